Background: an optimization exercise with open tools, aiming at small area and a short achievable clock period. Do not read the settings as production practice.
RTL that was checked went through simulation tests only; none was proved equivalent to the original.
Order is by start time. A run may have started before the one above it ended, and the first run may already hold edits.
The series may have gaps, and a smaller design here may also do less where the tests do not look.
For runs 2 to 4, only the layout was checked, not whether the RTL still works.
No activity file was given, so power comes from the tool's default toggle rates.

--- design/flow/config.mk ---
export PLATFORM = sky130hd
export DESIGN_NAME = fb_slot_scheduler
export DESIGN_NICKNAME = fb_slot_scheduler
export VERILOG_FILES = /design/flow/design.v
export SDC_FILE = /design/flow/constraint.sdc
export NUM_CORES = 4
export LEC_CHECK = 0
export CAP_MARGIN = 20
export CORE_MARGIN = 2
export CORE_UTILIZATION = 45
export PLACE_DENSITY = 0.6
export SETUP_SLACK_MARGIN = 0.25
export SLEW_MARGIN = 20
--- design/flow/constraint.sdc ---
create_clock -name core_clock -period 7.0 [get_ports {aclk}]
set_input_delay 1.4000 -clock core_clock [delete_from_list [all_inputs] [get_ports {aclk}]]
set_output_delay 1.4000 -clock core_clock [all_outputs]
set_load 0.01 [all_outputs]
--- design/flow/design.v ---
module fb_slot_scheduler #(
    parameter int NSLOT     = 256,
    parameter int SLOT_BITS = 12
) (
    input  logic        aclk,
    input  logic        reset_i,
    output logic [7:0]  m_slot_tdata,
    output logic        m_slot_tvalid,
    input  logic        m_slot_tready,
    input  logic [7:0]  s_done_tdata,
    input  logic        s_done_tvalid,
    output logic        s_done_tready,
    input  logic [31:0] s_nack_tdata,
    input  logic        s_nack_tvalid,
    output logic        s_nack_tready,
    output logic [31:0] m_event_tdata,
    output logic        m_event_tvalid,
    input  logic        m_event_tready,
    input  logic [15:0] s_ack_tdata,
    input  logic        s_ack_tvalid,
    output logic        s_ack_tready,
    output logic        allow_o,
    output logic [8:0]  allow_count_o,
    output logic        err_o
);
    localparam int IDX_W = (NSLOT > 1) ? $clog2(NSLOT) : 1;
    typedef enum logic {ST_INIT, ST_RUN} state_t;
    state_t state_q, state_d;
    logic [7:0]       fifo_mem [256];
    logic [7:0]       rd_ptr, wr_ptr;
    logic [8:0]       count;
    logic [NSLOT-1:0] busy;
    logic       run, init_wr, pop, ack_fire, ack_ok, push;
    logic [7:0] ack_slot, push_data;
    logic       ev_free, nack_fire, done_fire;
    logic [7:0] ev_slot;
    assign run      = (state_q == ST_RUN);
    assign init_wr  = (state_q == ST_INIT) && (count != 9'(NSLOT));
    assign pop      = m_slot_tvalid && m_slot_tready;
    assign ack_fire = s_ack_tvalid && s_ack_tready;
    assign ack_slot = s_ack_tdata[7:0];
    assign ack_ok   = ack_fire && (s_ack_tdata[11:8] == 4'h0)
                      && ({1'b0, ack_slot} < 9'(NSLOT)) && busy[ack_slot[IDX_W-1:0]];
    assign push      = init_wr || ack_ok;
    assign push_data = init_wr ? wr_ptr : ack_slot;
    assign m_slot_tvalid = run && (count != 9'd0);
    assign m_slot_tdata  = fifo_mem[rd_ptr];
    assign s_ack_tready  = run;
    assign allow_count_o = count;
    assign ev_free       = !m_event_tvalid || m_event_tready;
    assign s_nack_tready = run && ev_free;
    assign s_done_tready = run && ev_free && !s_nack_tvalid;
    assign nack_fire     = s_nack_tvalid && s_nack_tready;
    assign done_fire     = s_done_tvalid && s_done_tready;
    assign ev_slot       = nack_fire ? s_nack_tdata[7:0] : s_done_tdata[7:0];
    always_comb begin
        state_d = state_q;
        case (state_q)
            ST_INIT: if (count == 9'(NSLOT)) state_d = ST_RUN;
            ST_RUN:  state_d = ST_RUN;
            default: state_d = ST_INIT;
        endcase
    end
    always_ff @(posedge aclk or posedge reset_i) begin
        if (reset_i) state_q <= ST_INIT;
        else         state_q <= state_d;
    end
    always_ff @(posedge aclk) begin
        if (push) fifo_mem[wr_ptr] <= push_data;
    end
    always_ff @(posedge aclk or posedge reset_i) begin
        if (reset_i) begin
            rd_ptr  <= '0;
            wr_ptr  <= '0;
            count   <= '0;
            busy    <= '0;
            allow_o <= 1'b0;
            err_o   <= 1'b0;
        end else begin
            if (push) wr_ptr <= wr_ptr + 8'd1;
            if (pop)  rd_ptr <= rd_ptr + 8'd1;
            case ({push, pop})
                2'b10:   count <= count + 9'd1;
                2'b01:   count <= count - 9'd1;
                default: count <= count;
            endcase
            if (ack_ok) busy[ack_slot[IDX_W-1:0]] <= 1'b0;
            if (pop)    busy[m_slot_tdata[IDX_W-1:0]] <= 1'b1;
            allow_o <= ack_fire && s_ack_tdata[15];
            if (ack_fire && !ack_ok) err_o <= 1'b1;
        end
    end
    always_ff @(posedge aclk or posedge reset_i) begin
        if (reset_i) begin
            m_event_tvalid <= 1'b0;
            m_event_tdata  <= '0;
        end else if (ev_free) begin
            m_event_tvalid <= nack_fire || done_fire;
            if (nack_fire || done_fire) m_event_tdata <= 32'(ev_slot) << SLOT_BITS;
        end
    end
endmodule
--- design/flow/run.sh ---
#!/bin/bash
# synth_recipe.tcl (not shown) runs the flow's synth.tcl, then flattens the netlist and writes it again
# the make line also repeats each setting of config.mk as NAME=value (left out here)
make -C /OpenROAD-flow-scripts/flow DESIGN_CONFIG=/design/flow/config.mk WORK_HOME=/design/flow/orfs CLKGATE_MAP_FILE= SYNTH_SCRIPT=/design/flow/synth_recipe.tcl finish
==> results.cfg, run 1 <==
[outcome]
outcome = finished clean

[timing]
tns_ns = 0
hold_viol_final = 0
finalCritPeriodShare = 0.976
setup_violations = 0
hold_slack_ns = 0.489
skew_ns = 0.0764
period_needed_ns = 6.83
max_slew_margin = 0.184
rsz0062_at_grt = true
fmax_mhz = 146
drv_slew = 0
tightest_slew_ns = 1.22

[clock_network]
root_buffer = clkbuf_16
cts_tree = done
cts_hold_buf = 0
htree_levels = 4
cts.sinks = 2341
numCtsBuffers = 230
clk_pin_slew_ns = 0.06
cts_buffer_depth = 3
clock_latency_ns = 0.90

[synthesis]
synth_comb_area_leader = multiplexers
netlist_area_sq_mm = 0.0944
async_flop_share = 0.125
synth_xor_area_frac = 0.00339
ys_seq_area_frac = 0.729
yosys.area_share.simple = 0.0346
synth_area_per_cell_sq_um = 18.4
ys.flop_type = edfxtp_1
synth_compound_area_frac = 0.0561
yosys.cell_types.count = 86
synth_mux_area_frac = 0.154
yosys_warnings = 1
synthAdderAreaFrac = 0.00300
synthCells = 5123
ys_seq_elements = 2341
synth_edf_count = 2048

[die]
die-area_sq_mm = 0.213
row_count = 168
die_w_um = 462
start_util = 0.451
fp.coreArea_sq_mm = 0.209
ios = 119
dieHeight_um = 462

[setup_path]
rrSetupSlack_ns = 0.71
path_cells = buf_4 -> nor2b_2 -> a22oi_1 -> and3_1 -> a2111oi_0 -> buf_4 -> a311oi_1 -> a2bb2oi_2 -> inv_2 -> clkdlybuf4s50_1
cp_common_cell = buf_4
worstPathMaxFanout = 36
crit_required_ns = 5.60
critPathKind = register to primary output
cp.arrival_ns = 5.43
cpPeakStageDelay_ns = 0.90
start_kind = register
end_kind = primary output
cp_slowest_cell = nor2b_2

[placed_design]
place_congestion = 0.883
place_inst = 7941
portBuffers = 67
dpl_cell_area_sq_mm = 0.0995
hpwl_um = 178000

[detailed_routing]
vias = 52700
ant_nets = 0
route.detailed.drc = 0
first_pass_iters = 6
routed_via_density = 6.28
wl_per_cell_um = 33.5
dr.first_iter.drc_count = 7031
drt-total-wl_um = 281000

[global_route]
grt_pass1_wl_um = 396000
grt_use_total = 0.263
grt_overflow = 0
antenna_found_initial = 10
grt_max_degree = 198
grt_pass1_vias = 51600

[min_path]
hold_class = register to register

[cells_and_area]
drive_gt1_frac = 0.225
final_area_sq_mm = 0.107
fin_cells = 8391
fill_cells = 16900
fin_nets = 5467
area_growth_pct = 13.5

[run]
maxCapViolCount = 0
-- cell families (layout without fill, tap and decap cells) --
kind of cell,Yosys count,count (layout)
AOI/OAI and AO/OA,885,885
other,1,31
and+or+nand+nor,733,733
DFF,2341,2341
buffers and inverters,366,799
muxes,741,741
adders and majority gates,22,22
xor gates and xnor gates,34,34
-- worst paths after layout --
path                                 from                end  cells past startpoint
worst max-delay path            rd_ptr[3]    m_slot_tdata[2]                     10
worst min-delay path                err_o              err_o                      1
worst max register to register  rd_ptr[2]            busy[7]                     14
worst min register to register      err_o              err_o                      1
max in group asynchronous         reset_i           busy[11]                      3
min in group asynchronous         reset_i  m_event_tdata[19]                      2
-- state kept, by name, indices dropped and copies added (netlist names) --
name	count
busy	256
wr_ptr	8
allow_o	1
fifo_mem	2048
m_event_tvalid	1
state_q	1
rd_ptr	8
count	9
err_o	1
m_event_tdata	8
-- layout make-up --
class / count / area (sq um) / share of cell area
Antenna cell: 7 / 17.5 / 0.000163
Tap cell: 2805 / 3510 / 0.0328
Clock buffer: 286 / 6100 / 0.0569
Timing Repair Buffer: 338 / 3240 / 0.0302
Multi-Input combinational cell: 2439 / 24000 / 0.224
Clock inverter: 143 / 1290 / 0.0120
Inverter: 32 / 130 / 0.00121
Sequential cell: 2341 / 68800 / 0.643
-- cell usage in the layout (no fill, tap or decap), types with 19 or more instances in the layout --
cell and count:
clkinv_1 60, o21ai_1 151, conb_1 24, o21ai_0 378, a21oi_1 55, nand2_1 191, xnor2_1 24, clkbuf_1 45
nand3_1 72, ha_1 21, a22oi_1 83, dfrtp_1 288, inv_1 26, buf_4 229, nand2b_1 32, buf_12 42
mux2_2 34, mux4_2 564, and2_1 19, nor2_1 309, clkbuf_16 232, mux2i_1 136, clkdlybuf4s50_1 64, o22ai_1 41
edfxtp_1 2048, clkinv_2 44, nor2b_1 19
-- routing by layer --
layer / routed length [um] / up-vias / global-route usage
met5: 98 / - / 0
met4: 11100 / 14 / 0.0982
met3: 26600 / 544 / 0.0574
met2: 130000 / 2838 / 0.405
met1: 113000 / 28000 / 0.371
li1: - / 21300 / -
-- through the flow --
step,utilization,setup slack [ns]
final,0.512,0.166
after global routing,0.512,0.169
after floorplan,-,0.286
after detailed placement,0.476,0.328
after global placement,0.476,0.136
after CTS,0.512,0.240
-- worst max-delay path, delay by kind of cell, from the launching register on --
family                 cells  cell delay (ns)
and+or+nand+nor            2             1.20
buffers and inverters      4             1.23
DFF                        1             0.73
AOI/OAI and AO/OA          4             1.33
-- cells in the mapped netlist, types with 17 or more instances --
master | number | area share
mux2_2 | 39 | 0.0047
nand3_1 | 72 | 0.0038
clkbuf_1 | 130 | 0.0052
o21ai_0 | 381 | 0.020
edfxtp_1 | 2048 | 0.65
mux4_2 | 564 | 0.13
and2_1 | 20 | 0.0013
ha_1 | 21 | 0.0028
nor2_1 | 313 | 0.012
mux2i_1 | 136 | 0.014
o21ai_1 | 153 | 0.0081
nand2b_1 | 32 | 0.0021
nor3_1 | 19 | 0.0010
o211ai_1 | 17 | 0.0014
nor2b_1 | 23 | 0.0015
o22ai_1 | 41 | 0.0027
dfrtp_1 | 293 | 0.078
buf_4 | 65 | 0.0052
nand2_1 | 191 | 0.0076
buf_2 | 93 | 0.0049
xnor2_1 | 24 | 0.0022
buf_1 | 28 | 0.0011
inv_1 | 27 | 0.0011
a22oi_1 | 83 | 0.0066
a221oi_1 | 18 | 0.0017
a21oi_1 | 55 | 0.0029
-- timing repair --
action                     in CTS  in global routing
setup endpoints to repair       8                  7
setup buffers                  13                  0
resized for setup               1                  4
pin swaps                       1                  0
Power of run 1 is not shown: the default activity estimate is doubtful for this run.
==> inputs of run 2 (changes only) <==
==> design/flow/design.v (replaced) <==
module fb_slot_scheduler (
    input  logic        aclk,
    input  logic        reset_i,
    output logic [7:0]  m_slot_tdata,
    output logic        m_slot_tvalid,
    input  logic        m_slot_tready,
    input  logic [7:0]  s_done_tdata,
    input  logic        s_done_tvalid,
    output logic        s_done_tready,
    input  logic [31:0] s_nack_tdata,
    input  logic        s_nack_tvalid,
    output logic        s_nack_tready,
    output logic [31:0] m_event_tdata,
    output logic        m_event_tvalid,
    input  logic        m_event_tready,
    input  logic [15:0] s_ack_tdata,
    input  logic        s_ack_tvalid,
    output logic        s_ack_tready,
    output logic        allow_o,
    output logic [8:0]  allow_count_o,
    output logic        err_o
);
    logic [7:0] fifo_mem [256];
    logic [7:0] head_q, rdn_q, wr_q;
    logic [8:0] count_q;
    logic       run_q, vld_q, full_q;
    logic [255:0] busy_q;
    logic       pop, ack_fire, ack_pre, ack_ok, push;
    logic [7:0] ack_slot, wdata;
    logic       cnt0, cnt1;
    logic [8:0] count_d;
    logic       ev_free;
    assign ack_slot = s_ack_tdata[7:0];
    assign pop      = vld_q && m_slot_tready;
    assign ack_fire = run_q && s_ack_tvalid;
    assign ack_pre  = ack_fire && (s_ack_tdata[11:8] == 4'h0);
    assign ack_ok   = ack_pre && busy_q[ack_slot];
    assign push     = run_q ? ack_ok : !full_q;
    assign wdata    = run_q ? ack_slot : wr_q;
    assign cnt0 = (count_q == 9'd0);
    assign cnt1 = (count_q == 9'd1);
    always_comb begin
        case ({push, pop})
            2'b10:   count_d = count_q + 9'd1;
            2'b01:   count_d = count_q - 9'd1;
            default: count_d = count_q;
        endcase
    end
    assign m_slot_tvalid = vld_q;
    assign m_slot_tdata  = head_q;
    assign s_ack_tready  = run_q;
    assign allow_count_o = count_q;
    assign ev_free       = !m_event_tvalid || m_event_tready;
    assign s_nack_tready = run_q && ev_free;
    assign s_done_tready = run_q && ev_free && !s_nack_tvalid;
    always_ff @(posedge aclk) begin
        if (!full_q) fifo_mem[wr_q] <= wdata;
    end
    always_ff @(posedge aclk) begin
        if (pop)       head_q <= cnt1 ? wdata : fifo_mem[rdn_q];
        else if (cnt0) head_q <= wdata;
    end
    always_ff @(posedge aclk) begin
        for (int i = 0; i < 256; i++) begin
            if (pop && head_q == 8'(i))
                busy_q[i] <= 1'b1;
            else if ((!run_q || (s_ack_tvalid && s_ack_tdata[11:8] == 4'h0)) && wdata == 8'(i))
                busy_q[i] <= 1'b0;
        end
    end
    always_ff @(posedge aclk or posedge reset_i) begin
        if (reset_i) begin
            run_q   <= 1'b0;
            vld_q   <= 1'b0;
            full_q  <= 1'b0;
            rdn_q   <= 8'd1;
            wr_q    <= 8'd0;
            count_q <= 9'd0;
            allow_o <= 1'b0;
            err_o   <= 1'b0;
        end else begin
            if (!run_q && full_q) run_q <= 1'b1;
            vld_q   <= (run_q || full_q) && (count_d != 9'd0);
            full_q  <= count_d[8];
            if (push) wr_q  <= wr_q + 8'd1;
            if (pop)  rdn_q <= rdn_q + 8'd1;
            count_q <= count_d;
            allow_o <= ack_fire && s_ack_tdata[15];
            if (ack_fire && !ack_ok) err_o <= 1'b1;
        end
    end
    logic [7:0] ev_slot_q;
    always_ff @(posedge aclk or posedge reset_i) begin
        if (reset_i) m_event_tvalid <= 1'b0;
        else if (ev_free) m_event_tvalid <= run_q && (s_nack_tvalid || s_done_tvalid);
    end
    always_ff @(posedge aclk) begin
        if (ev_free) ev_slot_q <= s_nack_tvalid ? s_nack_tdata[7:0] : s_done_tdata[7:0];
    end
    assign m_event_tdata = {12'b0, ev_slot_q, 12'b0};
endmodule
==> results.cfg, run 2 <==
[outcome]
outcome = finished clean

[detailed_routing]
first_pass_iters = 6
wl_per_cell_um = 30.6
ant_nets = 0
routed_via_density = 6.19
drt-total-wl_um = 251000
vias = 50900
dr.first_iter.drc_count = 6162
route.detailed.drc = 0

[global_route]
grt_use_total = 0.236
grt_pass1_vias = 49500
grt_pass1_wl_um = 359000
grt_max_degree = 193
grt_overflow = 0
antenna_found_initial = 2

[clock_network]
root_buffer = clkbuf_16
cts_setup_buffers = 0
clk_pin_slew_ns = 0.06
htree_levels = 4
cts_tree = done
cts.sinks = 2350
cts_buffer_depth = 3
numCtsBuffers = 228
cts_hold_buf = 0
cts_resized = 0
clock_latency_ns = 0.89

[timing]
fmax_mhz = 179
hold_slack_ns = 0.478
tightest_slew_ns = 1.17
hold_viol_final = 0
rsz0062_at_grt = false
finalCritPeriodShare = 0.799
drv_slew = 0
tns_ns = 0
max_slew_margin = 0.220
period_needed_ns = 5.59
skew_ns = 0.0382
setup_violations = 0

[synthesis]
ys_seq_elements = 2350
synth_mux_area_frac = 0.151
ys.flop_type = edfxtp_1
yosysMostFrequentCell = edfxtp_1
synth_top_area_share = 0.665
yosys.area.top_type = edfxtp_1
synthCells = 5239
synth_compound_area_frac = 0.0630
yosys.cell_types.count = 80
synthAdderAreaFrac = 0.00148
synth_xor_area_frac = 0.00132
synth_area_per_cell_sq_um = 17.8
ys_seq_area_frac = 0.728
synth_comb_area_leader = multiplexers
async_flop_share = 0.0128
synthTopCellsByArea = edfxtp_1 (67%), mux4_2 (12%), dfxtp_1 (5.5%)
yosys.area_share.simple = 0.0323
synth_edf_count = 2064
synth_commonest_cells = edfxtp_1 (2,064), o21ai_0 (559), mux4_2 (486)
netlist_area_sq_mm = 0.0932
yosys_warnings = 1

[die]
die_w_um = 459
die-area_sq_mm = 0.211
ios = 119
start_util = 0.451
dieHeight_um = 459
row_count = 167
fp.coreArea_sq_mm = 0.206

[cells_and_area]
fill_cells = 16700
area_growth_pct = 11.7
largest_reg_flops = 2048
drive_gt1_frac = 0.179
regArea_sq_mm = 0.0679
top_regs = fifo_mem (2048), busy_q (256), count_q (9)
multi_input_area_sq_mm = 0.0233
final_util = 0.504
layout_commonest_cell = edfxtp_1
final_cell_mix = edfxtp_1 (2,064), o21ai_0 (559), mux4_2 (486), nor2_1 (339), mux2i_1 (281)
fin_nets = 5388
top_register = fifo_mem

[min_path]
hold_class = register to register

[pwr]
power-per-cell-area_mw_per_mm2 = 386
power_mw = 40.2
power_leakage_nw = 33.0
ir_drop_mv = 0.313

[setup_path]
worstPathMaxFanout = 12
cpPeakStageDelay_ns = 0.70
cp_slowest_cell = clkdlybuf4s50_1
crit_required_ns = 7.73
critPathKind = primary input to register
cp.arrival_ns = 6.32
path_cells = clkdlybuf4s50_1 -> clkinv_1 -> nor2_1 -> a2111oi_0 -> a211o_1 -> a32oi_1 -> o211ai_2 -> nand2_2 -> ha_1 -> inv_1 -> o21ai_0 -> o21ai_0 -> o31ai_1 -> nor2_1 -> or4b_2 -> o41a_1
end_kind = register
start_kind = primary input

[placed_design]
place_congestion = 0.868
portBuffers = 67
hpwl_um = 149000

[run]
maxCapViolCount = 0
## run 2: cell count changes after synthesis, moves of 33 or more
cell	previous run	this run
mux2i_1	136	281
dfrtp_1	293	29
o21ai_0	381	559
o21ai_1	153	1
a22oi_1	83	50
buf_2	93	56
clkbuf_1	130	193
dfxtp_1	0	256
mux4_2	564	486
o221ai_1	3	98
## run 2: cell families (layout without fill, tap and decap cells)
kind of cell	Yosys count	after routing
adder cells (fa/ha/maj)	11	11
AO/OA/AOI/OAI	974	974
other	1	25
XOR/XNOR	14	14
flip-flops	2350	2350
buffers and inverters	393	639
AND/OR/NAND/NOR	711	711
multiplexers	785	785
## run 2: through the flow
step | setup slack, ns | std cells | cell area [sq um]
floorplan | 0.838 | 5262 | 93200
global placement | 0.597 | 7784 | 96500
detailed placement | 0.623 | 7784 | 96500
CTS | 1.54 | 8208 | 104000
global route | 1.18 | 8213 | 104000
finish | 1.41 | 8213 | 104000
## run 2: worst paths after layout
path                                     start     endpoint  slack (ns)  cells after the start
max in group asynchronous              reset_i     rdn_q[1]        5.67                      3
min in group asynchronous              reset_i   count_q[2]        0.95                      3
worst min register to register     busy_q[109]  busy_q[109]        0.48                      2
worst max-delay path            s_ack_tdata[3]        vld_q        1.41                     16
worst max register to register        rdn_q[0]    head_q[4]        2.26                      9
worst min-delay path               busy_q[109]  busy_q[109]        0.48                      2
## run 2: routing by layer
layer | wire, um | up-vias | GRT usage
met2 | 118000 | 2418 | 0.368
met5 | 13 | - | 0
met4 | 7140 | 2 | 0.0705
li1 | - | 21300 | -
met1 | 104000 | 26800 | 0.338
met3 | 22100 | 412 | 0.0460
## run 2: layout make-up
type	instances	share of cell area
Sequential cell	2350	0.652
Antenna cell	1	0.0000240
Inverter	27	0.00137
Multi-Input combinational cell	2519	0.224
Clock buffer	299	0.0590
Tap cell	2704	0.0325
Timing Repair Buffer	188	0.0182
Clock inverter	125	0.0125
## run 2: power breakdown
| group | leakage [nW] | switching [mW] | internal (mW) |
|---|---|---|---|
| Sequential | 21.0 | 0.602 | 15.8 |
| Combinational | 8.33 | 7.03 | 4.52 |
| Clock | 3.63 | 5.36 | 6.89 |
## run 2: critical path: cells and delay by family
family	cells	cell delay, ns
and+or+nand+nor	4	1.28
AOI/OAI and AO/OA	8	1.78
buffers and inverters	3	1.44
adders and majority gates	1	0.38
==> inputs of run 3 (changes only) <==
--- a/design/flow/design.v
+++ b/design/flow/design.v
@@ -39,13 +39,15 @@
     assign wdata    = run_q ? ack_slot : wr_q;
     assign cnt0 = (count_q == 9'd0);
     assign cnt1 = (count_q == 9'd1);
-    always_comb begin
-        case ({push, pop})
-            2'b10:   count_d = count_q + 9'd1;
-            2'b01:   count_d = count_q - 9'd1;
-            default: count_d = count_q;
-        endcase
-    end
+    logic       cnt255, cnt_ge2;
+    logic [8:0] cnt_inc, cnt_dec;
+    logic [7:0] wr_inc;
+    assign cnt255  = (count_q == 9'd255);
+    assign cnt_ge2 = (count_q[8:1] != 8'd0);
+    assign cnt_inc = count_q + 9'd1;
+    assign cnt_dec = count_q - 9'd1;
+    assign wr_inc  = wr_q + 8'd1;
+    assign count_d = (push == pop) ? count_q : (push ? cnt_inc : cnt_dec);
     assign m_slot_tvalid = vld_q;
     assign m_slot_tdata  = head_q;
     assign s_ack_tready  = run_q;
@@ -80,9 +82,9 @@
             err_o   <= 1'b0;
         end else begin
             if (!run_q && full_q) run_q <= 1'b1;
-            vld_q   <= (run_q || full_q) && (count_d != 9'd0);
-            full_q  <= count_d[8];
-            if (push) wr_q  <= wr_q + 8'd1;
+            vld_q   <= (run_q || full_q) && (cnt_ge2 || (cnt1 && (push || !pop)) || (cnt0 && push));
+            full_q  <= (full_q && (push || !pop)) || (cnt255 && push && !pop);
+            if (push) wr_q  <= wr_inc;
             if (pop)  rdn_q <= rdn_q + 8'd1;
             count_q <= count_d;
             allow_o <= ack_fire && s_ack_tdata[15];
--- a/design/flow/config.mk
+++ b/design/flow/config.mk
@@ -9,5 +9,5 @@
 export CORE_MARGIN = 2
 export CORE_UTILIZATION = 45
 export PLACE_DENSITY = 0.6
-export SETUP_SLACK_MARGIN = 0.25
+export SETUP_SLACK_MARGIN = 3.6
 export SLEW_MARGIN = 20
==> results.cfg, run 3 <==
[run]
maxCapViolCount = 0

[cells_and_area]
fin_nets = 4992
top_regs = fifo_mem (2048), busy_q (256), count_q (9)
layout_commonest_cell = edfxtp_1
final_util = 0.525
top_register = fifo_mem
final_area_sq_mm = 0.107
area_growth_pct = 16.2
fin_cells = 7809
drive_gt1_frac = 0.301
largest_reg_flops = 2048
final_cell_mix = edfxtp_1 (2,064), mux4_2 (730), o21ai_0 (352), dfxtp_1 (256), clkbuf_16 (251)

[min_path]
min_from = err_o
holdPathEnd = err_o
hold-path-cell-count = 1
hold_class = register to register

[global_route]
grt_pass1_wl_um = 348000
grt_use_total = 0.231
grt_pass1_vias = 47600
grt_overflow = 0
antenna_found_initial = 8
grt_max_degree = 210

[die]
ios = 119
die_w_um = 457
die-area_sq_mm = 0.209
start_util = 0.452
fp.coreArea_sq_mm = 0.204
row_count = 166
dieHeight_um = 457

[timing]
tns_ns = 0
finalCritPeriodShare = 0.586
fmax_mhz = 244
setup_violations = 0
rsz0062_at_grt = true
max_slew_margin = 0.147
hold_viol_final = 0
skew_ns = 0.0372
drv_slew = 0
tightest_slew_ns = 1.28
period_needed_ns = 4.10

[placed_design]
place_inst = 7205
place_congestion = 0.828
hpwl_um = 133000
portBuffers = 67
dpl_cell_area_sq_mm = 0.0961

[synthesis]
yosysMostFrequentCell = edfxtp_1
ys_seq_elements = 2351
synth_top_area_share = 0.671
yosys.area.top_type = edfxtp_1
ys.flop_type = edfxtp_1
yosys_warnings = 1
ys_seq_area_frac = 0.735
yosys.cell_types.count = 67
netlist_area_sq_mm = 0.0923
synth_edf_count = 2064
synthTopCellsByArea = edfxtp_1 (67%), mux4_2 (18%), dfxtp_1 (5.6%)
synth_commonest_cells = edfxtp_1 (2,064), mux4_2 (730), o21ai_0 (513)
synthCells = 4664
synth_area_per_cell_sq_um = 19.8
async_flop_share = 0.0132

[clock_network]
cts.sinks = 2351
numCtsBuffers = 232
cts_hold_buf = 0
cts_buffer_depth = 3
clock_latency_ns = 0.88
root_buffer = clkbuf_16
cts_tree = done
clk_pin_slew_ns = 0.06
htree_levels = 4

[setup_path]
worstSetupStartpoint = s_ack_tdata[2]
cp.arrival_ns = 4.89
r2r-start = rdn_q[0]
cp_slowest_cell = or3_4
worstPathMaxFanout = 60
start_kind = primary input
end_kind = register
cpPeakStageDelay_ns = 0.39
rr_worst_depth = 11
rrSetupSlack_ns = 3.10
crit_buf_inv = 4
r2r_end = head_q[0]
path_cells = buf_12 -> buf_4 -> mux4_2 -> mux2i_1 -> nor3_1 -> a2111o_1 -> o32ai_2 -> buf_4 -> o31ai_4 -> inv_2 -> ha_4 -> or3_4 -> nand3b_1 -> a31oi_2 -> a32o_2 -> xor2_1
critPathKind = primary input to register
crit_required_ns = 7.79
cp_common_cell = buf_4
cpLargestDelayFamily = compound AO/OA/AOI/OAI gates

[detailed_routing]
drt-total-wl_um = 245000
dr.first_iter.drc_count = 5566
routed_via_density = 6.16
ant_nets = 0
wl_per_cell_um = 31.4
vias = 48100
route.detailed.drc = 0
first_pass_iters = 8

[outcome]
outcome = finished clean

[pwr]
power_leakage_nw = 32.2
power-per-cell-area_mw_per_mm2 = 315
ir_drop_mv = 0.288
[run 3: changes by cell type in the layout (fill, tap and decap cells not counted), moves of 99 or more]
cell	previous run	this run
nor2_1	339	195
nor2_2	2	101
mux2i_1	281	26
o21ai_0	559	352
mux4_2	486	730
o21ai_1	1	163
[run 3: logic make-up (layout without fill, tap and decap cells)]
kind of cell / after synthesis / after routing / synth area share
fa+ha+maj: 11 / 11 / 0.00149
xor+xnor: 22 / 22 / 0.00209
flops: 2351 / 2351 / 0.735
simple gates: 563 / 563 / 0.0260
compound gates: 589 / 590 / 0.0341
mux: 787 / 789 / 0.185
buf+inv: 340 / 767 / 0.0163
other cells: 1 / 28 / 0.0000406
[run 3: what timing repair did]
item	in CTS	in global routing
endpoints found under the setup margin	1368	561
pin swaps	8	22
setup buffers	73	42
resized for setup	231	110
hold endpoints to repair	0	0
cloned	34	17
[run 3: through the flow]
stage	power [mW]	setup WS, ns	hold slack (ns)
2_1_floorplan	19.3	1.94	0.430
3_3_place_gp	21.0	0.980	0.444
3_5_place_dp	21.1	0.908	0.449
4_1_cts	33.7	3.05	0.461
5_1_grt	34.7	2.92	0.483
6_report	33.8	2.90	0.458
[run 3: per-layer routing]
metal	track usage	vias up	wire length [um]
met4	0.0632	2	6300
li1	-	19700	-
met2	0.368	2149	119000
met5	0	-	18
met3	0.0415	375	19900
met1	0.329	25900	100000
[run 3: cell type report]
| type | instances | area [sq um] |
|---|---|---|
| Timing Repair inverter | 1 | 5.00 |
| Multi-Input combinational cell | 1999 | 24000 |
| Clock buffer | 299 | 6240 |
| Antenna cell | 4 | 10.0 |
| Inverter | 24 | 131 |
| Fill cell | 15900 | 96900 |
| Clock inverter | 134 | 1170 |
| Tap cell | 2688 | 3360 |
| Sequential cell | 2351 | 67900 |
| Timing Repair Buffer | 309 | 4410 |
[run 3: report_power, final]
| part | internal [mW] | switching (mW) | total (mW) |
|---|---|---|---|
| Combinational | 1.68 | 3.30 | 4.98 |
| Clock | 6.90 | 5.33 | 12.2 |
| Sequential | 16.5 | 0.123 | 16.6 |
| Total | 25.0 | 8.75 | 33.8 |
[run 3: how the worst max path moves through the flow]
stage | cells after the start | end | slack, ns
3_5_place_dp | 16 | count_q[5] | 0.91
4_1_cts | 15 | count_q[5] | 3.05
6_report | 16 | count_q[5] | 2.90
5_1_grt | 17 | count_q[5] | 2.92
2_1_floorplan | 10 | busy_q[108] | 1.94
3_3_place_gp | 16 | count_q[5] | 0.98
==> inputs of run 4 (changes only) <==
--- a/design/flow/design.v
+++ b/design/flow/design.v
@@ -20,34 +20,52 @@
     output logic [8:0]  allow_count_o,
     output logic        err_o
 );
-    logic [7:0] fifo_mem [256];
-    logic [7:0] head_q, rdn_q, wr_q;
-    logic [8:0] count_q;
-    logic       run_q, vld_q, full_q;
+    function automatic logic [255:0] dec8(input logic [7:0] x, input logic en);
+        logic [15:0] lo, hi;
+        lo = 16'd1 << x[3:0];
+        hi = en ? (16'd1 << x[7:4]) : 16'd0;
+        for (int i = 0; i < 256; i++) dec8[i] = hi[i / 16] & lo[i % 16];
+    endfunction
+    logic [7:0]   fifo_mem [256];
+    logic [7:0]   head_q, rdn_q, wr_q;
+    logic [8:0]   count_q;
+    logic         run_q, vld_q, full_q;
     logic [255:0] busy_q;
-    logic       pop, ack_fire, ack_pre, ack_ok, push;
-    logic [7:0] ack_slot, wdata;
-    logic       cnt0, cnt1;
-    logic [8:0] count_d;
-    logic       ev_free;
+    logic         pop, ack_fire, ack_pre, ack_busy, ack_ok, push;
+    logic [7:0]   ack_slot, wdata, rdata;
+    logic [255:0] wsel, rsel, asel, hsel;
+    logic         cnt0, cnt1, cnt255, cnt_ge2;
+    logic [8:0]   count_d;
+    logic [7:0]   wr_inc;
+    logic         ev_free;
     assign ack_slot = s_ack_tdata[7:0];
     assign pop      = vld_q && m_slot_tready;
     assign ack_fire = run_q && s_ack_tvalid;
     assign ack_pre  = ack_fire && (s_ack_tdata[11:8] == 4'h0);
-    assign ack_ok   = ack_pre && busy_q[ack_slot];
+    assign asel     = dec8(ack_slot, 1'b1);
+    assign ack_busy = |(busy_q & asel);
+    assign ack_ok   = ack_pre && ack_busy;
     assign push     = run_q ? ack_ok : !full_q;
     assign wdata    = run_q ? ack_slot : wr_q;
-    assign cnt0 = (count_q == 9'd0);
-    assign cnt1 = (count_q == 9'd1);
-    logic       cnt255, cnt_ge2;
-    logic [8:0] cnt_inc, cnt_dec;
-    logic [7:0] wr_inc;
+    assign cnt0    = (count_q == 9'd0);
+    assign cnt1    = (count_q == 9'd1);
     assign cnt255  = (count_q == 9'd255);
     assign cnt_ge2 = (count_q[8:1] != 8'd0);
-    assign cnt_inc = count_q + 9'd1;
-    assign cnt_dec = count_q - 9'd1;
     assign wr_inc  = wr_q + 8'd1;
-    assign count_d = (push == pop) ? count_q : (push ? cnt_inc : cnt_dec);
+    logic [8:0] inc_t, dec_t, cnt_push, cnt_nopush;
+    always_comb begin
+        for (int i = 0; i < 9; i++) begin
+            inc_t[i] = 1'b1;
+            dec_t[i] = 1'b1;
+            for (int j = 0; j < i; j++) begin
+                inc_t[i] = inc_t[i] & count_q[j];
+                dec_t[i] = dec_t[i] & !count_q[j];
+            end
+        end
+    end
+    assign cnt_push   = count_q ^ (inc_t & {9{!pop}});
+    assign cnt_nopush = count_q ^ (dec_t & {9{pop}});
+    assign count_d    = ({9{push}} & cnt_push) | ({9{!push}} & cnt_nopush);
     assign m_slot_tvalid = vld_q;
     assign m_slot_tdata  = head_q;
     assign s_ack_tready  = run_q;
@@ -55,20 +73,24 @@
     assign ev_free       = !m_event_tvalid || m_event_tready;
     assign s_nack_tready = run_q && ev_free;
     assign s_done_tready = run_q && ev_free && !s_nack_tvalid;
+    assign wsel = dec8(wr_q, !full_q);
+    assign rsel = dec8(rdn_q, 1'b1);
+    assign hsel = dec8(head_q, pop);
     always_ff @(posedge aclk) begin
-        if (!full_q) fifo_mem[wr_q] <= wdata;
+        for (int i = 0; i < 256; i++)
+            if (wsel[i]) fifo_mem[i] <= wdata;
+    end
+    always_comb begin
+        rdata = 8'd0;
+        for (int i = 0; i < 256; i++) rdata = rdata | (fifo_mem[i] & {8{rsel[i]}});
     end
     always_ff @(posedge aclk) begin
-        if (pop)       head_q <= cnt1 ? wdata : fifo_mem[rdn_q];
+        if (pop)       head_q <= cnt1 ? wdata : rdata;
         else if (cnt0) head_q <= wdata;
     end
     always_ff @(posedge aclk) begin
-        for (int i = 0; i < 256; i++) begin
-            if (pop && head_q == 8'(i))
-                busy_q[i] <= 1'b1;
-            else if ((!run_q || (s_ack_tvalid && s_ack_tdata[11:8] == 4'h0)) && wdata == 8'(i))
-                busy_q[i] <= 1'b0;
-        end
+        for (int i = 0; i < 256; i++)
+            busy_q[i] <= run_q && (hsel[i] || (busy_q[i] && !(ack_pre && asel[i])));
     end
     always_ff @(posedge aclk or posedge reset_i) begin
         if (reset_i) begin
==> results.cfg, run 4 <==
[timing]
period_needed_ns = 4.44
skew_ns = 0.0502
finalCritPeriodShare = 0.635
fmax_mhz = 225
drv_slew = 0
hold_viol_final = 0
rsz0062_at_grt = true
tightest_slew_ns = 1.43
max_slew_margin = 0.0438
setup_violations = 0
worst_slack_ns = 2.56
tns_ns = 0

[global_route]
grt_pass1_vias = 66700
grt_pass1_wl_um = 744000
grt_use_total = 0.580
grt_overflow = 0
antenna_found_initial = 86
grt_max_degree = 163

[synthesis]
yosys_warnings = 2
synthTopCellsByArea = edfxtp_1 (69%), dfxtp_1 (5.7%), a22oi_1 (4.1%)
yosys.area_share.simple = 0.0744
ys_seq_elements = 2351
yosysMostFrequentCell = edfxtp_1
synth_xor_area_frac = 0.00203
synth_top_area_share = 0.685
synthCells = 6109
yosys.area.top_type = edfxtp_1
synth_commonest_cells = edfxtp_1 (2,064), nor2_1 (563), a22oi_1 (497)
synth_comb_area_leader = compound AO/OA/AOI/OAI gates
synthAdderAreaFrac = 0.00194
synth_edf_count = 2064
netlist_area_sq_mm = 0.0905
yosys.cell_types.count = 85
synth_mux_area_frac = 0.0111
async_flop_share = 0.0132
ys_seq_area_frac = 0.750
synth_compound_area_frac = 0.141
ys.flop_type = edfxtp_1
synth_area_per_cell_sq_um = 14.8

[cells_and_area]
drive_gt1_frac = 0.279
final_cell_mix = edfxtp_1 (2,064), buf_4 (685), a22oi_1 (451), nand2_1 (342), a21oi_1 (294)
fin_nets = 7030
multi_input_area_sq_mm = 0.0251
regArea_sq_mm = 0.0679
largest_reg_flops = 2048
area_growth_pct = 25.7
top_register = fifo_mem
top_regs = fifo_mem (2048), busy_q (256), count_q (9)
final_area_sq_mm = 0.114
layout_commonest_cell = edfxtp_1
fin_cells = 9895
fill_cells = 15800

[setup_path]
r2r_end = head_q[6]
crit_required_ns = 7.74
start_kind = register
cp_slowest_cell = nor4_2
cpPeakStageDelay_ns = 1.02
rrSetupSlack_ns = 2.56
crit_buf_inv = 2
rr_worst_depth = 9
cpLargestDelayFamily = simple AND/OR/NAND/NOR gates
path_cells = buf_4 -> nor2_4 -> and2_2 -> buf_6 -> a22oi_1 -> o22ai_1 -> nor4_2 -> nand4_1 -> o32a_4
worstPathMaxFanout = 17
r2r-start = rdn_q[3]
cp.arrival_ns = 5.18
end_kind = register
critPathKind = register to register

[die]
start_util = 0.453
row_count = 164
dieHeight_um = 452
die_w_um = 452
die-area_sq_mm = 0.205
fp.coreArea_sq_mm = 0.200
ios = 119

[clock_network]
clock_latency_ns = 1.03
root_buffer = clkbuf_16
htree_levels = 5
cts_tree = done
cts_buffer_depth = 4
cts.sinks = 2351
numCtsBuffers = 274
clk_pin_slew_ns = 0.07

[placed_design]
place_inst = 9081
place_congestion = 1.21
portBuffers = 67
hpwl_um = 417000
dpl_cell_area_sq_mm = 0.0991
dp_slack_ns = 1.44

[outcome]
outcome = finished clean

[pwr]
power-per-cell-area_mw_per_mm2 = 332
power_leakage_nw = 35.9
ir_drop_mv = 0.315
power_mw = 37.7

[min_path]
min_from = err_o
holdPathEnd = err_o
hold-path-cell-count = 1
hold_class = register to register

[detailed_routing]
wl_per_cell_um = 61.3
route.detailed.drc = 0
dr.first_iter.drc_count = 18800
first_pass_iters = 12
routed_via_density = 8.04
vias = 79500
ant_nets = 0
drt-total-wl_um = 606000

[run]
maxCapViolCount = 0
[run 4: changes by cell type after synthesis, moves of 45 or more]
cell	previous run	this run
a222oi_1	0	74
mux4_2	730	0
nand4_1	11	111
o21ai_0	513	291
a22o_1	3	168
nand2_1	140	384
nand3_1	27	89
a21oi_1	11	299
o22ai_1	0	107
nor2_1	299	563
a32oi_1	2	56
nor3_1	16	61
a22oi_1	8	497
a221oi_1	3	180
[run 4: metal layers]
metal | up-vias | GRT usage | part of all wire
met1 | 39600 | 0.642 | 0.31
met4 | 82 | 0.495 | 0.12
met3 | 3055 | 0.392 | 0.19
met2 | 10300 | 0.740 | 0.37
li1 | 26500 | - | -
met5 | - | 0.117 | 0.0060
[run 4: what timing repair did]
item | 4_1_cts | 5_1_grt
hold buffers | 0 | 0
gates resized for setup | 531 | 196
pin swaps | 108 | 100
setup buffers | 169 | 67
gates cloned | 2 | 3
endpoints found under the setup margin | 81 | 123
[run 4: area by class of cell]
| class | instances | area share |
|---|---|---|
| timing repair buffer | 909 | 0.0744 |
| inverter | 27 | 0.00114 |
| multi-input combinational | 3390 | 0.221 |
| clock buffer | 342 | 0.0655 |
| clock inverter | 124 | 0.00893 |
| antenna | 96 | 0.00211 |
| tap | 2656 | 0.0292 |
| sequential | 2351 | 0.597 |
[run 4: how the worst max path moves through the flow]
| stage | start | to | slack (ns) | cells after the start |
|---|---|---|---|---|
| after floorplan | s_ack_tdata[1] | fifo_mem[0][1] | 2.53 | 6 |
| after global placement | rdn_q[3] | head_q[0] | 1.38 | 9 |
| after detailed placement | rdn_q[6] | head_q[0] | 1.44 | 11 |
| after CTS | rdn_q[0] | head_q[3] | 3.09 | 10 |
| after global routing | rdn_q[0] | head_q[6] | 2.61 | 12 |
| final | rdn_q[3] | head_q[6] | 2.56 | 9 |
[run 4: cell families after synthesis]
| logic type | Yosys count |
|---|---|
| flops | 2351 |
| compound gates | 1798 |
| simple gates | 1436 |
| buf+inv | 391 |
| mux | 97 |
| xor+xnor | 21 |
| fa+ha+maj | 14 |
| other cells | 1 |
[run 4: power by group]
group	switching (mW)	leakage, nW	internal, mW
clock network	6.04	4.13	8.12
registers	0.195	21.3	17.4
logic	5.02	10.5	0.934
[run 4: stage by stage]
step           hold WS [ns]   util
5_1_grt               0.485  0.568
3_3_place_gp          0.453  0.495
3_5_place_dp          0.462  0.496
2_1_floorplan         0.448      -
4_1_cts               0.471  0.559
6_report              0.471  0.569
==> inputs of run 5 (changes only) <==
--- a/design/flow/design.v
+++ b/design/flow/design.v
@@ -27,13 +27,15 @@
         for (int i = 0; i < 256; i++) dec8[i] = hi[i / 16] & lo[i % 16];
     endfunction
     logic [7:0]   fifo_mem [256];
-    logic [7:0]   head_q, rdn_q, wr_q;
+    logic [7:0]   head_q, rdn_q, rdn2_q, wr_q;
+    logic [7:0]   rde_q, rdo_q, lw_addr_q, lw_data_q;
+    logic         lw_v_q, nb_q, rr_q;
     logic [8:0]   count_q;
     logic         run_q, vld_q, full_q;
     logic [255:0] busy_q;
     logic         pop, ack_fire, ack_pre, ack_busy, ack_ok, push;
     logic [7:0]   ack_slot, wdata, rdata;
-    logic [255:0] wsel, rsel, asel, hsel;
+    logic [255:0] asel, hsel;
     logic         cnt0, cnt1, cnt255, cnt_ge2;
     logic [8:0]   count_d;
     logic [7:0]   wr_inc;
@@ -43,7 +45,7 @@
     assign ack_fire = run_q && s_ack_tvalid;
     assign ack_pre  = ack_fire && (s_ack_tdata[11:8] == 4'h0);
     assign asel     = dec8(ack_slot, 1'b1);
-    assign ack_busy = |(busy_q & asel);
+    assign ack_busy = busy_q[ack_slot];
     assign ack_ok   = ack_pre && ack_busy;
     assign push     = run_q ? ack_ok : !full_q;
     assign wdata    = run_q ? ack_slot : wr_q;
@@ -71,19 +73,20 @@
     assign s_ack_tready  = run_q;
     assign allow_count_o = count_q;
     assign ev_free       = !m_event_tvalid || m_event_tready;
-    assign s_nack_tready = run_q && ev_free;
-    assign s_done_tready = run_q && ev_free && !s_nack_tvalid;
-    assign wsel = dec8(wr_q, !full_q);
-    assign rsel = dec8(rdn_q, 1'b1);
+    assign s_nack_tready = nb_q || (rr_q && m_event_tready);
+    assign s_done_tready = s_nack_tready && !s_nack_tvalid;
     assign hsel = dec8(head_q, pop);
     always_ff @(posedge aclk) begin
-        for (int i = 0; i < 256; i++)
-            if (wsel[i]) fifo_mem[i] <= wdata;
+        if (!full_q) fifo_mem[wr_q] <= wdata;
     end
-    always_comb begin
-        rdata = 8'd0;
-        for (int i = 0; i < 256; i++) rdata = rdata | (fifo_mem[i] & {8{rsel[i]}});
+    always_ff @(posedge aclk) begin
+        rde_q     <= fifo_mem[{rdn2_q[7:1], 1'b0}];
+        rdo_q     <= fifo_mem[{rdn_q[7:1], 1'b1}];
+        lw_v_q    <= !full_q;
+        lw_addr_q <= wr_q;
+        lw_data_q <= wdata;
     end
+    assign rdata = (lw_v_q && lw_addr_q == rdn_q) ? lw_data_q : (rdn_q[0] ? rdo_q : rde_q);
     always_ff @(posedge aclk) begin
         if (pop)       head_q <= cnt1 ? wdata : rdata;
         else if (cnt0) head_q <= wdata;
@@ -98,6 +101,7 @@
             vld_q   <= 1'b0;
             full_q  <= 1'b0;
             rdn_q   <= 8'd1;
+            rdn2_q  <= 8'd2;
             wr_q    <= 8'd0;
             count_q <= 9'd0;
             allow_o <= 1'b0;
@@ -107,16 +111,26 @@
             vld_q   <= (run_q || full_q) && (cnt_ge2 || (cnt1 && (push || !pop)) || (cnt0 && push));
             full_q  <= (full_q && (push || !pop)) || (cnt255 && push && !pop);
             if (push) wr_q  <= wr_inc;
-            if (pop)  rdn_q <= rdn_q + 8'd1;
+            if (pop)  rdn_q <= rdn2_q;
+            if (pop)  rdn2_q <= rdn2_q + 8'd1;
             count_q <= count_d;
             allow_o <= ack_fire && s_ack_tdata[15];
             if (ack_fire && !ack_ok) err_o <= 1'b1;
         end
     end
     logic [7:0] ev_slot_q;
+    logic       evv_d;
+    assign evv_d = ev_free ? (run_q && (s_nack_tvalid || s_done_tvalid)) : m_event_tvalid;
     always_ff @(posedge aclk or posedge reset_i) begin
-        if (reset_i) m_event_tvalid <= 1'b0;
-        else if (ev_free) m_event_tvalid <= run_q && (s_nack_tvalid || s_done_tvalid);
+        if (reset_i) begin
+            m_event_tvalid <= 1'b0;
+            nb_q           <= 1'b0;
+            rr_q           <= 1'b0;
+        end else begin
+            m_event_tvalid <= evv_d;
+            nb_q           <= (run_q || full_q) && !evv_d;
+            rr_q           <= run_q || full_q;
+        end
     end
     always_ff @(posedge aclk) begin
         if (ev_free) ev_slot_q <= s_nack_tvalid ? s_nack_tdata[7:0] : s_done_tdata[7:0];
==> results.cfg, run 5 <==
[outcome]
outcome = finished clean

[setup_path]
rr_worst_depth = 6
rrSetupSlack_ns = 3.63
start_kind = primary input
worstSetupStartpoint = s_ack_tdata[0]
crit_required_ns = 7.79
worstPathMaxFanout = 8
end_kind = register
critPathKind = primary input to register
cp.arrival_ns = 4.23
r2r_end = rde_q[3]
r2r-start = rdn2_q[1]

[pwr]
netSwitchingPower_mw = 11.2
power_frac_seq = 0.428
combPwrFrac = 0.257
power-per-cell-area_mw_per_mm2 = 366
switching_share = 0.284
clock_power_share = 0.315
power_mw = 39.5
power_leakage_nw = 33.5
p_int_mw = 28.3
ir_drop_mv = 0.303

[synthesis]
synth_area_per_cell_sq_um = 19.1
ys_seq_area_frac = 0.726
synthTopCellsByArea = edfxtp_1 (65%), mux4_2 (17%), dfxtp_1 (6.1%)
synthCells = 4970
yosys_warnings = 1
yosys.cell_types.count = 62
ys_seq_elements = 2394
synth_commonest_cells = edfxtp_1 (2,064), mux4_2 (722), nand2_1 (363)
synth_edf_count = 2064
yosys.area.top_type = edfxtp_1
yosysMostFrequentCell = edfxtp_1
synth_top_area_share = 0.654
netlist_area_sq_mm = 0.0948
async_flop_share = 0.0171
ys.flop_type = edfxtp_1

[placed_design]
portBuffers = 67
hpwl_um = 130000
place_congestion = 0.813
dpl_cell_area_sq_mm = 0.0986

[cells_and_area]
final_area_sq_mm = 0.108
multi_input_area_sq_mm = 0.0250
regArea_sq_mm = 0.0688
largest_reg_flops = 2048
top_register = fifo_mem
final_cell_mix = edfxtp_1 (2,064), mux4_2 (722), nand2_1 (352), dfxtp_1 (289), nor2_1 (285)
area_growth_pct = 13.6
top_regs = fifo_mem (2048), busy_q (256), count_q (9)
drive_gt1_frac = 0.250
fill_cells = 16600
layout_commonest_cell = edfxtp_1
fin_nets = 5164

[clock_network]
cts.sinks = 2394
root_buffer = clkbuf_16
cts_buffer_depth = 3
numCtsBuffers = 233
clock_latency_ns = 0.88
cts_tree = done
clk_pin_slew_ns = 0.06
cts_hold_buf = 0
htree_levels = 4

[timing]
hold_viol_final = 0
skew_ns = 0.0465
tns_ns = 0
fmax_mhz = 291
drv_slew = 0
tightest_slew_ns = 1.15
setup_violations = 0
finalCritPeriodShare = 0.491
rsz0062_at_grt = true
period_needed_ns = 3.44
max_slew_margin = 0.228

[die]
ios = 119
row_count = 168
die_w_um = 463
fp.coreArea_sq_mm = 0.210
start_util = 0.452
dieHeight_um = 463
die-area_sq_mm = 0.214

[global_route]
grt_pass1_wl_um = 345000
grt_overflow = 0
grt_pass1_vias = 48100
antenna_found_initial = 3
grt_max_degree = 259
grt_use_total = 0.220

[min_path]
holdPathEnd = rdn_q[6]
hold_class = register to register
min_from = rdn2_q[6]
hold-path-cell-count = 2

[detailed_routing]
vias = 48400
wl_per_cell_um = 29.5
ant_nets = 0
drt-total-wl_um = 239000
first_pass_iters = 6
route.detailed.drc = 0
dr.first_iter.drc_count = 5443
routed_via_density = 5.97

[run]
maxCapViolCount = 0
==> run 5: cell types whose count changed after synthesis, moves of 56 or more <==
cell | before | now
a21boi_0 | 1 | 257
a22oi_1 | 497 | 10
mux4_2 | 0 | 722
a222oi_1 | 74 | 0
nand4_1 | 111 | 4
a22o_1 | 168 | 1
nor2_1 | 563 | 305
a32oi_1 | 56 | 0
o22ai_1 | 107 | 4
a221oi_1 | 180 | 0
a21oi_1 | 299 | 15
nand3_1 | 89 | 18
==> run 5: worst max path at each step <==
stage | endpoint | cells after the start
6_report | count_q[8] | 10
4_1_cts | busy_q[247] | 7
2_1_floorplan | fifo_mem[0][6] | 2
3_3_place_gp | wr_q[1] | 10
3_5_place_dp | wr_q[1] | 10
5_1_grt | count_q[6] | 10
==> run 5: repair_timing <==
action                                  in CTS  in global routing
pin swaps                                    4                  8
endpoints found under the setup margin     317                355
setup buffers                               29                  8
gates cloned                                13                  6
resized for setup                           62                 45
==> run 5: metal layers <==
layer	routed length, um	track usage	up-vias
met4	5880	0.0585	0
li1	-	-	20300
met5	0	0	-
met2	114000	0.345	1882
met3	16900	0.0377	382
met1	102000	0.320	25900
==> run 5: layout make-up <==
class / count / area share
antenna: 4 / 0.0000929
clock buffer: 293 / 0.0569
clock inverter: 143 / 0.0133
inverter: 10 / 0.000348
multi-input combinational: 2243 / 0.232
sequential: 2394 / 0.639
tap: 2805 / 0.0326
timing repair buffer: 212 / 0.0255
==> run 5: worst max-delay path, stage by stage <==
cell	delay, ns
buf_16	0.11
mux4_2	0.51
mux4_2	0.50
and2_4	0.19
nor4_4	0.41
a2111oi_4	0.10
a311oi_4	0.37
buf_6	0.22
mux2i_1	0.23
xor2_1	0.16
==> run 5: power groups by stage <==
stage / Sequential [mW] / Combinational, mW / Clock (mW)
floorplan: 16.8 / 6.67 / 0
global placement: 17.4 / 9.34 / 0
detailed placement: 17.4 / 9.42 / 0
CTS: 16.9 / 10.2 / 12.6
global route: 17.0 / 10.7 / 13.2
finish: 16.9 / 10.1 / 12.4
==> run 5: cell families after synthesis <==
group           Yosys count  synth area share
other cells               1         0.0000395
fa+ha+maj                 7          0.000924
buf+inv                 357            0.0159
mux                     808             0.181
flops                  2394             0.726
xor+xnor                 31           0.00286
compound gates          582            0.0393
simple gates            790            0.0342
==> run 5: through the flow <==
step / instances / utilization / setup WS (ns) / hold slack (ns)
floorplan: 4993 / - / 2.90 / 0.345
global placement: 7602 / 0.471 / 1.47 / 0.464
detailed placement: 7602 / 0.471 / 1.46 / 0.473
CTS: 8080 / 0.512 / 3.32 / 0.471
global route: 8101 / 0.514 / 3.52 / 0.498
finish: 8104 / 0.514 / 3.56 / 0.475
==> inputs of run 6 (changes only) <==
--- a/design/flow/config.mk
+++ b/design/flow/config.mk
@@ -7,7 +7,10 @@
 export LEC_CHECK = 0
 export CAP_MARGIN = 20
 export CORE_MARGIN = 2
-export CORE_UTILIZATION = 45
-export PLACE_DENSITY = 0.6
+export CORE_UTILIZATION = 55
+export CTS_BUF_LIST = sky130_fd_sc_hd__clkbuf_8
+export CTS_CLUSTER_DIAMETER = 60
+export CTS_CLUSTER_SIZE = 16
+export PLACE_DENSITY = 0.7
 export SETUP_SLACK_MARGIN = 3.6
 export SLEW_MARGIN = 20
==> results.cfg, run 6 <==
[clock_network]
clock_latency_ns = 0.99
root_buffer = clkbuf_8
cts_buffer_depth = 3
clk_pin_slew_ns = 0.10
cts.sinks = 2394
htree_levels = 4
numCtsBuffers = 175
cts_tree = done

[synthesis]
yosys.area.top_type = edfxtp_1
yosys_warnings = 1
async_flop_share = 0.0171
synth_area_per_cell_sq_um = 19.1
netlist_area_sq_mm = 0.0948
synthTopCellsByArea = edfxtp_1 (65%), mux4_2 (17%), dfxtp_1 (6.1%)
ys_seq_elements = 2394
yosys.cell_types.count = 62
synth_commonest_cells = edfxtp_1 (2,064), mux4_2 (722), nand2_1 (363)
ys.flop_type = edfxtp_1
synth_edf_count = 2064
ys_seq_area_frac = 0.726
synthCells = 4970
yosysMostFrequentCell = edfxtp_1
synth_top_area_share = 0.654

[die]
die_w_um = 419
row_count = 152
die-area_sq_mm = 0.176
dieHeight_um = 419
fp.coreArea_sq_mm = 0.171
ios = 119
start_util = 0.553

[setup_path]
cpLargestDelayFamily = compound AO/OA/AOI/OAI gates
worstPathMaxFanout = 17
cpPeakStageDelay_ns = 0.54
critPathKind = primary input to register
cp.arrival_ns = 4.44
cp_slowest_cell = a2111oi_2
crit_buf_inv = 2
crit_required_ns = 7.91
start_kind = primary input
end_kind = register
path_cells = dlygate4sd2_1 -> nor2b_2 -> a22oi_1 -> a21oi_1 -> a2111oi_4 -> a2111oi_2 -> a311oi_4 -> buf_12 -> nor4b_1 -> xor2_1

[timing]
tns_ns = 0
skew_ns = 0.0442
max_slew_margin = 0.214
drv_slew = 0
fmax_mhz = 283
hold_viol_final = 0
setup_violations = 0
tightest_slew_ns = 1.18
finalCritPeriodShare = 0.505
period_needed_ns = 3.53
rsz0062_at_grt = true

[placed_design]
portBuffers = 67
place_congestion = 0.840
hpwl_um = 126000

[detailed_routing]
ant_nets = 0
vias = 47800
wl_per_cell_um = 30.1
drt-total-wl_um = 223000
route.detailed.drc = 0
first_pass_iters = 8
dr.first_iter.drc_count = 5801
routed_via_density = 6.44

[global_route]
grt_overflow = 0
antenna_found_initial = 5
grt_max_degree = 169
grt_pass1_vias = 47100
grt_use_total = 0.256
grt_pass1_wl_um = 325000

[pwr]
netSwitchingPower_mw = 9.94
power-per-cell-area_mw_per_mm2 = 330
power_frac_seq = 0.500
clock_power_share = 0.209
power_leakage_nw = 31.3
switching_share = 0.295
combPwrFrac = 0.291
ir_drop_mv = 0.304
p_int_mw = 23.7

[cells_and_area]
top_register = fifo_mem
top_regs = fifo_mem (2048), busy_q (256), count_q (9)
layout_commonest_cell = edfxtp_1
largest_reg_flops = 2048
area_growth_pct = 7.49
final_util = 0.595
drive_gt1_frac = 0.232
fin_nets = 5084
final_cell_mix = edfxtp_1 (2,064), mux4_2 (722), nand2_1 (350), nor2_1 (299), dfxtp_1 (289)

[run]
maxCapViolCount = 0

[min_path]
hold_class = register to register

[outcome]
outcome = finished clean
[run 6: cell counts after synthesis]
No cell type changed its count.
[run 6: final timing paths]
| kind | startpoint | end | slack [ns] | cells after the start |
|---|---|---|---|---|
| max | s_ack_tdata[3] | wr_q[5] | 3.47 | 10 |
| min | rdn2_q[6] | rdn_q[6] | 0.48 | 2 |
| max in group asynchronous | reset_i | rdn2_q[3] | 5.29 | 3 |
| min in group asynchronous | reset_i | err_o | 1.17 | 3 |
| min reg2reg | rdn2_q[6] | rdn_q[6] | 0.48 | 2 |
| max reg2reg | run_q | busy_q[138] | 3.64 | 8 |
[run 6: area by class of cell]
type                    instances  area (sq um)
clock buffers                 181          2490
fillers                     12300         69400
well taps                    2310          2890
flip-flops and latches       2394         68800
clock inverters                91           586
repair buffers                190          2170
diodes                          4          10.0
inverters                      10          37.5
multi-input cells            2243         24900
[run 6: routing by layer]
metal  part of all wire  global-route usage
met3              0.084              0.0403
met2               0.48               0.404
met4              0.030              0.0773
met1               0.40               0.373
met5           0.000090                   0
[run 6: cell families (layout without fill, tap and decap cells)]
family          after synthesis  in the layout  synth area share
simple gates                790            790            0.0342
fa+ha+maj                     7              7          0.000924
flops                      2394           2394             0.726
compound gates              582            582            0.0393
xor+xnor                     31             31           0.00286
buf+inv                     357            472            0.0159
other cells                   1             28         0.0000395
mux                         808            809             0.181
[run 6: worst reg2reg max path, delay by kind of cell (launching register included)]
kind / cells / cell delay [ns]
simple gates: 4 / 1.39
buf+inv: 2 / 0.79
compound gates: 2 / 0.55
flops: 1 / 0.53
[run 6: power by group through the flow]
stage | clock network (mW) | logic [mW] | registers, mW
after global placement | 0 | 9.15 | 17.3
final | 7.02 | 9.80 | 16.8
after global routing | 7.60 | 10.3 | 16.9
after floorplan | 0 | 6.67 | 16.8
after CTS | 7.13 | 9.87 | 16.8
after detailed placement | 0 | 9.25 | 17.4
[run 6: stage by stage]
stage / setup slack (ns) / total power [mW] / instances / area [sq um] / hold WS [ns]
after floorplan: 2.90 / 23.5 / 4993 / 95100 / 0.345
after global placement: 1.73 / 26.5 / 7100 / 97900 / 0.458
after detailed placement: 1.68 / 26.6 / 7100 / 97900 / 0.456
after CTS: 3.59 / 33.8 / 7413 / 102000 / 0.479
after global routing: 3.30 / 34.8 / 7420 / 102000 / 0.505
final: 3.47 / 33.7 / 7423 / 102000 / 0.478
[run 6: timing repair]
item | in CTS | in global routing
gates cloned | 6 | 2
resized for setup | 85 | 23
pin swaps | 1 | 0
setup endpoints to repair | 221 | 265
hold buffers | 0 | 0
setup buffers | 35 | 0
==> inputs of run 7 (changes only) <==
--- a/design/flow/design.v
+++ b/design/flow/design.v
@@ -44,8 +44,10 @@
     assign pop      = vld_q && m_slot_tready;
     assign ack_fire = run_q && s_ack_tvalid;
     assign ack_pre  = ack_fire && (s_ack_tdata[11:8] == 4'h0);
-    assign asel     = dec8(ack_slot, 1'b1);
-    assign ack_busy = busy_q[ack_slot];
+    logic       clr_v_q;
+    logic [7:0] clr_slot_q;
+    assign asel     = dec8(clr_slot_q, clr_v_q);
+    assign ack_busy = busy_q[ack_slot] && !(clr_v_q && clr_slot_q == ack_slot);
     assign ack_ok   = ack_pre && ack_busy;
     assign push     = run_q ? ack_ok : !full_q;
     assign wdata    = run_q ? ack_slot : wr_q;
@@ -93,7 +95,11 @@
     end
     always_ff @(posedge aclk) begin
         for (int i = 0; i < 256; i++)
-            busy_q[i] <= run_q && (hsel[i] || (busy_q[i] && !(ack_pre && asel[i])));
+            busy_q[i] <= run_q && (hsel[i] || (busy_q[i] && !asel[i]));
+    end
+    always_ff @(posedge aclk) begin
+        clr_v_q    <= ack_ok;
+        clr_slot_q <= ack_slot;
     end
     always_ff @(posedge aclk or posedge reset_i) begin
         if (reset_i) begin
--- a/design/flow/config.mk
+++ b/design/flow/config.mk
@@ -9,8 +9,8 @@
 export CORE_MARGIN = 2
 export CORE_UTILIZATION = 55
 export CTS_BUF_LIST = sky130_fd_sc_hd__clkbuf_8
-export CTS_CLUSTER_DIAMETER = 60
-export CTS_CLUSTER_SIZE = 16
+export CTS_CLUSTER_DIAMETER = 50
+export CTS_CLUSTER_SIZE = 12
 export PLACE_DENSITY = 0.7
 export SETUP_SLACK_MARGIN = 3.6
 export SLEW_MARGIN = 20
==> results.cfg, run 7 <==
[clock_network]
cts.sinks = 2403
htree_levels = 4
clk_pin_slew_ns = 0.08
numCtsBuffers = 228
cts_hold_buf = 0
clock_latency_ns = 1.01
cts_buffer_depth = 3
cts_tree = done
root_buffer = clkbuf_8

[die]
dieHeight_um = 419
die_w_um = 419
ios = 119
start_util = 0.553
row_count = 152
die-area_sq_mm = 0.176
fp.coreArea_sq_mm = 0.172

[detailed_routing]
ant_nets = 0
drt-total-wl_um = 224000
routed_via_density = 6.40
wl_per_cell_um = 29.8
vias = 48000
route.detailed.drc = 0
dr.first_iter.drc_count = 6150
first_pass_iters = 6

[min_path]
hold_class = register to register
holdPathEnd = busy_q[35]
hold-path-cell-count = 2
min_from = busy_q[35]

[timing]
tightest_slew_ns = 1.42
rsz0062_at_grt = true
max_slew_margin = 0.0521
period_needed_ns = 3.57
finalCritPeriodShare = 0.511
drv_slew = 0
setup_violations = 0
tns_ns = 0
fmax_mhz = 280
hold_viol_final = 0
skew_ns = 0.0975

[setup_path]
rr_worst_depth = 3
critPathKind = primary input to register
cp.arrival_ns = 4.22
rrSetupSlack_ns = 3.60
r2r_end = fifo_mem[241][5]
worstPathMaxFanout = 138
end_kind = register
start_kind = primary input
r2r-start = wr_q[5]
crit_required_ns = 7.65

[synthesis]
ys_seq_elements = 2403
ys_seq_area_frac = 0.727
yosysMostFrequentCell = edfxtp_1
ys.flop_type = edfxtp_1
synthCells = 4952
synthTopCellsByArea = edfxtp_1 (65%), mux4_2 (17%), dfxtp_1 (6.3%)
yosys.area.top_type = edfxtp_1
yosys.cell_types.count = 47
synth_area_per_cell_sq_um = 19.2
synth_top_area_share = 0.653
synth_commonest_cells = edfxtp_1 (2,064), mux4_2 (728), nand2_1 (360)
netlist_area_sq_mm = 0.0949
yosys_warnings = 1
synth_edf_count = 2064
async_flop_share = 0.0171

[cells_and_area]
drive_gt1_frac = 0.240
final_cell_mix = edfxtp_1 (2,064), mux4_2 (728), nand2_1 (349), dfxtp_1 (298), nor2_1 (285)
layout_commonest_cell = edfxtp_1
top_regs = fifo_mem (2048), busy_q (256), count_q (9)
top_register = fifo_mem
area_growth_pct = 8.66
fin_nets = 5144
largest_reg_flops = 2048

[global_route]
grt_use_total = 0.254
grt_overflow = 0
grt_pass1_wl_um = 323000
grt_pass1_vias = 47300
antenna_found_initial = 6
grt_max_degree = 167

[placed_design]
portBuffers = 67
hpwl_um = 126000
place_congestion = 0.827

[outcome]
outcome = finished clean

[run]
maxCapViolCount = 0
run 7: cells by family after synthesis:
group | after synthesis | synth area share
AOI/OAI and AO/OA | 575 | 0.0384
xor gates and xnor gates | 39 | 0.00360
DFF | 2403 | 0.727
other | 1 | 0.0000395
adders and majority gates | 7 | 0.000923
buffers and inverters | 354 | 0.0154
and+or+nand+nor | 758 | 0.0325
muxes | 815 | 0.182
run 7: worst max-delay path: stages:
cell             delay, ns
clkdlybuf4s50_1       0.90
mux2_8                0.78
buf_4                 0.72
run 7: layer usage:
metal | vias up | part of all wire | GRT usage
met5 | - | 0.000031 | 0
met4 | 2 | 0.026 | 0.0704
met3 | 346 | 0.088 | 0.0468
met2 | 2296 | 0.48 | 0.397
met1 | 25400 | 0.40 | 0.372
li1 | 20000 | - | -
run 7: through the flow:
stage	util	hold WS, ns	std cells	setup slack [ns]	cell area (sq um)
finish	0.601	0.480	7502	3.43	103000
global route	0.601	0.504	7501	3.45	103000
CTS	0.599	0.483	7470	3.57	103000
detailed placement	0.572	0.466	7089	1.44	98100
global placement	0.572	0.457	7087	1.47	98100
floorplan	-	0.345	4975	2.84	95200
run 7: cell type report:
cell class                      instances  area, sq um
Sequential cell                      2403        69000
Fill cell                           12200        68400
Multi-Input combinational cell       2220        24900
Clock buffer                          233         3210
Tap cell                             2310         2890
Timing Repair Buffer                  212         2430
Clock inverter                        108          661
Inverter                                9         35.0
Antenna cell                            7         17.5
run 7: worst max path at each step:
stage / endpoint / slack (ns) / startpoint
3_5_place_dp: count_q[8] / 1.44 / s_ack_tdata[1]
3_3_place_gp: count_q[8] / 1.47 / s_ack_tdata[1]
5_1_grt: fifo_mem[225][4] / 3.45 / wr_q[5]
6_report: fifo_mem[243][6] / 3.43 / s_ack_tdata[6]
4_1_cts: fifo_mem[231][4] / 3.57 / s_ack_tdata[4]
2_1_floorplan: wr_q[1] / 2.84 / s_ack_tdata[0]
run 7: what timing repair did:
action | in CTS | in global routing
endpoints found under the setup margin | 113 | 371
gates resized for setup | 68 | 24
gates cloned | 4 | 6
pin swaps | 3 | 2
setup buffers | 36 | 19
Power of run 7 is not shown: the default activity estimate is doubtful for this run.
==> inputs of run 8 (changes only) <==
--- a/design/flow/config.mk
+++ b/design/flow/config.mk
@@ -9,8 +9,8 @@
 export CORE_MARGIN = 2
 export CORE_UTILIZATION = 55
 export CTS_BUF_LIST = sky130_fd_sc_hd__clkbuf_8
-export CTS_CLUSTER_DIAMETER = 50
-export CTS_CLUSTER_SIZE = 12
+export CTS_CLUSTER_DIAMETER = 60
+export CTS_CLUSTER_SIZE = 16
 export PLACE_DENSITY = 0.7
-export SETUP_SLACK_MARGIN = 3.6
+export SETUP_SLACK_MARGIN = 3.85
 export SLEW_MARGIN = 20
==> results.cfg, run 8 <==
[placed_design]
portBuffers = 67
place_inst = 7101
dpl_cell_area_sq_mm = 0.0983
place_congestion = 0.802
dp_slack_ns = 1.45
hpwl_um = 127000

[cells_and_area]
largest_reg_flops = 2048
fin_cells = 7494
area_growth_pct = 9.62
final_area_sq_mm = 0.104
layout_commonest_cell = edfxtp_1
drive_gt1_frac = 0.268
fin_nets = 5165
final_cell_mix = edfxtp_1 (2,064), mux4_2 (728), nand2_1 (352), dfxtp_1 (298), o21ai_0 (258)
top_register = fifo_mem
top_regs = fifo_mem (2048), busy_q (256), count_q (9)

[detailed_routing]
vias = 48500
first_pass_iters = 6
route.detailed.drc = 0
highest_layer = met5
met1_length_um = 92700
drt-total-wl_um = 230000
met2_length_um = 111000
routed_via_density = 6.47
wl_per_cell_um = 30.7
dr.first_iter.drc_count = 6296
wl_met3_um = 19800
ant_nets = 0

[die]
die-area_sq_mm = 0.176
fp.coreArea_sq_mm = 0.172
ios = 119
dieHeight_um = 419
start_util = 0.553
row_count = 152
die_w_um = 419

[global_route]
grt_pass1_wl_um = 332000
grt_max_degree = 148
grt_use_total = 0.263
grt_pass1_vias = 47700
grt_overflow = 0
antenna_found_initial = 4

[setup_path]
start_kind = primary input
cp.arrival_ns = 4.35
cpLargestDelayFamily = multiplexers
cpPeakStageDelay_ns = 0.51
end_kind = register
worstPathMaxFanout = 8
crit_buf_inv = 4
critPathKind = primary input to register
crit_required_ns = 7.88
cp_slowest_cell = mux4_2
path_cells = buf_16 -> buf_16 -> mux4_2 -> mux4_2 -> o22ai_2 -> nor3_2 -> o41ai_2 -> buf_4 -> nand3_4 -> buf_12 -> mux2_2 -> xnor2_1

[synthesis]
yosys_warnings = 1
synth_area_per_cell_sq_um = 19.2
ys_seq_elements = 2403
synth_top_area_share = 0.653
synthTopCellsByArea = edfxtp_1 (65%), mux4_2 (17%), dfxtp_1 (6.3%)
synth_edf_count = 2064
yosys.area.top_type = edfxtp_1
ys_seq_area_frac = 0.727
yosysMostFrequentCell = edfxtp_1
synth_commonest_cells = edfxtp_1 (2,064), mux4_2 (728), nand2_1 (360)
synthCells = 4952
netlist_area_sq_mm = 0.0949
yosys.cell_types.count = 47
ys.flop_type = edfxtp_1
async_flop_share = 0.0171

[clock_network]
numCtsBuffers = 178
htree_levels = 4
cts_tree = done
cts_buffer_depth = 3
clk_pin_slew_ns = 0.10
cts.sinks = 2403
cts_hold_buf = 0
root_buffer = clkbuf_8
clock_latency_ns = 1.01

[timing]
tightest_slew_ns = 1.19
hold_viol_final = 0
finalCritPeriodShare = 0.496
fmax_mhz = 288
setup_violations = 0
rsz0062_at_grt = true
drv_slew = 0
period_needed_ns = 3.47
worst_slack_ns = 3.53
skew_ns = 0.0609
tns_ns = 0
max_slew_margin = 0.206

[min_path]
hold_class = register to register

[run]
maxCapViolCount = 0

[outcome]
outcome = finished clean
-- run 8: worst paths after layout --
kind / startpoint / to / slack (ns) / cells past startpoint
hold reg to reg: busy_q[51] / busy_q[51] / 0.48 / 2
max in group asynchronous: reset_i / run_q / 5.48 / 3
min in group asynchronous: reset_i / rdn_q[2] / 1.00 / 3
hold / removal: busy_q[51] / busy_q[51] / 0.48 / 2
setup reg to reg: rdn2_q[1] / rde_q[7] / 3.73 / 8
setup / recovery: s_ack_tdata[0] / count_q[7] / 3.53 / 12
-- run 8: routing by layer --
layer / vias to the layer above / track usage
li1: 20000 / -
met1: 25700 / 0.386
met2: 2325 / 0.409
met3: 375 / 0.0473
met4: 2 / 0.0769
met5: - / 0
-- run 8: final cells by class --
cell class / count / area (sq um)
tap: 2310 / 2890
clock buffer: 187 / 2570
inverter: 9 / 37.5
multi-input combinational: 2221 / 25300
antenna: 4 / 10.0
fill: 12000 / 67500
timing repair buffer: 282 / 3720
clock inverter: 78 / 536
sequential: 2403 / 69000
-- run 8: logic make-up (layout without fill, tap and decap cells) --
kind of cell	Yosys count	count (layout)	share of synthesized area
and+or+nand+nor	758	758	0.0325
muxes	815	818	0.182
DFF	2403	2403	0.727
xor gates and xnor gates	39	39	0.00360
AOI/OAI and AO/OA	575	575	0.0384
adders and majority gates	7	7	0.000923
other	1	28	0.0000395
buffers and inverters	354	556	0.0154
-- run 8: tightest hold or removal path, cell delays in order (launching register included) --
cell	delay [ns]
dfxtp_1	0.32
o21ai_0	0.06
a21boi_0	0.07
-- run 8: timing repair --
item	4_1_cts	5_1_grt
gates cloned	32	5
endpoints found under the setup margin	682	1068
pin swaps	9	7
resized for setup	214	123
setup buffers	69	17
-- run 8: stage by stage --
step / util / hold WS [ns]
global route: 0.606 / 0.503
finish: 0.606 / 0.484
floorplan: - / 0.345
CTS: 0.603 / 0.485
global placement: 0.573 / 0.462
detailed placement: 0.573 / 0.472
Power of run 8 is not shown: the default activity estimate is doubtful for this run.
==> inputs of run 9 (changes only) <==
--- a/design/flow/design.v
+++ b/design/flow/design.v
@@ -30,6 +30,8 @@
     logic [7:0]   head_q, rdn_q, rdn2_q, wr_q;
     logic [7:0]   rde_q, rdo_q, lw_addr_q, lw_data_q;
     logic         lw_v_q, nb_q, rr_q;
+    logic [7:0]   lw2_addr_q, lw2_data_q;
+    logic         lw2_v_q;
     logic [8:0]   count_q;
     logic         run_q, vld_q, full_q;
     logic [255:0] busy_q;
@@ -79,7 +81,7 @@
     assign s_done_tready = s_nack_tready && !s_nack_tvalid;
     assign hsel = dec8(head_q, pop);
     always_ff @(posedge aclk) begin
-        if (!full_q) fifo_mem[wr_q] <= wdata;
+        if (lw_v_q) fifo_mem[lw_addr_q] <= lw_data_q;
     end
     always_ff @(posedge aclk) begin
         rde_q     <= fifo_mem[{rdn2_q[7:1], 1'b0}];
@@ -87,8 +89,13 @@
         lw_v_q    <= !full_q;
         lw_addr_q <= wr_q;
         lw_data_q <= wdata;
+        lw2_v_q    <= lw_v_q;
+        lw2_addr_q <= lw_addr_q;
+        lw2_data_q <= lw_data_q;
     end
-    assign rdata = (lw_v_q && lw_addr_q == rdn_q) ? lw_data_q : (rdn_q[0] ? rdo_q : rde_q);
+    assign rdata = (lw_v_q && lw_addr_q == rdn_q)   ? lw_data_q  :
+                   (lw2_v_q && lw2_addr_q == rdn_q) ? lw2_data_q :
+                   (rdn_q[0] ? rdo_q : rde_q);
     always_ff @(posedge aclk) begin
         if (pop)       head_q <= cnt1 ? wdata : rdata;
         else if (cnt0) head_q <= wdata;
--- a/design/flow/config.mk
+++ b/design/flow/config.mk
@@ -12,5 +12,5 @@
 export CTS_CLUSTER_DIAMETER = 60
 export CTS_CLUSTER_SIZE = 16
 export PLACE_DENSITY = 0.7
-export SETUP_SLACK_MARGIN = 3.85
+export SETUP_SLACK_MARGIN = 3.6
 export SLEW_MARGIN = 20
==> results.cfg, run 9 <==
[outcome]
outcome = finished clean

[clock_network]
cts.sinks = 2420
clock_latency_ns = 1.01
cts_hold_buf = 0
htree_levels = 4
cts_tree = done
numCtsBuffers = 177
root_buffer = clkbuf_8
cts_buffer_depth = 3
clk_pin_slew_ns = 0.10

[setup_path]
start_kind = primary input
worstPathMaxFanout = 33
crit_required_ns = 7.88
cp.arrival_ns = 4.28
end_kind = register
cp_common_cell = buf_4
critPathKind = primary input to register
path_cells = buf_4 -> inv_2 -> mux2i_1 -> a32o_1 -> or4_4 -> a211oi_4 -> a21oi_4 -> buf_4 -> nor4b_2 -> xor2_1
cp_slowest_cell = or4_4
cpPeakStageDelay_ns = 0.46

[timing]
tightest_slew_ns = 1.23
max_slew_margin = 0.175
hold_viol_final = 0
tns_ns = 0
period_needed_ns = 3.40
rsz0062_at_grt = true
setup_violations = 0
fmax_mhz = 294
finalCritPeriodShare = 0.486
drv_slew = 0
skew_ns = 0.0852

[die]
dieHeight_um = 422
fp.coreArea_sq_mm = 0.174
row_count = 153
start_util = 0.553
die-area_sq_mm = 0.178
die_w_um = 422
ios = 119

[detailed_routing]
first_pass_iters = 6
dr.first_iter.drc_count = 6153
wl_per_cell_um = 29.0
drt-total-wl_um = 224000
route.detailed.drc = 0
routed_via_density = 6.39
ant_nets = 0
vias = 49400

[placed_design]
portBuffers = 67
place_congestion = 0.835
hpwl_um = 128000

[cells_and_area]
final_cell_mix = edfxtp_1 (2,064), mux4_2 (626), nand2_1 (381), dfxtp_1 (307), nor2_1 (290)
regArea_sq_mm = 0.0694
fin_nets = 5388
drive_gt1_frac = 0.209
area_growth_pct = 7.51
top_regs = fifo_mem (2048), busy_q (256), count_q (9)
final_util = 0.595
multi_input_area_sq_mm = 0.0253
top_register = fifo_mem
largest_reg_flops = 2048
layout_commonest_cell = edfxtp_1
fill_cells = 12500

[pwr]
power_leakage_nw = 32.0
power_mw = 34.5
ir_drop_mv = 0.255
power-per-cell-area_mw_per_mm2 = 335

[synthesis]
ys_seq_elements = 2420
yosys.cell_types.count = 65
yosys_warnings = 1
synthCells = 5279
yosysMostFrequentCell = edfxtp_1
synth_top_area_share = 0.645
synth_area_per_cell_sq_um = 18.2
async_flop_share = 0.0169
netlist_area_sq_mm = 0.0960
synth_commonest_cells = edfxtp_1 (2,064), mux4_2 (626), nand2_1 (383)
synth_edf_count = 2064
yosys.area.top_type = edfxtp_1
synthTopCellsByArea = edfxtp_1 (65%), mux4_2 (15%), dfxtp_1 (6.6%)
ys.flop_type = edfxtp_1
ys_seq_area_frac = 0.722

[global_route]
grt_use_total = 0.252
grt_max_degree = 223
grt_pass1_wl_um = 330000
grt_overflow = 0
antenna_found_initial = 3
grt_pass1_vias = 48900

[run]
maxCapViolCount = 0

[min_path]
hold_class = register to register
run 9: cell types whose count changed in the layout (fill, tap and decap cells not counted), moves of 33 or more:
cell      delta
mux2i_1    +116
mux4_2     -102
nor2_1      +97
nor2_2      -70
o221ai_1    +65
a21oi_1     +36
a211oi_1    +33
o22ai_1     +33
run 9: repair_timing:
action / in CTS / in global routing
endpoints found under the setup margin: 273 / 19
pin swaps: 3 / 1
cloned: 4 / 4
gates resized for setup: 72 / 16
setup buffers: 44 / 4
run 9: cells by family (layout without fill, tap and decap cells):
family / Yosys count / after routing / synth area share
buffers and inverters: 394 / 497 / 0.0178
xor gates and xnor gates: 46 / 46 / 0.00420
other: 1 / 26 / 0.0000390
and+or+nand+nor: 848 / 849 / 0.0368
DFF: 2420 / 2420 / 0.722
adders and majority gates: 4 / 4 / 0.000521
muxes: 820 / 820 / 0.167
AOI/OAI and AO/OA: 746 / 746 / 0.0513
run 9: cell type report:
class                   count  area share
well taps                2325      0.0282
multi-input cells        2489       0.245
flip-flops and latches   2420       0.672
diodes                      2   0.0000485
inverters                  14    0.000533
clock inverters            79     0.00473
clock buffers             185      0.0247
repair buffers            219      0.0246
run 9: per-stage QoR:
step	hold slack, ns	cell area, sq um	worst slack [ns]	std cells
floorplan	0.329	96200	3.17	5302
global placement	0.406	99000	1.73	7401
detailed placement	0.404	99100	1.66	7404
CTS	0.427	103000	3.62	7716
global route	0.465	103000	3.58	7732
finish	0.428	103000	3.60	7733
run 9: final timing paths:
check	startpoint	to	slack [ns]	cells past startpoint
max	s_ack_tdata[2]	wr_q[6]	3.60	10
min	wr_q[7]	lw_addr_q[7]	0.43	0
max reg2reg	rdn_q[2]	rdo_q[5]	3.65	5
min reg2reg	wr_q[7]	lw_addr_q[7]	0.43	0
max in group asynchronous	reset_i	run_q	5.08	2
min in group asynchronous	reset_i	rdn_q[1]	1.18	2
run 9: worst max-delay path: cells and delay by family:
family | cells | cell delay, ns
AOI/OAI and AO/OA | 3 | 0.75
buffers and inverters | 3 | 0.95
xor gates and xnor gates | 1 | 0.17
muxes | 1 | 0.20
and+or+nand+nor | 2 | 0.78
run 9: power by group:
group / internal, mW / leakage (nW) / switching [mW] / total, mW
logic: 4.95 / 8.65 / 5.49 / 10.4
clock network: 2.57 / 1.70 / 4.45 / 7.01
registers: 16.4 / 21.6 / 0.655 / 17.1
total: 24.0 / 32.0 / 10.6 / 34.5
run 9: layer usage:
layer  vias to the layer above  part of all wire  global-route usage  routed length (um)
li1                      21000                 -                   -                   -
met5                         -          0.000053                   0                  12
met2                      2254              0.48               0.394              107000
met3                       405             0.086              0.0446               19200
met1                     25800              0.40               0.362               90500
met4                         2             0.033              0.0845                7470
==> inputs of run 10 (changes only) <==
--- a/design/flow/config.mk
+++ b/design/flow/config.mk
@@ -12,5 +12,5 @@
 export CTS_CLUSTER_DIAMETER = 60
 export CTS_CLUSTER_SIZE = 16
 export PLACE_DENSITY = 0.7
-export SETUP_SLACK_MARGIN = 3.6
+export SETUP_SLACK_MARGIN = 3.85
 export SLEW_MARGIN = 20
==> results.cfg, run 10 <==
[placed_design]
portBuffers = 67
place_inst = 7411
dpl_cell_area_sq_mm = 0.0991
place_congestion = 0.843
dp_slack_ns = 1.71
hpwl_um = 131000

[synthesis]
synth_commonest_cells = edfxtp_1 (2,064), mux4_2 (626), nand2_1 (383)
synthAdderAreaFrac = 0.000521
synthCells = 5279
synth_top_area_share = 0.645
yosys.area.top_type = edfxtp_1
synthTopCellsByArea = edfxtp_1 (65%), mux4_2 (15%), dfxtp_1 (6.6%)
ys.flop_type = edfxtp_1
yosys.cell_types.count = 65
synth_mux_area_frac = 0.167
synth_compound_area_frac = 0.0513
yosys_warnings = 1
synth_comb_area_leader = multiplexers
netlist_area_sq_mm = 0.0960
ys_seq_elements = 2420
synth_area_per_cell_sq_um = 18.2
yosysMostFrequentCell = edfxtp_1
synth_xor_area_frac = 0.00420
async_flop_share = 0.0169
synth_edf_count = 2064
yosys.area_share.simple = 0.0368
ys_seq_area_frac = 0.722

[timing]
setup_violations = 0
max_slew_margin = 0.123
tightest_slew_ns = 1.31
worst_slack_ns = 3.71
skew_ns = 0.0547
rsz0062_at_grt = true
finalCritPeriodShare = 0.471
period_needed_ns = 3.29
tns_ns = 0
fmax_mhz = 304
hold_viol_final = 0
drv_slew = 0

[min_path]
hold-path-cell-count = 1
hold_class = register to register

[clock_network]
cts_buffer_depth = 3
numCtsBuffers = 177
htree_levels = 4
cts.sinks = 2420
root_buffer = clkbuf_8
cts_hold_buf = 0
cts_tree = done
clk_pin_slew_ns = 0.10
clock_latency_ns = 0.97

[cells_and_area]
layout_commonest_cell = edfxtp_1
multi_input_area_sq_mm = 0.0255
area_growth_pct = 8.49
drive_gt1_frac = 0.222
fill_cells = 12300
fin_cells = 7777
fin_nets = 5431
top_regs = fifo_mem (2048), busy_q (256), count_q (9)
regArea_sq_mm = 0.0694
top_register = fifo_mem
final_cell_mix = edfxtp_1 (2,064), mux4_2 (626), nand2_1 (381), dfxtp_1 (307), nor2_1 (279)
final_area_sq_mm = 0.104
largest_reg_flops = 2048

[setup_path]
cp_slowest_cell = a21o_1
rrSetupSlack_ns = 3.76
critPathKind = primary input to primary output
rr_worst_depth = 3
crit_required_ns = 5.60
cp_common_cell = buf_6
cp.arrival_ns = 1.89
end_kind = primary output
path_cells = buf_6 -> a21o_1 -> nor2b_4 -> buf_6
start_kind = primary input
worstPathMaxFanout = 2
cpPeakStageDelay_ns = 0.16

[pwr]
power_mw = 35.2
power_leakage_nw = 32.4
ir_drop_mv = 0.264
power-per-cell-area_mw_per_mm2 = 338

[detailed_routing]
ant_nets = 0
met1_length_um = 92700
wl_per_cell_um = 29.8
first_pass_iters = 6
routed_via_density = 6.48
drt-total-wl_um = 232000
route.detailed.drc = 0
dr.first_iter.drc_count = 6591
wl_met3_um = 19900
met2_length_um = 112000
vias = 50400
highest_layer = met4

[outcome]
outcome = finished clean

[die]
ios = 119
dieHeight_um = 422
die_w_um = 422
row_count = 153
start_util = 0.553
fp.coreArea_sq_mm = 0.174
die-area_sq_mm = 0.178

[global_route]
grt_overflow = 0
grt_max_degree = 231
antenna_found_initial = 6
grt_use_total = 0.257
grt_pass1_vias = 49200
grt_pass1_wl_um = 336000

[run]
maxCapViolCount = 0
run 10: metal layers:
layer | vias to the layer above | global-route usage
met5 | - | 0
met3 | 468 | 0.0410
met1 | 26400 | 0.371
met2 | 2456 | 0.407
met4 | 0 | 0.0839
li1 | 21100 | -
run 10: power breakdown:
| group | total [mW] | leakage (nW) | switching [mW] | internal [mW] |
|---|---|---|---|---|
| Sequential | 17.1 | 21.6 | 0.609 | 16.4 |
| Clock | 7.06 | 1.71 | 4.45 | 2.61 |
| Combinational | 11.1 | 9.10 | 5.86 | 5.23 |
run 10: worst paths after layout:
| kind | start | to |
|---|---|---|
| hold reg to reg | err_o | err_o |
| hold / removal | err_o | err_o |
| setup / recovery | m_event_tready | s_done_tready |
| setup reg to reg | lw_addr_q[5] | fifo_mem[225][4] |
| max in group asynchronous | reset_i | run_q |
| min in group asynchronous | reset_i | rdn2_q[6] |
run 10: cells by family after synthesis:
kind of cell,after synthesis
flip-flops,2420
AND/OR/NAND/NOR,848
multiplexers,820
AO/OA/AOI/OAI,746
buffers and inverters,394
XOR/XNOR,46
adder cells (fa/ha/maj),4
other,1
run 10: timing repair:
action,4_1_cts,5_1_grt
setup buffers,52,24
endpoints found under the setup margin,371,291
gates resized for setup,170,65
pin swaps,3,17
gates cloned,11,11
run 10: layout make-up:
type	instances	area share
flip-flops and latches	2420	0.666
multi-input cells	2489	0.245
repair buffers	262	0.0312
well taps	2325	0.0279
clock buffers	186	0.0246
clock inverters	75	0.00474
inverters	14	0.000552
diodes	6	0.000144
run 10: critical path: cells and delay by family:
kind                   cells  cell delay, ns
buffers and inverters      2            0.21
AND/OR/NAND/NOR            1            0.12
AO/OA/AOI/OAI              1            0.16
run 10: through the flow:
stage                     hold WS [ns]   util
final                            0.472  0.600
after global routing             0.483  0.600
after CTS                        0.474  0.596
after detailed placement         0.447  0.571
after global placement           0.451  0.570
after floorplan                  0.329      -
==> inputs of run 11 (changes only) <==
--- a/design/flow/config.mk
+++ b/design/flow/config.mk
@@ -7,10 +7,10 @@
 export LEC_CHECK = 0
 export CAP_MARGIN = 20
 export CORE_MARGIN = 2
-export CORE_UTILIZATION = 55
+export CORE_UTILIZATION = 65
 export CTS_BUF_LIST = sky130_fd_sc_hd__clkbuf_8
 export CTS_CLUSTER_DIAMETER = 60
 export CTS_CLUSTER_SIZE = 16
-export PLACE_DENSITY = 0.7
+export PLACE_DENSITY = 0.78
 export SETUP_SLACK_MARGIN = 3.85
 export SLEW_MARGIN = 20
==> results.cfg, run 11 <==
[global_route]
antenna_found_initial = 2
grt_pass1_vias = 49900
grt_pass1_wl_um = 335000
grt_use_total = 0.306
grt_overflow = 0
grt_max_degree = 259

[cells_and_area]
top_regs = fifo_mem (2048), busy_q (256), count_q (9)
drive_gt1_frac = 0.235
top_register = fifo_mem
final_area_sq_mm = 0.104
fin_nets = 5412
final_cell_mix = edfxtp_1 (2,064), mux4_2 (626), nand2_1 (380), dfxtp_1 (306), o21ai_0 (260)
area_growth_pct = 8.01
layout_commonest_cell = edfxtp_1
largest_reg_flops = 2048

[clock_network]
cts_buffer_depth = 3
clk_pin_slew_ns = 0.09
htree_levels = 4
root_buffer = clkbuf_8
cts_tree = done
cts.sinks = 2420
cts_hold_buf = 0
clock_latency_ns = 0.95
numCtsBuffers = 174

[setup_path]
cpLargestDelayFamily = buffers and inverters
crit_cells = 4
critPathKind = primary input to primary output
rr_worst_depth = 3
rrSetupSlack_ns = 3.71
cp-endpoint = s_done_tready
cp_common_cell = buf_6
end_kind = primary output
worstSetupStartpoint = m_event_tready
worstPathMaxFanout = 2
path_cells = buf_6 -> a21o_1 -> nor2b_4 -> buf_6
start_kind = primary input
crit_buf_inv = 2
cp.arrival_ns = 1.89
r2r_end = fifo_mem[209][1]
r2r-start = lw_addr_q[4]
crit_required_ns = 5.60
cpPeakStageDelay_ns = 0.16
cp_slowest_cell = a21o_1

[synthesis]
yosysMostFrequentCell = edfxtp_1
synthTopCellsByArea = edfxtp_1 (65%), mux4_2 (15%), dfxtp_1 (6.6%)
yosys_warnings = 1
netlist_area_sq_mm = 0.0960
yosys.cell_types.count = 65
synth_commonest_cells = edfxtp_1 (2,064), mux4_2 (626), nand2_1 (383)
synth_edf_count = 2064
ys.flop_type = edfxtp_1
async_flop_share = 0.0169
synth_top_area_share = 0.645
yosys.area.top_type = edfxtp_1
synth_area_per_cell_sq_um = 18.2
ys_seq_elements = 2420
ys_seq_area_frac = 0.722
synthCells = 5279

[timing]
skew_ns = 0.0513
hold_viol_final = 0
max_slew_margin = 0.0973
setup_violations = 0
fmax_mhz = 304
tightest_slew_ns = 1.35
period_needed_ns = 3.29
tns_ns = 0
worst_slack_ns = 3.71
drv_slew = 0
finalCritPeriodShare = 0.470
rsz0062_at_grt = true

[detailed_routing]
route.detailed.drc = 0
vias = 51000
drt-total-wl_um = 231000
dr.first_iter.drc_count = 6906
ant_nets = 0
wl_per_cell_um = 31.4
routed_via_density = 6.93
first_pass_iters = 6

[placed_design]
portBuffers = 67
dp_slack_ns = 1.91
hpwl_um = 131000
dpl_cell_area_sq_mm = 0.0985
place_congestion = 0.862

[pwr]
ir_drop_mv = 0.233
power-per-cell-area_mw_per_mm2 = 337
power_leakage_nw = 32.4

[outcome]
outcome = finished clean

[run]
maxCapViolCount = 0

[min_path]
hold_class = register to register

[die]
row_count = 141
dieHeight_um = 388
fp.coreArea_sq_mm = 0.147
die-area_sq_mm = 0.151
start_util = 0.653
ios = 119
die_w_um = 388
## run 11: cell counts after synthesis
Identical to the previous run, type by type.
## run 11: timing repair
item | in CTS | in global routing
endpoints found under the setup margin | 588 | 1356
setup buffers | 47 | 23
gates resized for setup | 189 | 126
cloned | 10 | 10
pin swaps | 6 | 16
## run 11: stage by stage
stage	hold slack, ns	std cells	utilization	power, mW
2_1_floorplan	0.329	5302	-	24.2
3_3_place_gp	0.464	7004	0.670	27.1
3_5_place_dp	0.449	7005	0.670	27.4
4_1_cts	0.466	7319	0.698	34.7
5_1_grt	0.485	7358	0.705	36.0
6_report	0.459	7360	0.705	34.9
## run 11: power by group
part / internal, mW / switching [mW] / total, mW
combinational: 5.17 / 5.79 / 11.0
sequential: 16.4 / 0.628 / 17.1
clock: 2.54 / 4.37 / 6.91
## run 11: per-layer routing
metal  up-vias  share of wire  wire [um]  global-route usage
met3       451           0.11      25500              0.0614
met1     26300           0.37      86300               0.439
met2      3193           0.48     112000               0.482
met5         -              0          0                   0
met4         0          0.032       7490              0.0992
li1      21000              -          -                   -
## run 11: cells by family after synthesis
kind of cell	after synthesis	share of synthesized area
buffers and inverters	394	0.0178
other	1	0.0000390
AND/OR/NAND/NOR	848	0.0368
multiplexers	820	0.167
AO/OA/AOI/OAI	746	0.0513
XOR/XNOR	46	0.00420
flip-flops	2420	0.722
adder cells (fa/ha/maj)	4	0.000521
## run 11: final cells by class
type                    instances  area [sq um]
flip-flops and latches       2420         69400
fillers                      8768         43400
multi-input cells            2488         25800
repair buffers                247          3120
clock buffers                 180          2480
well taps                    1930          2410
clock inverters                77           490
inverters                      14          63.8
diodes                          4          10.0
## run 11: worst min path at each step
stage,from,to,slack (ns),cells past startpoint
detailed placement,wr_q[4],lw_addr_q[4],0.45,0
finish,wr_q[4],lw_addr_q[4],0.46,0
global route,wr_q[4],lw_addr_q[4],0.48,0
global placement,busy_q[172],busy_q[172],0.46,2
CTS,wr_q[4],lw_addr_q[4],0.47,0
floorplan,lw_addr_q[4],lw2_addr_q[4],0.33,0

==> port drivers added, routing unchanged <==
No port has a modelled driver above. Below, the same layouts with a new extraction and two added sets of constraints. Step 1, drivers: a clkbuf_16 drives aclk and a buf_2 each remaining input, both assumed. Step 2 adds t to the input delays and takes it off the output delays; t is the mean of the earliest and latest rising clock arrival at the registers after step 1. Input paths then give back, and output paths get back, about the clock's delay inside the block. Slacks: ideal / step 1 / step 2; pairs: ideal / step 1.
run	t, ns	setup WS [ns]	hold slack, ns	latest minus earliest clock arrival (ns)	pins driven straight from the clock port
run 1	0.960	0.166 / 0.074 / 0.278	0.489 / 0.489 / 0.489	0.081 / 0.081	1
run 2	0.947	1.410 / 1.470 / 0.524	0.478 / 0.478 / 0.478	0.055 / 0.055	1
run 3	0.941	2.900 / 2.844 / 1.903	0.458 / 0.458 / 0.458	0.043 / 0.043	1
run 4	1.101	2.557 / 2.557 / 2.169	0.471 / 0.471 / 0.471	0.057 / 0.057	1
run 5	0.941	3.564 / 3.368 / 2.427	0.475 / 0.475 / 0.475	0.056 / 0.056	1
run 6	1.040	3.467 / 3.497 / 2.457	0.478 / 0.478 / 0.478	0.064 / 0.065	1
run 7	1.045	3.425 / 3.477 / 2.432	0.480 / 0.480 / 0.480	0.102 / 0.102	1
run 8	1.051	3.528 / 3.323 / 2.272	0.484 / 0.484 / 0.484	0.073 / 0.073	1
run 9	1.042	3.600 / 3.631 / 2.608	0.428 / 0.428 / 0.428	0.090 / 0.090	1
run 10	1.034	3.705 / 3.668 / 2.751	0.472 / 0.472 / 0.472	0.069 / 0.069	1
run 11	1.017	3.712 / 3.677 / 2.666	0.459 / 0.459 / 0.459	0.064 / 0.064	1
After both steps setup and hold are still met in every run listed. The setup slack of run 8, which loses most, moves by -0.205 ns with the drivers and by -1.256 ns with both steps.
